What follows belongs to an exercise in optimizing a design on an open flow for small area, a short achievable clock period and few clock cycles; a production flow would make more cautious choices. At most, simulation tests tie the RTL to the original design; equivalence was not proved. Runs are listed by start time; runs that overlapped did not see each other's results, and the first one shown may already differ from the original design. Not every run is shown, and edits may drop behaviour that the tests do not exercise. For run 2, only the layout was checked, not whether the RTL still works.

$ cat flow/design.v
package rte_pkg;
  localparam int unsigned TABLE_DEPTH = 16;
  localparam int unsigned RESULT_CAP  = 16;
  localparam int unsigned VIEW_MAX    = (TABLE_DEPTH < RESULT_CAP) ? TABLE_DEPTH : RESULT_CAP;
  localparam int unsigned IDX_W       = $clog2(TABLE_DEPTH);
  localparam int unsigned CNT_W       = $clog2(TABLE_DEPTH + 1);
  localparam int unsigned CMD_W    = 3;
  localparam int unsigned STATUS_W = 2;
  localparam int unsigned POS_W    = 4;
  localparam int unsigned COUNT_W  = 5;
  localparam logic [CMD_W-1:0] CMD_APPEND  = 3'd0;
  localparam logic [CMD_W-1:0] CMD_PREPEND = 3'd1;
  localparam logic [CMD_W-1:0] CMD_FIND    = 3'd2;
  localparam logic [CMD_W-1:0] CMD_REMOVE  = 3'd3;
  localparam logic [CMD_W-1:0] CMD_SORT    = 3'd4;
  localparam logic [CMD_W-1:0] CMD_VIEW    = 3'd5;
  localparam logic [STATUS_W-1:0] ST_OK        = 2'd0;
  localparam logic [STATUS_W-1:0] ST_NOT_FOUND = 2'd1;
  localparam logic [STATUS_W-1:0] ST_FULL      = 2'd2;
  localparam logic [STATUS_W-1:0] ST_EMPTY     = 2'd3;
  typedef struct packed {
    logic [31:0] id;
    logic [15:0] score;
    logic [7:0]  cls;
    logic [63:0] name;
  } record_t;
endpackage
module record_table_engine (
  input  logic        clk_i,
  input  logic        rst_ni,
  input  logic        in_valid_i,
  output logic        in_stall_o,
  input  logic [2:0]  cmd_i,
  input  logic [31:0] entry_id_i,
  input  logic [15:0] entry_score_i,
  input  logic [7:0]  entry_class_i,
  input  logic [63:0] entry_name_i,
  output logic        out_valid_o,
  input  logic        out_stall_i,
  output logic [1:0]  status_o,
  output logic [3:0]  position_o,
  output logic [31:0] out_id_o,
  output logic [15:0] out_score_o,
  output logic [7:0]  out_class_o,
  output logic [63:0] out_name_o,
  output logic [4:0]  count_o,
  output logic        last_o
);
  localparam int unsigned CNT_W = rte_pkg::CNT_W;
  localparam int unsigned IDX_W = rte_pkg::IDX_W;
  localparam logic [3:0] S_IDLE  = 4'd0;
  localparam logic [3:0] S_PRE   = 4'd1;
  localparam logic [3:0] S_PREWR = 4'd2;
  localparam logic [3:0] S_FRD   = 4'd3;
  localparam logic [3:0] S_FCMP  = 4'd4;
  localparam logic [3:0] S_RM    = 4'd5;
  localparam logic [3:0] S_RMWR  = 4'd6;
  localparam logic [3:0] S_SI    = 4'd7;
  localparam logic [3:0] S_SKEY  = 4'd8;
  localparam logic [3:0] S_SJ    = 4'd9;
  localparam logic [3:0] S_SCMP  = 4'd10;
  localparam logic [3:0] S_SPUT  = 4'd11;
  localparam logic [3:0] S_VRD   = 4'd12;
  localparam logic [3:0] S_VOUT  = 4'd13;
  localparam logic [3:0] S_RESP  = 4'd14;
  logic [119:0] mem [rte_pkg::TABLE_DEPTH];
  rte_pkg::record_t rd_q, key_q, in_q, in_rec;
  logic [3:0]                  state_q, state_d;
  logic [CNT_W-1:0]            count_q, count_d;
  logic [CNT_W-1:0]            ptr_q, ptr_d;
  logic [IDX_W-1:0]            j_q, j_d;
  logic [rte_pkg::CMD_W-1:0]   cmd_q;
  logic [rte_pkg::STATUS_W-1:0] resp_status_q, resp_status_d;
  logic [CNT_W-1:0]            resp_pos_q, resp_pos_d;
  logic                        key_load;
  logic                        mem_we, mem_re;
  logic [IDX_W-1:0]            mem_waddr, mem_raddr;
  rte_pkg::record_t            mem_wdata;
  logic                        accept, slot_free, out_load, view_load, view_last;
  logic [CNT_W-1:0]            view_n, ptr_inc, ptr_dec;
  logic                        out_valid_q;
  logic [rte_pkg::STATUS_W-1:0] status_q;
  logic [CNT_W-1:0]            pos_q;
  logic [CNT_W-1:0]            cnt_out_q;
  rte_pkg::record_t            out_rec_q;
  logic                        last_q;
  assign in_rec    = {entry_id_i, entry_score_i, entry_class_i, entry_name_i};
  assign in_stall_o = (state_q != S_IDLE);
  assign accept    = in_valid_i && !in_stall_o;
  assign slot_free = !out_valid_q || !out_stall_i;
  assign ptr_inc   = ptr_q + CNT_W'(1);
  assign ptr_dec   = ptr_q - CNT_W'(1);
  assign view_n    = (count_q > CNT_W'(rte_pkg::VIEW_MAX)) ? CNT_W'(rte_pkg::VIEW_MAX) : count_q;
  assign view_last = (ptr_inc == view_n);
  always_comb begin
    state_d       = state_q;
    count_d       = count_q;
    ptr_d         = ptr_q;
    j_d           = j_q;
    resp_status_d = resp_status_q;
    resp_pos_d    = resp_pos_q;
    key_load      = 1'b0;
    mem_we        = 1'b0;
    mem_waddr     = ptr_q[IDX_W-1:0];
    mem_wdata     = rd_q;
    mem_re        = 1'b0;
    mem_raddr     = ptr_q[IDX_W-1:0];
    out_load      = 1'b0;
    view_load     = 1'b0;
    unique case (state_q)
      S_IDLE: begin
        if (accept) begin
          resp_status_d = rte_pkg::ST_OK;
          resp_pos_d    = '0;
          ptr_d         = '0;
          state_d       = S_RESP;
          unique case (cmd_i)
            rte_pkg::CMD_APPEND: begin
              if (count_q == CNT_W'(rte_pkg::TABLE_DEPTH)) begin
                resp_status_d = rte_pkg::ST_FULL;
              end else begin
                mem_we    = 1'b1;
                mem_waddr = count_q[IDX_W-1:0];
                mem_wdata = in_rec;
                count_d   = count_q + CNT_W'(1);
              end
            end
            rte_pkg::CMD_PREPEND: begin
              if (count_q == CNT_W'(rte_pkg::TABLE_DEPTH)) begin
                resp_status_d = rte_pkg::ST_FULL;
              end else begin
                ptr_d   = count_q;
                state_d = S_PRE;
              end
            end
            rte_pkg::CMD_FIND, rte_pkg::CMD_REMOVE: begin
              state_d = S_FRD;
            end
            rte_pkg::CMD_SORT: begin
              ptr_d   = CNT_W'(1);
              state_d = S_SI;
            end
            rte_pkg::CMD_VIEW: begin
              if (count_q == '0) begin
                resp_status_d = rte_pkg::ST_EMPTY;
              end else begin
                state_d = S_VRD;
              end
            end
            default: ;
          endcase
        end
      end
      S_PRE: begin
        if (ptr_q == '0) begin
          mem_we    = 1'b1;
          mem_waddr = '0;
          mem_wdata = in_q;
          count_d   = count_q + CNT_W'(1);
          state_d   = S_RESP;
        end else begin
          mem_re    = 1'b1;
          mem_raddr = ptr_dec[IDX_W-1:0];
          state_d   = S_PREWR;
        end
      end
      S_PREWR: begin
        mem_we  = 1'b1;
        ptr_d   = ptr_dec;
        state_d = S_PRE;
      end
      S_FRD: begin
        if (ptr_q == count_q) begin
          resp_status_d = rte_pkg::ST_NOT_FOUND;
          state_d       = S_RESP;
        end else begin
          mem_re  = 1'b1;
          state_d = S_FCMP;
        end
      end
      S_FCMP: begin
        if (rd_q.id == in_q.id) begin
          if (cmd_q == rte_pkg::CMD_FIND) begin
            resp_pos_d = ptr_q;
            state_d    = S_RESP;
          end else begin
            state_d = S_RM;
          end
        end else begin
          ptr_d   = ptr_inc;
          state_d = S_FRD;
        end
      end
      S_RM: begin
        if (ptr_inc >= count_q) begin
          count_d = count_q - CNT_W'(1);
          state_d = S_RESP;
        end else begin
          mem_re    = 1'b1;
          mem_raddr = ptr_inc[IDX_W-1:0];
          state_d   = S_RMWR;
        end
      end
      S_RMWR: begin
        mem_we  = 1'b1;
        ptr_d   = ptr_inc;
        state_d = S_RM;
      end
      S_SI: begin
        if (ptr_q >= count_q) begin
          state_d = S_RESP;
        end else begin
          mem_re  = 1'b1;
          j_d     = ptr_q[IDX_W-1:0];
          state_d = S_SKEY;
        end
      end
      S_SKEY: begin
        key_load = 1'b1;
        state_d  = S_SJ;
      end
      S_SJ: begin
        if (j_q == '0) begin
          state_d = S_SPUT;
        end else begin
          mem_re    = 1'b1;
          mem_raddr = j_q - IDX_W'(1);
          state_d   = S_SCMP;
        end
      end
      S_SCMP: begin
        if (key_q.score > rd_q.score) begin
          mem_we    = 1'b1;
          mem_waddr = j_q;
          j_d       = j_q - IDX_W'(1);
          state_d   = S_SJ;
        end else begin
          state_d = S_SPUT;
        end
      end
      S_SPUT: begin
        mem_we    = 1'b1;
        mem_waddr = j_q;
        mem_wdata = key_q;
        ptr_d     = ptr_inc;
        state_d   = S_SI;
      end
      S_VRD: begin
        mem_re  = 1'b1;
        state_d = S_VOUT;
      end
      S_VOUT: begin
        if (slot_free) begin
          view_load = 1'b1;
          if (view_last) begin
            state_d = S_IDLE;
          end else begin
            ptr_d   = ptr_inc;
            state_d = S_VRD;
          end
        end
      end
      S_RESP: begin
        if (slot_free) begin
          out_load = 1'b1;
          state_d  = S_IDLE;
        end
      end
      default: state_d = S_IDLE;
    endcase
  end
  always_ff @(posedge clk_i) begin
    if (mem_we) begin
      mem[mem_waddr] <= mem_wdata;
    end
    if (mem_re) begin
      rd_q <= mem[mem_raddr];
    end
  end
  always_ff @(posedge clk_i) begin
    if (accept) begin
      in_q  <= in_rec;
      cmd_q <= cmd_i;
    end
    if (key_load) begin
      key_q <= rd_q;
    end
    resp_status_q <= resp_status_d;
    resp_pos_q    <= resp_pos_d;
    j_q           <= j_d;
    ptr_q         <= ptr_d;
  end
  always_ff @(posedge clk_i or negedge rst_ni) begin
    if (!rst_ni) begin
      state_q <= S_IDLE;
      count_q <= '0;
    end else begin
      state_q <= state_d;
      count_q <= count_d;
    end
  end
  always_ff @(posedge clk_i or negedge rst_ni) begin
    if (!rst_ni) begin
      out_valid_q <= 1'b0;
    end else if (out_load || view_load) begin
      out_valid_q <= 1'b1;
    end else if (!out_stall_i) begin
      out_valid_q <= 1'b0;
    end
  end
  always_ff @(posedge clk_i) begin
    if (out_load) begin
      status_q  <= resp_status_q;
      pos_q     <= resp_pos_q;
      cnt_out_q <= count_q;
      out_rec_q <= '0;
      last_q    <= 1'b1;
    end else if (view_load) begin
      status_q  <= rte_pkg::ST_OK;
      pos_q     <= ptr_q;
      cnt_out_q <= count_q;
      out_rec_q <= rd_q;
      last_q    <= view_last;
    end
  end
  assign out_valid_o = out_valid_q;
  assign status_o    = status_q;
  assign position_o  = rte_pkg::POS_W'(pos_q);
  assign out_id_o    = out_rec_q.id;
  assign out_score_o = out_rec_q.score;
  assign out_class_o = out_rec_q.cls;
  assign out_name_o  = out_rec_q.name;
  assign count_o     = rte_pkg::COUNT_W'(cnt_out_q);
  assign last_o      = last_q;
endmodule
$ cat flow/constraint.sdc
create_clock -name core_clock -period 6.0 [get_ports {clk_i}]
set_input_delay 1.2000 -clock core_clock [delete_from_list [all_inputs] [get_ports {clk_i}]]
set_output_delay 1.2000 -clock core_clock [all_outputs]
set_load 0.01 [all_outputs]
$ cat flow/run.sh
#!/bin/bash
# synth_recipe.tcl (not shown) runs the flow's synth.tcl, then flattens the netlist and writes it again
# the make line also repeats each setting of config.mk as NAME=value (left out here)
make -C /OpenROAD-flow-scripts/flow DESIGN_CONFIG=/design/flow/config.mk WORK_HOME=/design/flow/orfs CLKGATE_MAP_FILE= SYNTH_SCRIPT=/design/flow/synth_recipe.tcl finish
$ cat flow/config.mk
export PLATFORM = sky130hd
export DESIGN_NAME = record_table_engine
export DESIGN_NICKNAME = record_table_engine
export VERILOG_FILES = /design/flow/design.v
export SDC_FILE = /design/flow/constraint.sdc
export NUM_CORES = 4
export LEC_CHECK = 0
export CAP_MARGIN = 20
export CORE_MARGIN = 2
export CORE_UTILIZATION = 30
export SLEW_MARGIN = 20
==> results by group, run 1 <==
Cells and area
  • Commonest non-fill, non-tap cells in the layout: 2,309 x edfxtp_1, 720 x o2111ai_1, 521 x nand2_1, 517 x inv_1, 483 x o221ai_1
  • Nets: 7,083
  • Fill cells: 31,774
  • Synthesis-to-finish area growth: 17.5%
  • Commonest non-fill, non-tap cell in the layout: edfxtp_1
  • Share of cells above drive strength 1: 14.9%

Placed design
  • Port bufs: 260
  • Place WS: 0.708 ns
  • HPWL after DPL: 179,000 um
  • Gp weighted congestion: 0.807

Setup path
  • R2r setup slk: 0.59 ns
  • Crit Path Class: reg2reg
  • Reg2reg path depth: 11
  • Req. time, crit path: 6.54 ns
  • Worst Path Max Fanout: 47
  • Crit path capture type: flip-flop
  • Crit-path max cell delay: 0.74 ns
  • Buffers & Inverters on Critical Path: 2
  • Delay-heaviest family, CP: compound AO/OA/AOI/OAI gates
  • CP Depth: 11
  • Worst R2R End: rd_q[31]$_DFFE_PP_
  • CP dominant cell by count: buf_12
  • CP Launch Type: flip-flop
  • Worst Setup EP: rd_q[31]$_DFFE_PP_
  • Slowest CP cell: xnor2_1
  • Critical path arrival: 5.95 ns
  • Setup crit start: ptr_q[1]$_DFFE_PP_
  • Reg-to-Reg Start: ptr_q[1]$_DFFE_PP_
  • Critical Path, Cell by Cell: nand3_1 > xnor2_1 > ha_1 > o21a_1 > a211oi_4 > o22a_4 > buf_12 > buf_12 > mux2_2 > o211ai_1 > nand4_1

Synth
  • Post-synthesis cell type with the largest combined area: edfxtp_1
  • #FFs+latches synth: 2,440
  • Commonest register cell after synthesis: edfxtp_1
  • Cells after synthesis: 6,802
  • Async S/R FF share, synth: 0.410%
  • Sequential share of the synthesized area: 70.8%
  • EDFF count, synth: 2,309
  • Top cells by area, synth: edfxtp_1 68%, o2111ai_1 6.2%, o221ai_1 4.2%, mux2_2 4.0%, dfxtp_1 2.4%
  • Top cell type's share of synthesized area: 68.2%
  • Yosys warns: 1
  • Netlist Area Pre-Place: 102,000 um2
  • Synthesized area per cell: 14.9 um2
  • Post-synth cell types: 76

Route
  • Vias post-DR: 65,966
  • Final WL: 318,000 um
  • DRC viols: 0
  • Drt via density: 5.66
  • Drt initial violations: 8,188
  • DRT antenna net count: 0
  • Pre-antenna DRT Iters: 8
  • Mean routed wirelength per cell: 27.3 um

GRT
  • Vias in the first global route: 64,993
  • Tot GR Track Use: 17.9%
  • Initial antenna violation count: 30
  • First-pass GRT wire length: 464,000 um
  • GRT Residual Overflow: 0
  • Largest net degree at the start of global routing: 159

Clock network
  • H-tree lvl count: 4
  • CTS sink cnt: 2,440
  • CTS Buf Count: 246
  • Max Buffers Root-to-Sink: 4
  • CTS tree: built
  • Clk root buf: clkbuf_16
  • Post-CTS Hold Buffers: 0
  • Setup repair bufs after CTS: 0
  • Post-CTS resize count: 0
  • Clk pin slew, worst setup/hold paths: 0.07 ns
  • Worst-skew pair later-pin latency: 0.93 ns

STA
  • Worst-margin pin slew: 1.18 ns
  • Final Max Tran Viols: 0
  • Max-slew headroom: 21.6%
  • Period utilisation layout: 90.2%
  • Period minus WS final: 5.41 ns
  • RSZ-0062 raised after global routing: false
  • Final setup fails: 0
  • Worst Clk Skew: 0.116 ns
  • Fmax: 185 MHz
  • Setup slack after layout: 0.587 ns
  • Hold WS: 0.454 ns
  • Final hold vios: 0

Die
  • I/O pin count: 261
  • Die height: 586 um
  • Std cell rows: 213
  • Die area: 344,000 um2
  • Die X: 586 um
  • Initial Util: 30.2%
  • Core area: 337,000 um2

Worst hold path
  • Hold path cells: 2
  • Worst min-delay path class: reg2reg

Job
  • # Max-Cap Violations: 0

Status
  • Outcome: no timing/DRC/antenna violations
how the worst min path moves through the flow:
stage | startpoint | endpoint | slack, ns
4_1_cts | out_rec_q[106]$_SDFFE_PP0P_ | out_rec_q[106]$_SDFFE_PP0P_ | 0.46
3_3_place_gp | out_rec_q[108]$_SDFFE_PP0P_ | out_rec_q[108]$_SDFFE_PP0P_ | 0.45
2_1_floorplan | count_q[4]$_DFFE_PN0P_ | cnt_out_q[4]$_DFFE_PP_ | 0.42
6_report | out_rec_q[106]$_SDFFE_PP0P_ | out_rec_q[106]$_SDFFE_PP0P_ | 0.45
5_1_grt | rd_q[29]$_DFFE_PP_ | key_q[29]$_DFFE_PP_ | 0.46
3_5_place_dp | out_rec_q[93]$_SDFFE_PP0P_ | out_rec_q[93]$_SDFFE_PP0P_ | 0.45
state kept, by name, indices dropped and copies added, names as in the netlist:
signal and flops:
ptr_q 5, last_q 1, resp_pos_q 4, rd_q 120
cmd_q 3, count_q 5, state_q 4, out_rec_q 120
out_valid_q 1, mem 1920, pos_q 4, key_q 120
status_q 2, resp_status_q 2, j_q 4, in_q 120
cnt_out_q 5
worst min-delay path: cells and delay by family, from the launching register on:
kind	cells	cell delay (ns)
DFF	1	0.31
and+or+nand+nor	1	0.05
AOI/OAI and AO/OA	1	0.05
stage by stage:
step | instances | utilization [%] | cell area (um2) | TNS [ns]
global route | 11648 | 35.5 | 119000 | 0
global placement | 11186 | 33.1 | 112000 | 0
detailed placement | 11186 | 33.1 | 112000 | 0
finish | 11652 | 35.5 | 119000 | 0
CTS | 11635 | 35.4 | 119000 | 0
floorplan | 6802 | - | 102000 | -1674.10
synth_stat cells, drive strengths merged (3+ instances only):
cell     instances
nand3           11
and2             6
buf            166
a221oi           4
o22ai            7
a31oi            6
nand4          135
o221ai         483
or4              3
o21ai           26
o21a             5
a21o             8
mux2           482
dfrtp           10
nand2b           9
a21oi          145
a222oi         121
xor2             4
a211o            3
nor4            16
a32oi            3
o31ai            3
nand2          525
a211oi           8
o2111ai        721
clkbuf         515
inv            519
a31o             4
xnor2           43
ha              33
nor3b            3
dfxtp          121
edfxtp        2309
nor2b            9
o211ai         245
a221o            5
nor3            18
nor2            36
final cells by class:
type | instances | area [um2] | area share, %
clock buffers | 329 | 6740 | 5.64
well taps | 4515 | 5650 | 4.73
repair buffers | 553 | 6690 | 5.60
inverters | 519 | 1950 | 1.63
diodes | 14 | 35.0 | 0.0293
multi-input cells | 3162 | 25300 | 21.2
flip-flops and latches | 2440 | 72000 | 60.3
clock inverters | 120 | 1050 | 0.876
layer usage:
layer	up-vias	track usage [%]	routed length, um
li1	28048	-	-
met1	33620	24.6	130000
met2	3730	28.0	146000
met3	564	4.01	32000
met4	4	5.95	9950
met5	-	0	24
cells by family after synthesis:
family	share of synthesized area, %
buffers and inverters	4.68
adders and majority gates	0.426
DFF	70.8
muxes	5.35
xor gates and xnor gates	0.428
and+or+nand+nor	3.43
AOI/OAI and AO/OA	14.9
Testbench counts, summed over its fixed seeds: cycles 78,007.
Power of run 1 is not shown: the default activity estimate is doubtful for this run.
==> run 2: changes to the inputs <==
==> flow/design.v (replaced) <==
package rte_pkg;
  localparam int unsigned TABLE_DEPTH = 16;
  localparam int unsigned RESULT_CAP  = 16;
  localparam int unsigned VIEW_MAX    = (TABLE_DEPTH < RESULT_CAP) ? TABLE_DEPTH : RESULT_CAP;
  localparam int unsigned IDX_W       = $clog2(TABLE_DEPTH);
  localparam int unsigned CNT_W       = $clog2(TABLE_DEPTH + 1);
  localparam int unsigned CMD_W    = 3;
  localparam int unsigned STATUS_W = 2;
  localparam int unsigned POS_W    = 4;
  localparam int unsigned COUNT_W  = 5;
  localparam logic [CMD_W-1:0] CMD_APPEND  = 3'd0;
  localparam logic [CMD_W-1:0] CMD_PREPEND = 3'd1;
  localparam logic [CMD_W-1:0] CMD_FIND    = 3'd2;
  localparam logic [CMD_W-1:0] CMD_REMOVE  = 3'd3;
  localparam logic [CMD_W-1:0] CMD_SORT    = 3'd4;
  localparam logic [CMD_W-1:0] CMD_VIEW    = 3'd5;
  localparam logic [STATUS_W-1:0] ST_OK        = 2'd0;
  localparam logic [STATUS_W-1:0] ST_NOT_FOUND = 2'd1;
  localparam logic [STATUS_W-1:0] ST_FULL      = 2'd2;
  localparam logic [STATUS_W-1:0] ST_EMPTY     = 2'd3;
  typedef struct packed {
    logic [31:0] id;
    logic [15:0] score;
    logic [7:0]  cls;
    logic [63:0] name;
  } record_t;
endpackage
module record_table_engine (
  input  logic        clk_i,
  input  logic        rst_ni,
  input  logic        in_valid_i,
  output logic        in_stall_o,
  input  logic [2:0]  cmd_i,
  input  logic [31:0] entry_id_i,
  input  logic [15:0] entry_score_i,
  input  logic [7:0]  entry_class_i,
  input  logic [63:0] entry_name_i,
  output logic        out_valid_o,
  input  logic        out_stall_i,
  output logic [1:0]  status_o,
  output logic [3:0]  position_o,
  output logic [31:0] out_id_o,
  output logic [15:0] out_score_o,
  output logic [7:0]  out_class_o,
  output logic [63:0] out_name_o,
  output logic [4:0]  count_o,
  output logic        last_o
);
  localparam int unsigned N = rte_pkg::TABLE_DEPTH;
  logic [119:0] tab_q [N];
  logic [4:0]   cnt_q, cnt_d;
  logic [N-1:0] vld_q, vld_d;         
  logic         stall_q, stall_d;
  logic         sort_q, sort_d;       
  logic         view_q, view_d;       
  logic         par_q;                
  logic [3:0]   vpos_q, vpos_d;       
  logic         ov_q, ov_d;
  logic [1:0]   ost_q;
  logic [3:0]   opos_q;
  logic [4:0]   ocnt_q;
  logic         olast_q;
  logic [119:0] orec_q;
  logic         sv_q, sv_d;
  logic [1:0]   sst_q;
  logic [3:0]   spos_q;
  logic [4:0]   scnt_q;
  logic         acc, ofree, push, vload, full;
  logic         is_app, is_pre, is_find, is_rem, is_sort, is_view;
  logic         f_app, f_pre, f_rem, sorting, viewing;
  logic [3:0]   vcur;
  logic         vis_last;
  logic [1:0]   r_st;
  logic [3:0]   r_pos;
  logic [4:0]   r_cnt;
  logic [N-1:0] match, mpre;
  logic         any_match;
  logic [3:0]   mpos;
  logic [N-2:0] inv, swp;
  logic         sorted;
  logic [N:0]   vx;                   
  logic [119:0] in_rec, bus;
  logic [N-1:0] s_hold, s_bus, s_prev, s_next;
  assign acc     = in_valid_i && !stall_q;
  assign ofree   = !ov_q || !out_stall_i;
  assign full    = vld_q[N-1];
  assign is_app  = (cmd_i == rte_pkg::CMD_APPEND);
  assign is_pre  = (cmd_i == rte_pkg::CMD_PREPEND);
  assign is_find = (cmd_i == rte_pkg::CMD_FIND);
  assign is_rem  = (cmd_i == rte_pkg::CMD_REMOVE);
  assign is_sort = (cmd_i == rte_pkg::CMD_SORT);
  assign is_view = (cmd_i == rte_pkg::CMD_VIEW);
  assign f_app   = acc && is_app && !full;
  assign f_pre   = acc && is_pre && !full;
  assign f_rem   = acc && is_rem;
  assign sorting = sort_q || (acc && is_sort);
  assign viewing = view_q || (acc && is_view && vld_q[0]);
  assign vload   = viewing && !sv_q && ofree;
  assign vcur    = view_q ? vpos_q : 4'd0;
  assign vis_last = (5'(vcur) + 5'd1 == cnt_q);
  assign vx      = {1'b0, vld_q};
  always_comb begin
    for (int i = 0; i < N; i++)
      match[i] = vld_q[i] && (tab_q[i][119:88] == entry_id_i);
    mpre[0] = match[0];
    for (int i = 1; i < N; i++) mpre[i] = mpre[i-1] | match[i];
    any_match = mpre[N-1];
    mpos = '0;
    for (int i = N - 1; i >= 0; i--) if (match[i]) mpos = 4'(i);
    for (int i = 0; i < N - 1; i++) begin
      inv[i] = vld_q[i+1] && (tab_q[i+1][87:72] > tab_q[i][87:72]);
      swp[i] = sorting && inv[i] && ((i % 2 == 0) == par_q);
    end
    sorted = ~|inv;
  end
  assign in_rec = {entry_id_i, entry_score_i, entry_class_i, entry_name_i};
  assign bus    = viewing ? tab_q[0] : in_rec;
  always_comb begin
    for (int i = 0; i < N; i++) begin
      s_next[i] = (i < N - 1) && ((f_rem && mpre[i]) || swp[i % (N - 1)] || (vload && vx[i+1]));
      s_prev[i] = (i > 0) && (f_pre || swp[(i + N - 2) % (N - 1)]);
      s_bus[i]  = (f_app && !vld_q[i] && (i == 0 || vld_q[(i + N - 1) % N]))
               || (f_pre && i == 0)
               || (vload && vld_q[i] && !vx[i+1]);
      s_hold[i] = !(s_next[i] || s_prev[i] || s_bus[i]);
    end
  end
  for (genvar i = 0; i < N; i++) begin : g_ent
    rte_entry u_ent (
      .clk_i  (clk_i),
      .hold_i (s_hold[i]),
      .bus_i  (s_bus[i]),
      .prev_i (s_prev[i]),
      .next_i (s_next[i]),
      .bus_d  (bus),
      .prev_d (tab_q[(i + N - 1) % N]),
      .next_d (tab_q[(i + 1) % N]),
      .q_o    (tab_q[i])
    );
  end
  always_comb begin
    cnt_d  = cnt_q;
    vld_d  = vld_q;
    r_st   = rte_pkg::ST_OK;
    r_pos  = '0;
    r_cnt  = cnt_q;
    push   = acc && !(is_view && vld_q[0]);
    if ((is_app || is_pre) && full) r_st = rte_pkg::ST_FULL;
    if ((is_find || is_rem) && !any_match) r_st = rte_pkg::ST_NOT_FOUND;
    if (is_view) r_st = rte_pkg::ST_EMPTY;
    if (is_find && any_match) r_pos = mpos;
    if (f_app || f_pre) begin
      cnt_d = cnt_q + 5'd1;
      vld_d = {vld_q[N-2:0], 1'b1};
    end else if (f_rem && any_match) begin
      cnt_d = cnt_q - 5'd1;
      vld_d = {1'b0, vld_q[N-1:1]};
    end
    if ((is_app || is_pre) && !full) r_cnt = cnt_q + 5'd1;
    if (is_rem && any_match)         r_cnt = cnt_q - 5'd1;
    sort_d = sorting && !sorted;
    view_d = viewing && !(vload && vis_last);
    vpos_d = vload ? vcur + 4'd1 : vcur;
    if (!viewing) vpos_d = vpos_q;
  end
  assign sv_d    = !ofree && (sv_q || push);
  assign ov_d    = ofree ? (push || sv_q || vload) : 1'b1;
  assign stall_d = sort_d || view_d || sv_d;
  always_ff @(posedge clk_i) begin
    if (ofree) begin
      if (sv_q) begin
        ost_q   <= sst_q;
        opos_q  <= spos_q;
        ocnt_q  <= scnt_q;
        olast_q <= 1'b1;
        orec_q  <= '0;
      end else if (vload) begin
        ost_q   <= rte_pkg::ST_OK;
        opos_q  <= vcur;
        ocnt_q  <= cnt_q;
        olast_q <= vis_last;
        orec_q  <= tab_q[0];
      end else begin
        ost_q   <= r_st;
        opos_q  <= r_pos;
        ocnt_q  <= r_cnt;
        olast_q <= 1'b1;
        orec_q  <= '0;
      end
    end
    if (push) begin
      sst_q  <= r_st;
      spos_q <= r_pos;
      scnt_q <= r_cnt;
    end
  end
  always_ff @(posedge clk_i or negedge rst_ni) begin
    if (!rst_ni) begin
      cnt_q   <= '0;
      vld_q   <= '0;
      stall_q <= 1'b0;
      sort_q  <= 1'b0;
      view_q  <= 1'b0;
      par_q   <= 1'b0;
      vpos_q  <= '0;
      ov_q    <= 1'b0;
      sv_q    <= 1'b0;
    end else begin
      cnt_q   <= cnt_d;
      vld_q   <= vld_d;
      stall_q <= stall_d;
      sort_q  <= sort_d;
      view_q  <= view_d;
      par_q   <= par_q ^ sorting;
      vpos_q  <= vpos_d;
      ov_q    <= ov_d;
      sv_q    <= sv_d;
    end
  end
  assign in_stall_o  = stall_q;
  assign out_valid_o = ov_q;
  assign status_o    = ost_q;
  assign position_o  = opos_q;
  assign count_o     = ocnt_q;
  assign last_o      = olast_q;
  assign {out_id_o, out_score_o, out_class_o, out_name_o} = orec_q;
endmodule
module rte_entry (
  input  logic         clk_i,
  input  logic         hold_i,
  input  logic         bus_i,
  input  logic         prev_i,
  input  logic         next_i,
  input  logic [119:0] bus_d,
  input  logic [119:0] prev_d,
  input  logic [119:0] next_d,
  output logic [119:0] q_o
);
  always_ff @(posedge clk_i) begin
    q_o <= ({120{hold_i}} & q_o)
         | ({120{bus_i}}  & bus_d)
         | ({120{prev_i}} & prev_d)
         | ({120{next_i}} & next_d);
  end
endmodule
--- a/flow/config.mk
+++ b/flow/config.mk
@@ -9,3 +9,5 @@
 export CORE_MARGIN = 2
-export CORE_UTILIZATION = 30
+export CORE_UTILIZATION = 60
+export SETUP_SLACK_MARGIN = 2.0
 export SLEW_MARGIN = 20
+export SYNTH_HIERARCHICAL = 1
==> run 2 against run 1 <==
  * Sequential share of layout area fell by 24 points
  * Still clean on timing, DRC and antenna
  * Critical path depth grew 2
  * Fmax up 30%
  * Worst hold slack worse by 0.11 ns
  * First-iteration DRC count rose to 3.0 times the previous value
  * Core utilization rose by 33 points
  * Via count up 66%
  * Register-to-register slack improved by 1.3 ns
==> results by group, run 2 <==
Setup path
  • Crit Path Class: reg2reg (unchanged)
  • CP dominant cell by count: o21a_1 (was buf_12)
  • Buffers & Inverters on Critical Path: 2 (unchanged)
  • Crit path capture type: flip-flop (unchanged)
  • Worst Path Max Fanout: 60 (was 47)
  • Setup crit start: g_ent[14].u_ent.q_o[73]$_DFF_P_ (was ptr_q[1]$_DFFE_PP_)
  • Req. time, crit path: 6.88 ns (was 6.54 ns)
  • Slowest CP cell: a311oi_2 (was xnor2_1)
  • Critical Path, Cell by Cell: inv_1 > ha_1 > nor2b_1 > o21a_1 > o21a_1 > o211ai_1 > a21oi_1 > o21ai_0 > a311oi_2 > or2_4 > bufbuf_16 > a22oi_1 > nand2_1 (was nand3_1 > xnor2_1 > ha_1 > o21a_1 > a211oi_4 > o22a_4 > buf_12 > buf_12 > mux2_2 > o211ai_1 > nand4_1)
  • Reg-to-Reg Start: g_ent[14].u_ent.q_o[73]$_DFF_P_ (was ptr_q[1]$_DFFE_PP_)
  • CP Launch Type: flip-flop (unchanged)
  • Crit-path max cell delay: 0.77 ns (was 0.74 ns)
  • Critical path arrival: 5.03 ns (was 5.95 ns)
  • Delay-heaviest family, CP: compound AO/OA/AOI/OAI gates (unchanged)

Clock network
  • CTS sink cnt: 2,094 (was 2,440)
  • Clk pin slew, worst setup/hold paths: 0.07 ns (about the same)
  • Max Buffers Root-to-Sink: 3 (was 4)
  • H-tree lvl count: 4 (unchanged)
  • CTS tree: built (unchanged)
  • Clk root buf: clkbuf_16 (unchanged)
  • Worst-skew pair later-pin latency: 0.98 ns (was 0.93 ns)
  • CTS Buf Count: 214 (was 246)

Job
  • # Max-Cap Violations: 0 (unchanged)

Synth
  • Most numerous cell in the Yosys netlist: a22oi_1 (was edfxtp_1)
  • Sequential share of the synthesized area: 41.3% (was 70.8%)
  • Synth top cells by count: 3,845 x a22oi_1, 2,072 x nand2_1, 1,920 x dfxtp_1 (was 2,309 x edfxtp_1, 720 x o2111ai_1, 523 x nand2_1)
  • Synthesized area per cell: 9.39 um2 (was 14.9 um2)
  • Cells after synthesis: 11,232 (was 6,802)
  • Top cell type's share of synthesized area: 36.5% (was 68.2%)
  • Commonest register cell after synthesis: dfxtp_1 (was edfxtp_1)
  • EDFF count, synth: 143 (was 2,309)
  • Top cells by area, synth: dfxtp_1 36%, a22oi_1 27%, nand2_1 7.4%, buf_6 6.2%, edfxtp_1 4.1% (was edfxtp_1 68%, o2111ai_1 6.2%, o221ai_1 4.2%, mux2_2 4.0%, dfxtp_1 2.4%)
  • #FFs+latches synth: 2,094 (was 2,440)
  • Post-synth cell types: 79 (was 76)
  • Async S/R FF share, synth: 1.48% (was 0.410%)
  • Post-synthesis cell type with the largest combined area: dfxtp_1 (was edfxtp_1)
  • Netlist Area Pre-Place: 105,000 um2 (was 102,000 um2)
  • Yosys warns: 9 (was 1)

Cells and area
  • Share of cells above drive strength 1: 11.1% (was 14.9%)
  • Fill cells: 13,425 (was 31,774)
  • Commonest non-fill, non-tap cell in the layout: a22oi_1 (was edfxtp_1)
  • Final std cells w/o fill: 13,849 (was 11,652)
  • Area of the multi-input gates: 54,500 um2 (was 25,300 um2)
  • Final Util: 68.3% (was 35.5%)
  • Commonest non-fill, non-tap cells in the layout: 3,841 x a22oi_1, 2,059 x nand2_1, 1,918 x dfxtp_1, 313 x xor2_1, 298 x buf_4 (was 2,309 x edfxtp_1, 720 x o2111ai_1, 521 x nand2_1, 517 x inv_1, 483 x o221ai_1)
  • Synthesis-to-finish area growth: 12.8% (was 17.5%)
  • Register Area: 43,500 um2 (was 72,000 um2)
  • Largest register FFs: 1,920 (unchanged)
  • Top Registers: g_ent.u_ent.q_o x1920, orec_q x120, vld_q x16
  • Nets: 11,667 (was 7,083)
  • Top reg by flops: g_ent.u_ent.q_o (was mem)

STA
  • Hold WS: 0.349 ns (was 0.454 ns)
  • Final hold vios: 0 (unchanged)
  • Period minus WS final: 4.15 ns (was 5.41 ns)
  • Worst Clk Skew: 0.107 ns (was 0.116 ns)
  • Fmax: 241 MHz (was 185 MHz)
  • Final Max Tran Viols: 0 (unchanged)
  • Max-slew headroom: 6.22% (was 21.6%)
  • Final setup fails: 0 (unchanged)
  • Period utilisation layout: 69.2% (was 90.2%)
  • RSZ-0062 raised after global routing: true (was false)
  • Final setup TNS: 0 ns (unchanged)
  • Worst-margin pin slew: 1.41 ns (was 1.18 ns)

Worst hold path
  • Worst min-delay path class: in2async (was reg2reg)

Status
  • Outcome: no timing/DRC/antenna violations (unchanged)

Route
  • Pre-antenna DRT Iters: 13 (was 8)
  • DRC viols: 0 (unchanged)
  • DRT antenna net count: 0 (unchanged)
  • Mean routed wirelength per cell: 38.3 um (was 27.3 um)
  • Drt via density: 7.92 (was 5.66)
  • Drt initial violations: 24,590 (was 8,188)
  • Final WL: 531,000 um (was 318,000 um)
  • Vias post-DR: 109,710 (was 65,966)

Placed design
  • Placed Cells: 13,315 (was 11,186)
  • Port bufs: 260 (unchanged)
  • HPWL after DPL: 307,000 um (was 179,000 um)
  • Gp weighted congestion: 1.10 (was 0.807)

GRT
  • Largest net degree at the start of global routing: 121 (was 159)
  • Tot GR Track Use: 55.6% (was 17.9%)
  • First-pass GRT wire length: 731,000 um (was 464,000 um)
  • GRT Residual Overflow: 0 (unchanged)
  • Vias in the first global route: 102,342 (was 64,993)
  • Initial antenna violation count: 42 (was 30)

Die
  • Die height: 423 um (was 586 um)
  • Std cell rows: 153 (was 213)
  • Core area: 174,000 um2 (was 337,000 um2)
  • Initial Util: 60.5% (was 30.2%)
  • Die X: 423 um (was 586 um)
  • Die area: 179,000 um2 (was 344,000 um2)
  • I/O pin count: 261 (unchanged)
==> run 2: area by class of cell <==
type	instances	area share (%)
Antenna cell	40	0.0842
Clock buffer	307	5.18
Clock inverter	96	1.07
Inverter	258	0.814
Multi-Input combinational cell	7927	45.8
Sequential cell	2094	36.6
Tap cell	2325	2.45
Timing Repair Buffer	802	8.00
==> run 2: path summary, 6_finish.rpt <==
path / to / slack (ns) / cells after the start
max in group asynchronous: vld_q[6]$_DFFE_PN0P_ / 5.02 / 1
worst min-delay path: vpos_q[3]$_DFFE_PN0N_ / 0.35 / 1
min in group core_clock: g_ent[4].u_ent.q_o[1]$_DFF_P_ / 0.47 / 2
worst min register to register: g_ent[4].u_ent.q_o[1]$_DFF_P_ / 0.47 / 2
worst max-delay path: g_ent[15].u_ent.q_o[37]$_DFF_P_ / 1.85 / 13
worst max register to register: g_ent[15].u_ent.q_o[37]$_DFF_P_ / 1.85 / 13
==> run 2: cell families (layout without fill, tap and decap cells) <==
kind of cell	Yosys count	count (layout)	share of synthesized area [%]
compound gates	4227	4228	29.8
simple gates	2803	2806	11.6
flops	2094	2094	41.3
buf+inv	1220	1463	8.89
xor+xnor	525	525	4.36
fa+ha+maj	243	243	2.88
mux	119	119	1.26
other cells	1	46	0.00356
==> run 2: per-stage QoR <==
step | area (um2) | setup WS [ns]
after floorplan | 105000 | 2.01
after global placement | 109000 | 0.329
after detailed placement | 109000 | 0.306
after CTS | 117000 | 1.99
after global routing | 119000 | 1.95
final | 119000 | 1.85
==> run 2: worst register-to-register path, delay by kind of cell (launching register included) <==
kind	cells	cell delay, ns
AOI/OAI and AO/OA	7	1.89
adders and majority gates	1	0.30
DFF	1	0.49
buffers and inverters	2	0.75
and+or+nand+nor	3	0.66
==> run 2: per-layer routing <==
layer / GRT usage, % / part of all wire (%) / vias up
li1: - / - / 42686
met1: 69.1 / 34 / 51759
met4: 42.5 / 9.8 / 30
met2: 74.0 / 38 / 11963
met5: 0.269 / 0.051 / -
met3: 25.4 / 18 / 3272
==> run 2: Yosys stat by module, one instance, submodules excluded <==
module,cells inside,area [um2],copies in the design
record_table_engine,2720,23400,1
rte_entry,532,5130,16
==> run 2: timing repair <==
action | CTS | global route
pin swaps | 7 | 35
setup buffers | 10 | 50
setup endpoints to repair | 1891 | 1846
hold buffers | 0 | 0
gates resized for setup | 211 | 182
cloned | 12 | 19
Power of run 2 is not shown: the default activity estimate is doubtful for this run.
==> run 3: changes to the inputs <==
--- a/flow/design.v
+++ b/flow/design.v
@@ -83,2 +83,14 @@
   logic [N-1:0] s_hold, s_bus, s_prev, s_next;
+  function automatic logic score_gt(input logic [15:0] a, input logic [15:0] b);
+    logic [15:0] g, e;
+    g = a & ~b;
+    e = ~(a ^ b);
+    for (int w = 1; w < 16; w = w * 2) begin
+      for (int k = 0; k < 16; k = k + 2 * w) begin
+        g[k] = g[k + w] | (e[k + w] & g[k]);
+        e[k] = e[k + w] & e[k];
+      end
+    end
+    score_gt = g[0];
+  endfunction
   assign acc     = in_valid_i && !stall_q;
@@ -110,3 +122,3 @@
     for (int i = 0; i < N - 1; i++) begin
-      inv[i] = vld_q[i+1] && (tab_q[i+1][87:72] > tab_q[i][87:72]);
+      inv[i] = vld_q[i+1] && score_gt(tab_q[i+1][87:72], tab_q[i][87:72]);
       swp[i] = sorting && inv[i] && ((i % 2 == 0) == par_q);
==> flow/flow/run.sh (new file) <==
#!/bin/bash
# Layout flow: the standard layout (standard.sh, the ORFS flow from the
# standard synthesis to the final DEF), with one change: buffer_ports puts a
# plain buffer (buf_4) on every input and output port instead of the delay
# cell it picks by default.  Each ORFS step keeps its own log under
# orfs/logs/; make's own output goes to standard.log here.
set -euo pipefail
export BUFFER_PORTS_ARGS="-buffer_cell sky130_fd_sc_hd__buf_4"
bash standard.sh > standard.log 2>&1
==> flow/standard.sh (new file) <==
#!/bin/bash
# synth_recipe.tcl (not shown) runs the flow's synth.tcl, then flattens the netlist and writes it again
# the make line also repeats each setting of config.mk as NAME=value (left out here)
make -C /OpenROAD-flow-scripts/flow DESIGN_CONFIG=/design/flow/config.mk WORK_HOME=/design/flow/orfs CLKGATE_MAP_FILE= SYNTH_SCRIPT=/design/flow/synth_recipe.tcl "${@:-finish}"
--- a/flow/config.mk
+++ b/flow/config.mk
@@ -10,3 +10,3 @@
 export CORE_UTILIZATION = 60
-export SETUP_SLACK_MARGIN = 2.0
+export SETUP_SLACK_MARGIN = 2.5
 export SLEW_MARGIN = 20
removed: flow/run.sh
==> run 3 against run 2 <==
  * Synthesized area decreased by 0.84%
  * The flow now stops in global routing
  * Synthesized cell count decreased by 0.60%
==> results by group, run 3 <==
GRT
  • Largest net degree at the start of global routing: 121
  • GRT Residual Overflow: 155
  • Tot GR Track Use: 83.7%

Synth
  • Netlist Area Pre-Place: 105,000 um2 (about the same)
  • Post-synth cell types: 74 (was 79)
  • Cells after synthesis: 11,165 (was 11,232)
  • Yosys warns: 9 (unchanged)
  • Top cells by area, synth: dfxtp_1 37%, a22oi_1 28%, nand2_1 7.5%, buf_6 5.9%, edfxtp_1 4.1% (was dfxtp_1 36%, a22oi_1 27%, nand2_1 7.4%, buf_6 6.2%, edfxtp_1 4.1%)
  • Most numerous cell in the Yosys netlist: a22oi_1 (unchanged)
  • Top cell type's share of synthesized area: 36.8% (was 36.5%)
  • Synth top cells by count: 3,846 x a22oi_1, 2,079 x nand2_1, 1,920 x dfxtp_1 (was 3,845 x a22oi_1, 2,072 x nand2_1, 1,920 x dfxtp_1)
  • Post-synthesis cell type with the largest combined area: dfxtp_1 (unchanged)
  • Commonest register cell after synthesis: dfxtp_1 (unchanged)
  • Synthesized area per cell: 9.36 um2 (was 9.39 um2)
  • #FFs+latches synth: 2,094 (unchanged)
  • EDFF count, synth: 143 (unchanged)
  • Async S/R FF share, synth: 1.48% (unchanged)
  • Sequential share of the synthesized area: 41.6% (was 41.3%)

Status
  • Stop err: [ERROR GRT-0232] Routing congestion too high. Check the congestion heatmap in the GUI.
  • Stopping stage: global routing
  • Outcome: did not finish (was no timing/DRC/antenna violations)

Placed design
  • HPWL after DPL: 294,000 um (was 307,000 um)
  • Gp weighted congestion: 1.09 (was 1.10)
  • Port bufs: 260 (unchanged)

Clock network
  • Clk root buf: clkbuf_16 (unchanged)
  • Max Buffers Root-to-Sink: 3 (unchanged)
  • H-tree lvl count: 4 (unchanged)
  • CTS sink cnt: 2,094 (unchanged)
  • Post-CTS Hold Buffers: 0 (unchanged)
  • CTS Buf Count: 213 (was 214)

Die
  • Die height: 421 um (was 423 um)
  • I/O pin count: 261 (unchanged)
  • Initial Util: 60.3% (was 60.5%)
  • Std cell rows: 153 (unchanged)
  • Die X: 421 um (was 423 um)
-- run 3: cell types whose count changed after synthesis, sizes merged, moves of 11 or more --
cell,previous run,this run
nand4,117,130
nor2,85,68
and3,10,21
nand3,41,59
xnor2,143,253
nand2b,22,38
xor2,382,264
o21a,50,31
a21o,42,57
o211ai,20,5
ha,243,228
buf,904,893
nor4,176,128
-- run 3: stage by stage --
stage	hold WS, ns	cell area, um2	utilization (%)	worst slack [ns]	cells
after floorplan	0.467	105000	-	1.91	11170
after global placement	0.478	105000	60.8	0.386	13072
after detailed placement	0.489	105000	60.8	0.331	13072
after CTS	0.253	120000	69.1	2.29	13703
-- run 3: kinds of logic after synthesis --
| kind of cell | share of synthesized area, % |
|---|---|
| AOI/OAI and AO/OA | 29.7 |
| muxes | 1.24 |
| buffers and inverters | 8.72 |
| other | 0.00359 |
| adders and majority gates | 2.73 |
| xor gates and xnor gates | 4.33 |
| and+or+nand+nor | 11.6 |
| DFF | 41.6 |
-- run 3: worst max-delay path by stage --
stage / slack, ns / end / startpoint
2_1_floorplan: 1.91 / ocnt_q[4]$_DFFE_PN_ / entry_id_i[9]
3_3_place_gp: 0.39 / g_ent[9].u_ent.q_o[8]$_DFF_P_ / entry_id_i[27]
3_5_place_dp: 0.33 / g_ent[9].u_ent.q_o[40]$_DFF_P_ / entry_id_i[27]
4_1_cts: 2.29 / g_ent[3].u_ent.q_o[112]$_DFF_P_ / entry_id_i[31]
-- run 3: metal layers --
metal	track usage (%)	GRT overflow
met3	76.3	10
met4	77.4	64
met1	85.8	6
met2	93.1	75
met5	52.7	0
-- run 3: modules after synthesis, one instance, submodules excluded --
module               flip-flops and latches  cell area (um2)  cells
rte_entry                               120             5130    532
record_table_engine                     174            22500   2653
-- run 3: timing repair --
| action | in CTS |
|---|---|
| setup buffers | 143 |
| pin swaps | 77 |
| gates resized for setup | 631 |
| gates cloned | 87 |
| endpoints found under the setup margin | 1962 |
Testbench counts for the RTL of run 3, summed over its fixed seeds: cycles 9,586.
==> run 4: changes to the inputs <==
--- a/flow/config.mk
+++ b/flow/config.mk
@@ -9,5 +9,7 @@
 export CORE_MARGIN = 2
-export CORE_UTILIZATION = 60
-export SETUP_SLACK_MARGIN = 2.5
+export CORE_UTILIZATION = 55
+export CTS_BUF_LIST = sky130_fd_sc_hd__clkbuf_4
+export SETUP_SLACK_MARGIN = 2.0
 export SLEW_MARGIN = 20
 export SYNTH_HIERARCHICAL = 1
+export TNS_END_PERCENT = 20
==> run 4 against run 3 <==
  * The run now finishes clean
  * Synthesized area did not move
  * Synthesized cell count did not move
==> results by group, run 4 <==
Status
  • Outcome: no timing/DRC/antenna violations (was did not finish)

Synth
  • Yosys warns: 9 (unchanged)
  • Post-synthesis cell type with the largest combined area: dfxtp_1 (unchanged)
  • Main combinational cell family by area after synthesis: compound AO/OA/AOI/OAI gates (unchanged)
  • #FFs+latches synth: 2,094 (unchanged)
  • Top cell type's share of synthesized area: 36.8% (unchanged)
  • Top cells by area, synth: dfxtp_1 37%, a22oi_1 28%, nand2_1 7.5%, buf_6 5.9%, edfxtp_1 4.1% (unchanged)
  • Cells after synthesis: 11,165 (unchanged)
  • Async S/R FF share, synth: 1.48% (unchanged)
  • Post-synthesis mux area share: 1.24% (unchanged)
  • Post-synth cell types: 74 (unchanged)
  • Adder-cell area share of the yosys netlist: 2.73% (unchanged)
  • Synthesized area per cell: 9.36 um2 (unchanged)
  • Commonest register cell after synthesis: dfxtp_1 (unchanged)
  • Netlist Area Pre-Place: 105,000 um2 (unchanged)
  • XOR/XNOR Fraction of Synth Area: 4.33% (unchanged)
  • Simple-gate share of the synthesized area: 11.6% (unchanged)
  • Sequential share of the synthesized area: 41.6% (unchanged)
  • EDFF count, synth: 143 (unchanged)
  • Compound-gate portion of the synthesized area: 29.7% (unchanged)
  • Synth top cells by count: 3,846 x a22oi_1, 2,079 x nand2_1, 1,920 x dfxtp_1 (unchanged)
  • Most numerous cell in the Yosys netlist: a22oi_1 (unchanged)

Die
  • I/O pin count: 261 (unchanged)
  • Core area: 190,000 um2
  • Die area: 194,000 um2
  • Die height: 440 um (was 421 um)
  • Die X: 440 um (was 421 um)
  • Initial Util: 55.1% (was 60.3%)
  • Std cell rows: 160 (was 153)

Setup path
  • Critical Path, Cell by Cell: xnor2_1 > nand4_1 > nor4_1 > and3_1 > nor4bb_4 > nand2_1 > a22oi_1 > nand2_4 > buf_4 > a22oi_1 > nand2_1
  • Req. time, crit path: 7.47 ns
  • Slowest CP cell: buf_4
  • Crit path capture type: flip-flop
  • CP Launch Type: flip-flop
  • Critical path arrival: 5.70 ns
  • Reg2reg path depth: 11
  • Crit-path max cell delay: 0.84 ns
  • Crit Path Class: reg2reg
  • Worst Path Max Fanout: 48

GRT
  • GRT Residual Overflow: 0
  • Vias in the first global route: 102,174
  • First-pass GRT wire length: 743,000 um
  • Initial antenna violation count: 27
  • Largest net degree at the start of global routing: 121
  • Tot GR Track Use: 52.7%

STA
  • Final setup TNS: 0 ns
  • Worst Clk Skew: 0.152 ns
  • Final hold vios: 0
  • Worst-margin pin slew: 1.36 ns
  • Final setup fails: 0
  • Fmax: 236 MHz
  • Setup slack after layout: 1.77 ns
  • RSZ-0062 raised after global routing: true
  • Max-slew headroom: 9.43%
  • Hold WS: 0.0438 ns
  • Period utilisation layout: 70.5%
  • Final Max Tran Viols: 0
  • Period minus WS final: 4.23 ns

Cells and area
  • Nets: 11,740
  • Commonest non-fill, non-tap cells in the layout: 3,846 x a22oi_1, 2,060 x nand2_1, 1,914 x dfxtp_1, 871 x clkbuf_4, 451 x buf_4
  • Commonest non-fill, non-tap cell in the layout: a22oi_1
  • Share of cells above drive strength 1: 14.9%
  • Top Registers: g_ent.u_ent.q_o x1920, orec_q x120, vld_q x16
  • Largest register FFs: 1,920
  • Fill cells: 16,271
  • Top reg by flops: g_ent.u_ent.q_o
  • Final Util: 60.3%
  • Synthesis-to-finish area growth: 9.29%

Placed design
  • Port bufs: 260 (unchanged)
  • Place WS: 0.548 ns (was 0.331 ns)
  • Gp weighted congestion: 1.06 (was 1.09)
  • HPWL after DPL: 302,000 um (was 294,000 um)

Route
  • Mean routed wirelength per cell: 37.8 um
  • DRT antenna net count: 0
  • Vias post-DR: 108,466
  • DRC viols: 0
  • Final WL: 542,000 um
  • Drt initial violations: 21,473
  • Drt via density: 7.57
  • Pre-antenna DRT Iters: 9

Worst hold path
  • Worst min-delay path class: in2reg
  • Hold path cells: 2

Clock network
  • CTS Buf Count: 581 (was 213)
  • Clk root buf: clkbuf_4 (was clkbuf_16)
  • H-tree lvl count: 6 (was 4)
  • CTS sink cnt: 2,094 (unchanged)
  • Max Buffers Root-to-Sink: 4 (was 3)
  • Clk pin slew, worst setup/hold paths: 0.07 ns
  • Worst-skew pair later-pin latency: 1.63 ns
  • CTS tree: built

Job
  • # Max-Cap Violations: 0
## run 4: what timing repair did
item                                    in CTS  in global routing
cloned                                       7                 13
endpoints found under the setup margin    1776               1775
hold buffers                                 1                  0
gates resized for setup                     73                 79
hold endpoints to repair                    31                  0
setup buffers                                9                 15
pin swaps                                    6                  8
## run 4: cells by family (layout without fill, tap and decap cells)
| family | count (synthesis) | count (layout) |
|---|---|---|
| adder cells (fa/ha/maj) | 228 | 228 |
| AO/OA/AOI/OAI | 4196 | 4196 |
| AND/OR/NAND/NOR | 2798 | 2799 |
| buffers and inverters | 1214 | 1820 |
| other | 1 | 50 |
| flip-flops | 2094 | 2094 |
| multiplexers | 117 | 117 |
| XOR/XNOR | 517 | 517 |
## run 4: path summary, 6_finish.rpt
| kind | startpoint | endpoint | slack [ns] |
|---|---|---|---|
| worst max-delay path | g_ent[6].u_ent.q_o[119]$_DFF_P_ | g_ent[7].u_ent.q_o[20]$_DFF_P_ | 1.77 |
| worst min-delay path | cmd_i[1] | sst_q[1]$_DFFE_PP_ | 0.04 |
| worst max register to register | g_ent[6].u_ent.q_o[119]$_DFF_P_ | g_ent[7].u_ent.q_o[20]$_DFF_P_ | 1.77 |
| worst min register to register | g_ent[9].u_ent.q_o[22]$_DFF_P_ | g_ent[8].u_ent.q_o[22]$_DFF_P_ | 0.45 |
| max in group asynchronous | rst_ni | vld_q[2]$_DFFE_PN0P_ | 5.32 |
| min in group asynchronous | rst_ni | vld_q[0]$_DFFE_PN0P_ | 0.33 |
## run 4: per-module statistics from Yosys (local to each module, per instance)
module | area (um2) | flip-flops and latches | cells inside
record_table_engine | 22500 | 174 | 2653
rte_entry | 5130 | 120 | 532
## run 4: final cells by class
class	instances	area [um2]	area share (%)
clock inverter	104	542	0.474
antenna	44	110	0.0964
clock buffer	871	6540	5.72
multi-input combinational	7863	53300	46.6
inverter	256	961	0.841
timing repair buffer	589	6200	5.42
tap	2511	3140	2.75
sequential	2094	43500	38.1
## run 4: metal layers
layer  share of wire [%]  vias to the layer above  track usage, %
met3                  16                     3009            20.2
li1                    -                    43021               -
met2                  40                    10967            74.0
met4                  10                        6            44.9
met5               0.023                        -           0.571
met1                  34                    51463            63.1
## run 4: worst max-delay path: cells and delay by family, from the launching register on
family,cells,cell delay [ns]
AO/OA/AOI/OAI,2,0.30
XOR/XNOR,1,0.69
buffers and inverters,1,0.84
flip-flops,1,0.35
AND/OR/NAND/NOR,7,1.87
## run 4: stage by stage
stage | cells | cell area [um2]
6_report | 14332 | 114000
5_1_grt | 14307 | 114000
4_1_cts | 14259 | 113000
3_5_place_dp | 13267 | 106000
3_3_place_gp | 13267 | 106000
2_1_floorplan | 11170 | 105000
Power of run 4 is not shown: the default activity estimate is doubtful for this run.
==> run 5: changes to the inputs <==
--- a/flow/config.mk
+++ b/flow/config.mk
@@ -11,3 +11,3 @@
 export CTS_BUF_LIST = sky130_fd_sc_hd__clkbuf_4
-export SETUP_SLACK_MARGIN = 2.0
+export SETUP_SLACK_MARGIN = 2.3
 export SLEW_MARGIN = 20
==> run 5 against run 4 <==
  * Now fails the layout checks on max-slew violations
  * Largest cell class unchanged
  * Fmax down 7.4%
  * Die area stayed put
  * Flip-flop and latch count unchanged
  * Global-route usage is 0.75 points higher
  * Sequential share of layout area decreased by 1.3 points
==> results by group, run 5 <==
Status
  • Outcome: failed layout checks (was no timing/DRC/antenna violations)
  • Failed Checks: max-slew violations

Setup path
  • Worst Path Max Fanout: 120 (was 48)
  • Critical path arrival: 5.93 ns (was 5.70 ns)
  • CP Launch Type: flip-flop (unchanged)
  • Crit path capture type: flip-flop (unchanged)
  • Req. time, crit path: 7.36 ns (was 7.47 ns)
  • Crit Path Class: reg2reg (unchanged)

Synth
  • Commonest register cell after synthesis: dfxtp_1 (unchanged)
  • Most numerous cell in the Yosys netlist: a22oi_1 (unchanged)
  • #FFs+latches synth: 2,094 (unchanged)
  • Synth top cells by count: 3,846 x a22oi_1, 2,079 x nand2_1, 1,920 x dfxtp_1 (unchanged)
  • Netlist Area Pre-Place: 105,000 um2 (unchanged)
  • Top cells by area, synth: dfxtp_1 37%, a22oi_1 28%, nand2_1 7.5%, buf_6 5.9%, edfxtp_1 4.1% (unchanged)
  • Yosys warns: 9 (unchanged)
  • EDFF count, synth: 143 (unchanged)
  • Top cell type's share of synthesized area: 36.8% (unchanged)
  • Async S/R FF share, synth: 1.48% (unchanged)
  • Synthesized area per cell: 9.36 um2 (unchanged)
  • Cells after synthesis: 11,165 (unchanged)
  • Post-synthesis cell type with the largest combined area: dfxtp_1 (unchanged)
  • Post-synth cell types: 74 (unchanged)
  • Sequential share of the synthesized area: 41.6% (unchanged)

Clock network
  • Max Buffers Root-to-Sink: 4 (unchanged)
  • Clk root buf: clkbuf_4 (unchanged)
  • CTS Buf Count: 585 (was 581)
  • CTS tree: built (unchanged)
  • Clk pin slew, worst setup/hold paths: 0.07 ns (about the same)
  • CTS sink cnt: 2,094 (unchanged)
  • Worst-skew pair later-pin latency: 1.57 ns (was 1.63 ns)
  • H-tree lvl count: 6 (unchanged)

Cells and area
  • Nets: 11,807 (was 11,740)
  • Fill cells: 15,824 (was 16,271)
  • Top Registers: g_ent.u_ent.q_o x1920, orec_q x120, vld_q x16 (unchanged)
  • Commonest non-fill, non-tap cell in the layout: a22oi_1 (unchanged)
  • Top reg by flops: g_ent.u_ent.q_o (unchanged)
  • Largest register FFs: 1,920 (unchanged)
  • Register Area: 43,600 um2 (was 43,500 um2)
  • Area of the multi-input gates: 55,700 um2 (was 53,300 um2)
  • Share of cells above drive strength 1: 19.0% (was 14.9%)
  • Commonest non-fill, non-tap cells in the layout: 3,596 x a22oi_1, 2,058 x nand2_1, 1,863 x dfxtp_1, 879 x clkbuf_4, 441 x buf_4 (was 3,846 x a22oi_1, 2,060 x nand2_1, 1,914 x dfxtp_1, 871 x clkbuf_4, 451 x buf_4)
  • Synthesis-to-finish area growth: 13.3% (was 9.29%)

GRT
  • Largest net degree at the start of global routing: 121 (unchanged)
  • First-pass GRT wire length: 751,000 um (was 743,000 um)
  • Tot GR Track Use: 53.5% (was 52.7%)
  • Initial antenna violation count: 48 (was 27)
  • Vias in the first global route: 102,344 (was 102,174)
  • GRT Residual Overflow: 0 (unchanged)

Die
  • I/O pin count: 261 (unchanged)
  • Die height: 440 um (unchanged)
  • Initial Util: 55.1% (unchanged)
  • Std cell rows: 160 (unchanged)
  • Core area: 190,000 um2 (unchanged)
  • Die X: 440 um (unchanged)
  • Die area: 194,000 um2 (unchanged)

Route
  • Final WL: 564,000 um (was 542,000 um)
  • Pre-antenna DRT Iters: 22 (was 9)
  • Drt initial violations: 23,216 (was 21,473)
  • DRT antenna net count: 0 (unchanged)
  • DRC viols: 0 (unchanged)
  • Drt via density: 7.66 (was 7.57)
  • Mean routed wirelength per cell: 39.2 um (was 37.8 um)
  • Vias post-DR: 110,271 (was 108,466)

STA
  • Final Max Tran Viols: 103 (was 0)
  • Period utilisation layout: 76.2% (was 70.5%)
  • Final setup TNS: 0 ns (unchanged)
  • Worst Clk Skew: 0.146 ns (was 0.152 ns)
  • Fmax: 219 MHz (was 236 MHz)
  • Final setup fails: 0 (unchanged)
  • Worst-margin pin slew: 2.12 ns (was 1.36 ns)
  • Max-slew headroom: -41.3% (was 9.43%)
  • Final hold vios: 0 (unchanged)
  • Period minus WS final: 4.57 ns (was 4.23 ns)
  • RSZ-0062 raised after global routing: true (unchanged)

Placed design
  • Port bufs: 260 (unchanged)
  • Gp weighted congestion: 1.07 (was 1.06)
  • HPWL after DPL: 291,000 um (was 302,000 um)

Worst hold path
  • Worst min-delay path class: in2reg (unchanged)

Job
  • # Max-Cap Violations: 0 (unchanged)
==> run 5: cell types whose count changed in the layout (fill, tap and decap cells not counted), moves of 34 or more <==
cell,delta
dfxtp_1,-51
dfxtp_2,+46
a22oi_2,+250
xnor2_1,-36
a22oi_1,-250
buf_16,+34
==> run 5: per-module statistics from Yosys, one instance, submodules excluded <==
module / times used / area [um2] / cells / flip-flops and latches
rte_entry: 16 / 5130 / 532 / 120
record_table_engine: 1 / 22500 / 2653 / 174
==> run 5: worst paths after layout <==
kind	from	end	depth (start not counted)	slack, ns
worst max-delay path	g_ent[2].u_ent.q_o[73]$_DFF_P_	g_ent[3].u_ent.q_o[85]$_DFF_P_	15	1.43
worst min-delay path	cmd_i[1]	sst_q[1]$_DFFE_PP_	2	0.08
worst max register to register	g_ent[2].u_ent.q_o[73]$_DFF_P_	g_ent[3].u_ent.q_o[85]$_DFF_P_	15	1.43
worst min register to register	g_ent[9].u_ent.q_o[16]$_DFF_P_	g_ent[8].u_ent.q_o[16]$_DFF_P_	2	0.45
max in group asynchronous	rst_ni	vld_q[12]$_DFFE_PN0P_	2	5.29
min in group asynchronous	rst_ni	view_q$_DFF_PN0_	2	0.30
==> run 5: cells by family after synthesis <==
group           share of synthesized area [%]
simple gates                             11.6
compound gates                           29.7
fa+ha+maj                                2.73
xor+xnor                                 4.33
flops                                    41.6
buf+inv                                  8.72
other cells                           0.00359
mux                                      1.24
==> run 5: critical path: stages (launching register included) <==
cell and delay [ns]:
dfxtp_2 0.37, inv_1 0.05, ha_1 0.28, nand2_1 0.07, o21bai_1 0.06, a21oi_1 0.20, o21ai_0 0.17, a2111o_1 0.52
a221oi_4 0.34, o21ai_0 0.14, buf_4 0.20, nand2b_2 0.15, nand2_4 0.09, buf_12 0.26, a22oi_1 0.62, nand2_1 0.09
==> run 5: layer usage <==
| metal | track usage, % | vias up | wire [um] |
|---|---|---|---|
| li1 | - | 43128 | - |
| met1 | 63.5 | 52429 | 186000 |
| met2 | 74.5 | 11342 | 222000 |
| met3 | 22.1 | 3338 | 94500 |
| met4 | 45.4 | 34 | 60500 |
| met5 | 0.273 | - | 258 |
==> run 5: area by class of cell <==
| type | instances | area share [%] |
|---|---|---|
| flip-flops and latches | 2094 | 36.8 |
| clock inverters | 94 | 0.476 |
| repair buffers | 649 | 6.59 |
| well taps | 2511 | 2.65 |
| diodes | 50 | 0.106 |
| multi-input cells | 7866 | 47.0 |
| inverters | 256 | 0.811 |
| clock buffers | 879 | 5.57 |
==> run 5: stage by stage <==
step	utilization [%]	hold WS [ns]	setup WS, ns	std cells	instance area, um2
floorplan	-	0.466	1.91	11170	106000
global placement	56.1	0.482	0.441	13232	106000
detailed placement	56.1	0.492	0.359	13232	106000
CTS	61.0	0.0642	2.19	14264	116000
global route	62.5	0.125	1.84	14363	118000
finish	62.5	0.0826	1.43	14399	118000
==> run 5: repair_timing <==
action / 4_1_cts / 5_1_grt
resized for setup: 200 / 315
hold buffers: 1 / 0
endpoints found under the setup margin: 1951 / 1943
setup buffers: 32 / 38
hold endpoints to repair: 31 / 0
pin swaps: 18 / 48
cloned: 26 / 47
Power of run 5 is not shown: the default activity estimate is doubtful for this run.
==> run 6: changes to the inputs <==
--- a/flow/design.v
+++ b/flow/design.v
@@ -57,2 +57,5 @@
   logic [3:0]   vpos_q, vpos_d;       
+  logic         rmp_q, rmp_d;         
+  logic [N-1:0] rmk_q, rmk_d;         
+  logic         sinit_q, sinit_d;     
   logic         ov_q, ov_d;
@@ -75,3 +78,3 @@
   logic [4:0]   r_cnt;
-  logic [N-1:0] match, mpre;
+  logic [N-1:0] idm, match, mpre;
   logic         any_match;
@@ -107,5 +110,5 @@
   assign f_rem   = acc && is_rem;
-  assign sorting = sort_q || (acc && is_sort);
+  assign sorting = sort_q || sinit_q || (acc && is_sort && !rmp_q);
   assign viewing = view_q || (acc && is_view && vld_q[0]);
-  assign vload   = viewing && !sv_q && ofree;
+  assign vload   = viewing && !sv_q && ofree && !rmp_q;
   assign vcur    = view_q ? vpos_q : 4'd0;
@@ -115,3 +118,5 @@
     for (int i = 0; i < N; i++)
-      match[i] = vld_q[i] && (tab_q[i][119:88] == entry_id_i);
+      idm[i] = (tab_q[i][119:88] == entry_id_i);
+    for (int i = 0; i < N; i++)
+      match[i] = vld_q[i] && ((rmp_q && rmk_q[i]) ? ((i < N - 1) && idm[(i + 1) % N]) : idm[i]);
     mpre[0] = match[0];
@@ -131,4 +136,2 @@
     for (int i = 0; i < N; i++) begin
-      s_next[i] = (i < N - 1) && ((f_rem && mpre[i]) || swp[i % (N - 1)] || (vload && vx[i+1]));
-      s_prev[i] = (i > 0) && (f_pre || swp[(i + N - 2) % (N - 1)]);
       s_bus[i]  = (f_app && !vld_q[i] && (i == 0 || vld_q[(i + N - 1) % N]))
@@ -136,2 +139,6 @@
                || (vload && vld_q[i] && !vx[i+1]);
+      s_next[i] = (i < N - 1) && ((rmp_q && rmk_q[i] && !f_pre && !s_bus[i])
+                                  || swp[i % (N - 1)] || (vload && vx[i+1]));
+      s_prev[i] = (i > 0) && ((f_pre && !(rmp_q && rmk_q[(i + N - 1) % N]))
+                              || swp[(i + N - 2) % (N - 1)]);
       s_hold[i] = !(s_next[i] || s_prev[i] || s_bus[i]);
@@ -172,3 +179,6 @@
     if (is_rem && any_match)         r_cnt = cnt_q - 5'd1;
-    sort_d = sorting && !sorted;
+    rmp_d   = f_rem && any_match;
+    rmk_d   = mpre;
+    sinit_d = acc && is_sort && rmp_q;
+    sort_d  = sorting && !sorted;
     view_d = viewing && !(vload && vis_last);
@@ -179,3 +189,6 @@
   assign ov_d    = ofree ? (push || sv_q || vload) : 1'b1;
-  assign stall_d = sort_d || view_d || sv_d;
+  assign stall_d = sort_d || sinit_d || view_d || sv_d;
+  always_ff @(posedge clk_i) begin
+    rmk_q <= rmk_d;
+  end
   always_ff @(posedge clk_i) begin
@@ -217,2 +230,4 @@
       vpos_q  <= '0;
+      rmp_q   <= 1'b0;
+      sinit_q <= 1'b0;
       ov_q    <= 1'b0;
@@ -227,2 +242,4 @@
       vpos_q  <= vpos_d;
+      rmp_q   <= rmp_d;
+      sinit_q <= sinit_d;
       ov_q    <= ov_d;
--- a/flow/config.mk
+++ b/flow/config.mk
@@ -11,3 +11,3 @@
 export CTS_BUF_LIST = sky130_fd_sc_hd__clkbuf_4
-export SETUP_SLACK_MARGIN = 2.3
+export SETUP_SLACK_MARGIN = 2.0
 export SLEW_MARGIN = 20
==> run 6 against run 5 <==
  * Core utilization is 3.2 points lower
  * Register-to-register slack better by 0.36 ns
  * The run now finishes clean
  * Flip-flop and latch count is 18 higher
  * Sequential share of layout area is 2.2 points higher
  * Die area is 0.42% higher
  * Critical path depth is 1 lower
  * Worst hold slack better by 0.014 ns
  * Global-route usage is 2.3 points lower
  * Routed wire length is 6.4% lower
  * Non-clock buffer count is 180 lower
  * Final area is 4.9% lower
  * Fmax is 8.7% higher
  * Critical endpoint is now g_ent[12].u_ent.q_o[91]$_DFF_P_
==> results by group, run 6 <==
Route
  • Drt initial violations: 20,326 (was 23,216)
  • Top layer in use: met5 (unchanged)
  • Mean routed wirelength per cell: 37.2 um (was 39.2 um)
  • Drt via density: 7.52 (was 7.66)
  • Met3 WL post-DR: 83,200 um (was 94,500 um)
  • DRC viols: 0 (unchanged)
  • Met1 wire length: 185,000 um (was 186,000 um)
  • Vias post-DR: 106,535 (was 110,271)
  • Pre-antenna DRT Iters: 9 (was 22)
  • Met2 WL: 212,000 um (was 222,000 um)
  • Final WL: 528,000 um (was 564,000 um)
  • DRT antenna net count: 0 (unchanged)

Synth
  • Cells after synthesis: 11,103 (was 11,165)
  • Post-synthesis cell type with the largest combined area: dfxtp_1 (unchanged)
  • Most numerous cell in the Yosys netlist: a22oi_1 (unchanged)
  • Netlist Area Pre-Place: 105,000 um2 (about the same)
  • EDFF count, synth: 143 (unchanged)
  • Top cell type's share of synthesized area: 36.9% (was 36.8%)
  • Sequential share of the synthesized area: 41.8% (was 41.6%)
  • Synthesized area per cell: 9.46 um2 (was 9.36 um2)
  • Post-synth cell types: 89 (was 74)
  • Commonest register cell after synthesis: dfxtp_1 (unchanged)
  • Async S/R FF share, synth: 1.56% (was 1.48%)
  • Synth top cells by count: 3,843 x a22oi_1, 2,067 x nand2_1, 1,936 x dfxtp_1 (was 3,846 x a22oi_1, 2,079 x nand2_1, 1,920 x dfxtp_1)
  • Yosys warns: 9 (unchanged)
  • #FFs+latches synth: 2,112 (was 2,094)
  • Top cells by area, synth: dfxtp_1 37%, a22oi_1 27%, nand2_1 7.4%, buf_6 6.5%, edfxtp_1 4.1% (was dfxtp_1 37%, a22oi_1 28%, nand2_1 7.5%, buf_6 5.9%, edfxtp_1 4.1%)

Placed design
  • Gp weighted congestion: 1.10 (was 1.07)
  • HPWL after DPL: 264,000 um (was 291,000 um)
  • Placed Cells: 13,090 (was 13,232)
  • Port bufs: 260 (unchanged)

STA
  • RSZ-0062 raised after global routing: true (unchanged)
  • Period minus WS final: 4.21 ns (was 4.57 ns)
  • Max-slew headroom: 10.2% (was -41.3%)
  • Hold WS: 0.0969 ns (was 0.0826 ns)
  • Worst-margin pin slew: 1.34 ns (was 2.12 ns)
  • Worst Clk Skew: 0.144 ns (was 0.146 ns)
  • Final setup fails: 0 (unchanged)
  • Final Max Tran Viols: 0 (was 103)
  • Final setup TNS: 0 ns (unchanged)
  • Fmax: 238 MHz (was 219 MHz)
  • Period utilisation layout: 70.1% (was 76.2%)
  • Final hold vios: 0 (unchanged)

Cells and area
  • Final Util: 59.3% (was 62.5%)
  • Top reg by flops: g_ent.u_ent.q_o (unchanged)
  • Commonest non-fill, non-tap cells in the layout: 3,843 x a22oi_1, 2,062 x nand2_1, 1,936 x dfxtp_1, 922 x clkbuf_4, 414 x xnor2_1 (was 3,596 x a22oi_1, 2,058 x nand2_1, 1,863 x dfxtp_1, 879 x clkbuf_4, 441 x buf_4)
  • Final std cells w/o fill: 14,168 (was 14,399)
  • Largest register FFs: 1,920 (unchanged)
  • Share of cells above drive strength 1: 14.3% (was 19.0%)
  • Synthesis-to-finish area growth: 7.27% (was 13.3%)
  • Nets: 11,567 (was 11,807)
  • Top Registers: g_ent.u_ent.q_o x1920, orec_q x120 (was g_ent.u_ent.q_o x1920, orec_q x120, vld_q x16)
  • Commonest non-fill, non-tap cell in the layout: a22oi_1 (unchanged)
  • Fill cells: 16,877 (was 15,824)

Die
  • Core area: 190,000 um2 (about the same)
  • I/O pin count: 261 (unchanged)
  • Die area: 194,000 um2 (about the same)
  • Die X: 441 um (was 440 um)
  • Std cell rows: 160 (unchanged)
  • Die height: 441 um (was 440 um)
  • Initial Util: 55.3% (was 55.1%)

Status
  • Outcome: no timing/DRC/antenna violations (was failed layout checks)

Job
  • # Max-Cap Violations: 0 (unchanged)

GRT
  • GRT Residual Overflow: 0 (unchanged)
  • Vias in the first global route: 99,629 (was 102,344)
  • First-pass GRT wire length: 725,000 um (was 751,000 um)
  • Tot GR Track Use: 51.2% (was 53.5%)
  • Initial antenna violation count: 42 (was 48)
  • Largest net degree at the start of global routing: 122 (was 121)

Clock network
  • CTS tree: built (unchanged)
  • Worst-skew pair later-pin latency: 1.55 ns (was 1.57 ns)
  • CTS sink cnt: 2,112 (was 2,094)
  • Clk pin slew, worst setup/hold paths: 0.07 ns (about the same)
  • Max Buffers Root-to-Sink: 4 (unchanged)
  • Clk root buf: clkbuf_4 (unchanged)
  • H-tree lvl count: 6 (unchanged)
  • CTS Buf Count: 597 (was 585)

Setup path
  • Crit-path max cell delay: 0.74 ns (was 0.62 ns)
  • Slowest CP cell: clkbuf_8 (was a22oi_1)
  • Worst Path Max Fanout: 48 (was 120)
  • CP Launch Type: flip-flop (unchanged)
  • Crit path capture type: flip-flop (unchanged)
  • Req. time, crit path: 7.36 ns (about the same)
  • Critical path arrival: 5.56 ns (was 5.93 ns)
  • Critical Path, Cell by Cell: inv_1 > ha_1 > a21o_1 > a21oi_1 > nor2b_1 > o21ai_0 > o221ai_1 > a31oi_4 > or2_2 > o311ai_4 > nor3_2 > clkbuf_8 > a22oi_1 > nand2_1 (was inv_1 > ha_1 > nand2_1 > o21bai_1 > a21oi_1 > o21ai_0 > a2111o_1 > a221oi_4 > o21ai_0 > buf_4 > nand2b_2 > nand2_4 > buf_12 > a22oi_1 > nand2_1)
  • Crit Path Class: reg2reg (unchanged)

Worst hold path
  • Worst min-delay path class: in2reg (unchanged)
==> run 6: changes by cell type in the layout (fill, tap and decap cells not counted), moves of 31 or more <==
cell       delta
a22oi_1     +247
clkbuf_4     +43
buf_4        -71
a22oi_2     -249
xor2_2       -36
clkbuf_16    -31
dfxtp_1      +73
a21o_1       +34
nor4_1       -60
dfxtp_2      -52
xnor2_2      -41
xnor2_1     +222
xor2_1      -112
buf_16       -48
==> run 6: metrics by stage <==
step,cell area (um2),worst slack (ns)
after floorplan,105000,1.95
after global placement,104000,0.949
after detailed placement,104000,0.871
after CTS,112000,1.74
after global routing,113000,1.83
final,113000,1.79
==> run 6: per-layer routing <==
metal / vias to the layer above / GRT usage [%]
li1: 42519 / -
met1: 50742 / 62.8
met2: 10380 / 71.8
met3: 2856 / 20.7
met4: 38 / 37.7
met5: - / 0.273
==> run 6: area by class of cell <==
cell class / count / area [um2] / share of cell area, %
antenna: 31 / 77.6 / 0.0689
multi-input combinational: 7775 / 52500 / 46.6
timing repair buffer: 469 / 4610 / 4.09
inverter: 257 / 965 / 0.857
clock buffer: 922 / 6920 / 6.15
clock inverter: 91 / 528 / 0.469
sequential: 2112 / 43900 / 39.0
tap: 2511 / 3140 / 2.79
==> run 6: Yosys stat by module, one instance, submodules excluded <==
| module | flops+latches | cells inside |
|---|---|---|
| record_table_engine | 192 | 2591 |
| rte_entry | 120 | 532 |
==> run 6: kinds of logic (layout without fill, tap and decap cells) <==
logic type                 after synthesis  count (layout)  share of synthesized area (%)
AOI/OAI and AO/OA                     4244            4246                           30.0
xor gates and xnor gates               527             527                           4.42
adders and majority gates              228             228                           2.72
buffers and inverters                 1223            1739                           9.12
DFF                                   2112            2112                           41.8
muxes                                  118             118                           1.25
other                                    1              37                        0.00357
and+or+nand+nor                       2650            2650                           10.7
==> run 6: what timing repair did <==
item / in CTS / in global routing
pin swaps: 2 / 5
endpoints found under the hold margin: 33 / 0
gates resized for setup: 37 / 65
endpoints found under the setup margin: 1392 / 1619
hold buffers: 1 / 0
cloned: 2 / 10
setup buffers: 5 / 16
==> run 6: worst paths after layout <==
| path | start | endpoint | slack (ns) | cells past startpoint |
|---|---|---|---|---|
| min | cmd_i[1] | sst_q[1]$_DFFE_PP_ | 0.1 | 2 |
| min in group asynchronous | rst_ni | vpos_q[3]$_DFFE_PN0N_ | 0.30 | 2 |
| max in group asynchronous | rst_ni | vld_q[2]$_DFFE_PN0P_ | 5.31 | 2 |
| min reg2reg | g_ent[8].u_ent.q_o[35]$_DFF_P_ | g_ent[7].u_ent.q_o[35]$_DFF_P_ | 0.42 | 2 |
| max reg2reg | g_ent[12].u_ent.q_o[85]$_DFF_P_ | g_ent[12].u_ent.q_o[91]$_DFF_P_ | 1.79 | 14 |
| max | g_ent[12].u_ent.q_o[85]$_DFF_P_ | g_ent[12].u_ent.q_o[91]$_DFF_P_ | 1.79 | 14 |
==> run 6: critical path, delay by kind of cell (launching register included) <==
family	cells	cell delay, ns
flops	1	0.42
simple gates	4	0.79
buf+inv	2	0.81
fa+ha+maj	1	0.31
compound gates	7	1.72
Testbench counts for the RTL of run 6, summed over its fixed seeds: cycles 9,680.
Power of run 6 is not shown: the default activity estimate is doubtful for this run.
==> run 7: changes to the inputs <==
--- a/flow/config.mk
+++ b/flow/config.mk
@@ -7,3 +7,3 @@
 export LEC_CHECK = 0
-export CAP_MARGIN = 20
+export CAP_MARGIN = 40
 export CORE_MARGIN = 2
@@ -12,3 +12,3 @@
 export SETUP_SLACK_MARGIN = 2.0
-export SLEW_MARGIN = 20
+export SLEW_MARGIN = 40
 export SYNTH_HIERARCHICAL = 1
==> run 7 against run 6 <==
  * Still clean on timing, DRC and antenna
  * Sequential share of layout area down 0.57 points
  * Flip-flop and latch count unchanged
  * Clock-buffer cell count down 23
  * Non-clock buffer count up 58
  * Worst hold slack better by 0.024 ns
  * Synthesized area unchanged
  * Core utilization up 0.89 points
  * Largest cell class unchanged
  * Highest routed layer unchanged
==> results by group, run 7 <==
Status
  • Outcome: no timing/DRC/antenna violations (unchanged)

Setup path
  • Buffers & Inverters on Critical Path: 0 (was 2)
  • Worst Path Max Fanout: 5 (was 48)
  • Critical Path, Cell by Cell: xnor2_1 > nand4_1 > nor4_2 > nand3_1 > a21boi_0 > nor2_1 > o21ai_0 > a21oi_1 > o2111a_1 > a21o_1 (was inv_1 > ha_1 > a21o_1 > a21oi_1 > nor2b_1 > o21ai_0 > o221ai_1 > a31oi_4 > or2_2 > o311ai_4 > nor3_2 > clkbuf_8 > a22oi_1 > nand2_1)
  • Req. time, crit path: 7.24 ns (was 7.36 ns)
  • CP Launch Type: flip-flop (unchanged)
  • Worst R2R End: opos_q[1]$_DFFE_PN_ (was g_ent[12].u_ent.q_o[91]$_DFF_P_)
  • Reg-to-Reg Start: g_ent[8].u_ent.q_o[107]$_DFF_P_ (was g_ent[12].u_ent.q_o[85]$_DFF_P_)
  • Slowest CP cell: nor4_2 (was clkbuf_8)
  • Crit-path max cell delay: 0.86 ns (was 0.74 ns)
  • Delay-heaviest family, CP: simple AND/OR/NAND/NOR gates (was compound AO/OA/AOI/OAI gates)
  • R2r setup slk: 1.84 ns (was 1.79 ns)
  • Crit path capture type: flip-flop (unchanged)
  • Critical path arrival: 5.40 ns (was 5.56 ns)
  • Crit Path Class: reg2reg (unchanged)
  • Reg2reg path depth: 10 (was 14)

GRT
  • Initial antenna violation count: 41 (was 42)
  • Vias in the first global route: 100,160 (was 99,629)
  • GRT Residual Overflow: 0 (unchanged)
  • Tot GR Track Use: 51.6% (was 51.2%)
  • First-pass GRT wire length: 730,000 um (was 725,000 um)
  • Largest net degree at the start of global routing: 101 (was 122)

Clock network
  • Clk root buf: clkbuf_4 (unchanged)
  • CTS tree: built (unchanged)
  • H-tree lvl count: 6 (unchanged)
  • Clk pin slew, worst setup/hold paths: 0.06 ns (was 0.07 ns)
  • Max Buffers Root-to-Sink: 4 (unchanged)
  • CTS sink cnt: 2,112 (unchanged)
  • CTS Buf Count: 591 (was 597)
  • Worst-skew pair later-pin latency: 1.49 ns (was 1.55 ns)

Cells and area
  • Share of cells above drive strength 1: 14.8% (was 14.3%)
  • Fill cells: 16,583 (was 16,877)
  • Synthesis-to-finish area growth: 8.87% (was 7.27%)
  • Nets: 11,619 (was 11,567)
  • Largest register FFs: 1,920 (unchanged)
  • Top reg by flops: g_ent.u_ent.q_o (unchanged)
  • Commonest non-fill, non-tap cell in the layout: a22oi_1 (unchanged)
  • Top Registers: g_ent.u_ent.q_o x1920, orec_q x120 (unchanged)
  • Fin area: 114,000 um2 (was 113,000 um2)
  • Commonest non-fill, non-tap cells in the layout: 3,843 x a22oi_1, 2,062 x nand2_1, 1,936 x dfxtp_1, 899 x clkbuf_4, 403 x xnor2_1 (was 3,843 x a22oi_1, 2,062 x nand2_1, 1,936 x dfxtp_1, 922 x clkbuf_4, 414 x xnor2_1)

Worst hold path
  • Worst min-delay path class: in2reg (unchanged)
  • Hold path startpoint: cmd_i[1] (unchanged)
  • Hold path cells: 2 (unchanged)
  • Hold path endpoint: sst_q[1]$_DFFE_PP_ (unchanged)

Synth
  • Top cell type's share of synthesized area: 36.9% (unchanged)
  • EDFF count, synth: 143 (unchanged)
  • Top cells by area, synth: dfxtp_1 37%, a22oi_1 27%, nand2_1 7.4%, buf_6 6.5%, edfxtp_1 4.1% (unchanged)
  • Yosys warns: 9 (unchanged)
  • Cells after synthesis: 11,103 (unchanged)
  • Post-synthesis cell type with the largest combined area: dfxtp_1 (unchanged)
  • #FFs+latches synth: 2,112 (unchanged)
  • Sequential share of the synthesized area: 41.8% (unchanged)
  • Synthesized area per cell: 9.46 um2 (unchanged)
  • Synth top cells by count: 3,843 x a22oi_1, 2,067 x nand2_1, 1,936 x dfxtp_1 (unchanged)
  • Async S/R FF share, synth: 1.56% (unchanged)
  • Most numerous cell in the Yosys netlist: a22oi_1 (unchanged)
  • Post-synth cell types: 89 (unchanged)
  • Netlist Area Pre-Place: 105,000 um2 (unchanged)
  • Commonest register cell after synthesis: dfxtp_1 (unchanged)

Die
  • Die X: 441 um (unchanged)
  • Die area: 194,000 um2 (unchanged)
  • I/O pin count: 261 (unchanged)
  • Die height: 441 um (unchanged)
  • Initial Util: 55.3% (unchanged)
  • Std cell rows: 160 (unchanged)
  • Core area: 190,000 um2 (unchanged)

STA
  • Final setup TNS: 0 ns (unchanged)
  • Final Max Tran Viols: 0 (unchanged)
  • Max-slew headroom: 31.2% (was 10.2%)
  • Setup slack after layout: 1.84 ns (was 1.79 ns)
  • Worst Clk Skew: 0.108 ns (was 0.144 ns)
  • RSZ-0062 raised after global routing: true (unchanged)
  • Hold WS: 0.121 ns (was 0.0969 ns)
  • Period utilisation layout: 69.4% (was 70.1%)
  • Period minus WS final: 4.16 ns (was 4.21 ns)
  • Final setup fails: 0 (unchanged)
  • Final hold vios: 0 (unchanged)
  • Worst-margin pin slew: 1.03 ns (was 1.34 ns)
  • Fmax: 240 MHz (was 238 MHz)

Route
  • Drt initial violations: 20,496 (was 20,326)
  • Final WL: 528,000 um (about the same)
  • DRT antenna net count: 0 (unchanged)
  • Mean routed wirelength per cell: 37.2 um (about the same)
  • Vias post-DR: 106,780 (was 106,535)
  • Drt via density: 7.51 (was 7.52)
  • Pre-antenna DRT Iters: 10 (was 9)
  • DRC viols: 0 (unchanged)

Placed design
  • HPWL after DPL: 290,000 um (was 264,000 um)
  • Placed cell area: 106,000 um2 (was 104,000 um2)
  • Port bufs: 260 (unchanged)
  • Gp weighted congestion: 1.10 (unchanged)
  • Place WS: 1.07 ns (was 0.871 ns)

Job
  • # Max-Cap Violations: 0 (unchanged)
-- run 7: cell count changes in the layout (fill, tap and decap cells not counted), moves of 4 or more --
| cell | delta |
|---|---|
| buf_16 | +55 |
| clkbuf_4 | -23 |
| clkinv_1 | +9 |
| clkinv_2 | +4 |
| inv_2 | +7 |
| nor4_1 | -5 |
| xnor2_1 | -11 |
| xnor2_2 | +10 |
-- run 7: kinds of logic after synthesis --
kind of cell | synth area share (%)
compound gates | 30.0
xor+xnor | 4.42
buf+inv | 9.12
flops | 41.8
fa+ha+maj | 2.72
other cells | 0.00357
simple gates | 10.7
mux | 1.25
-- run 7: layout make-up --
type,count,area [um2],area share (%)
clock inverter,109,576,0.504
clock buffer,899,6750,5.90
sequential,2112,43900,38.4
antenna,28,70.1,0.0613
timing repair buffer,527,6210,5.43
tap,2511,3140,2.75
multi-input combinational,7775,52700,46.1
inverter,257,965,0.844
-- run 7: per-stage QoR --
step	cells	util [%]
finish	14218	60.2
global route	14202	60.1
CTS	14167	59.8
detailed placement	13148	55.8
global placement	13090	54.9
floorplan	11108	-
-- run 7: per-module statistics from Yosys (local to each module, per instance) --
module / times used / cell area, um2
rte_entry: 16 / 5130
record_table_engine: 1 / 23000
-- run 7: what timing repair did --
action                                 CTS  global route
endpoints found under the hold margin   33             0
setup endpoints to repair              954          1273
gates cloned                             3            10
hold buffers                             1             0
gates resized for setup                 34            60
setup buffers                            7            11
pin swaps                                3             4
-- run 7: how the worst max path moves through the flow --
stage / endpoint / start / slack [ns] / cells past startpoint
2_1_floorplan: g_ent[5].u_ent.q_o[73]$_DFF_P_ / out_stall_i / 1.95 / 14
3_3_place_gp: g_ent[14].u_ent.q_o[106]$_DFF_P_ / cmd_i[2] / 0.95 / 11
3_5_place_dp: vld_q[7]$_DFFE_PN0P_ / entry_id_i[20] / 1.07 / 13
4_1_cts: g_ent[6].u_ent.q_o[112]$_DFF_P_ / g_ent[6].u_ent.q_o[85]$_DFF_P_ / 1.83 / 15
5_1_grt: g_ent[12].u_ent.q_o[3]$_DFF_P_ / g_ent[12].u_ent.q_o[85]$_DFF_P_ / 1.86 / 14
6_report: opos_q[1]$_DFFE_PN_ / g_ent[8].u_ent.q_o[107]$_DFF_P_ / 1.84 / 10
-- run 7: per-layer routing --
layer | global-route usage, % | wire [um] | up-vias
met5 | 0.868 | 374 | -
met4 | 39.4 | 48400 | 41
met3 | 21.2 | 83900 | 2825
met2 | 71.6 | 211000 | 10391
met1 | 63.0 | 185000 | 50885
li1 | - | - | 42638
-- run 7: worst reg2reg max path, delay by kind of cell (launching register included) --
family	cells	cell delay, ns
flops	1	0.36
compound gates	5	1.45
simple gates	4	1.64
xor+xnor	1	0.49
Power of run 7 is not shown: the default activity estimate is doubtful for this run.
==> run 8: changes to the inputs <==
--- a/flow/config.mk
+++ b/flow/config.mk
@@ -7,8 +7,8 @@
 export LEC_CHECK = 0
-export CAP_MARGIN = 40
+export CAP_MARGIN = 30
 export CORE_MARGIN = 2
-export CORE_UTILIZATION = 55
+export CORE_UTILIZATION = 62
 export CTS_BUF_LIST = sky130_fd_sc_hd__clkbuf_4
 export SETUP_SLACK_MARGIN = 2.0
-export SLEW_MARGIN = 40
+export SLEW_MARGIN = 30
 export SYNTH_HIERARCHICAL = 1
==> run 8 against run 7 <==
  * Now fails the layout checks on max-slew violations
  * Non-clock buffer count is 49 lower
  * Routed wire length down 2.2%
  * Via count increased by 1.9%
  * Clock skew up 0.049 ns
  * Sequential share of layout area is 0.58 points higher
  * Final area down 1.5%
  * Worst hold slack improved by 0.040 ns
==> results by group, run 8 <==
Setup path
  • Critical path arrival: 5.57 ns (was 5.40 ns)
  • Critical Path, Cell by Cell: inv_1 > ha_1 > a21o_1 > a21oi_1 > nor2b_1 > o21ai_0 > o311ai_0 > a31oi_2 > o21ai_4 > nor3_2 > buf_6 > a22oi_1 > nand2_1 (was xnor2_1 > nand4_1 > nor4_2 > nand3_1 > a21boi_0 > nor2_1 > o21ai_0 > a21oi_1 > o2111a_1 > a21o_1)
  • Reg2reg path depth: 13 (was 10)
  • R2r setup slk: 1.77 ns (was 1.84 ns)
  • Crit Path Class: reg2reg (unchanged)
  • Crit-path max cell delay: 0.75 ns (was 0.86 ns)
  • Crit path capture type: flip-flop (unchanged)
  • Worst R2R End: g_ent[10].u_ent.q_o[2]$_DFF_P_ (was opos_q[1]$_DFFE_PN_)
  • Slowest CP cell: buf_6 (was nor4_2)
  • Reg-to-Reg Start: g_ent[10].u_ent.q_o[85]$_DFF_P_ (was g_ent[8].u_ent.q_o[107]$_DFF_P_)
  • Worst Path Max Fanout: 53 (was 5)
  • CP Launch Type: flip-flop (unchanged)
  • Req. time, crit path: 7.34 ns (was 7.24 ns)

Cells and area
  • Commonest non-fill, non-tap cells in the layout: 3,843 x a22oi_1, 2,062 x nand2_1, 1,936 x dfxtp_1, 873 x clkbuf_4, 405 x xnor2_1 (was 3,843 x a22oi_1, 2,062 x nand2_1, 1,936 x dfxtp_1, 899 x clkbuf_4, 403 x xnor2_1)
  • Largest register FFs: 1,920 (unchanged)
  • Top reg by flops: g_ent.u_ent.q_o (unchanged)
  • Nets: 11,554 (was 11,619)
  • Fin area: 113,000 um2 (was 114,000 um2)
  • Share of cells above drive strength 1: 14.2% (was 14.8%)
  • Top Registers: g_ent.u_ent.q_o x1920, orec_q x120 (unchanged)
  • Commonest non-fill, non-tap cell in the layout: a22oi_1 (unchanged)
  • Synthesis-to-finish area growth: 7.26% (was 8.87%)
  • Final std cells w/o fill: 13,818 (was 14,218)
  • Fill cells: 13,685 (was 16,583)

GRT
  • GRT Residual Overflow: 0 (unchanged)
  • Vias in the first global route: 102,540 (was 100,160)
  • GRT busiest layer: met2 (unchanged)
  • Largest net degree at the start of global routing: 122 (was 101)
  • GRT met2 Usage: 77.8% (was 71.6%)
  • Met1 usage: 66.8% (was 63.0%)
  • Tot GR Track Use: 56.7% (was 51.6%)
  • First-pass GRT wire length: 719,000 um (was 730,000 um)
  • GRT met3 Usage: 24.9% (was 21.2%)
  • Initial antenna violation count: 34 (was 41)

Route
  • Vias post-DR: 108,814 (was 106,780)
  • Final WL: 517,000 um (was 528,000 um)
  • Pre-antenna DRT Iters: 13 (was 10)
  • Drt initial violations: 23,885 (was 20,496)
  • Drt via density: 7.87 (was 7.51)
  • DRT antenna net count: 0 (unchanged)
  • Mean routed wirelength per cell: 37.4 um (was 37.2 um)
  • DRC viols: 0 (unchanged)

Worst hold path
  • Hold path endpoint: sst_q[1]$_DFFE_PP_ (unchanged)
  • Hold path startpoint: cmd_i[1] (unchanged)
  • Worst min-delay path class: in2reg (unchanged)
  • Hold path cells: 2 (unchanged)

Clock network
  • Max Buffers Root-to-Sink: 4 (unchanged)
  • CTS sink cnt: 2,112 (unchanged)
  • CTS tree: built (unchanged)
  • Clk root buf: clkbuf_4 (unchanged)
  • CTS Buf Count: 577 (was 591)
  • Clk pin slew, worst setup/hold paths: 0.07 ns (was 0.06 ns)
  • H-tree lvl count: 6 (unchanged)
  • Worst-skew pair later-pin latency: 1.55 ns (was 1.49 ns)

Placed design
  • HPWL after DPL: 263,000 um (was 290,000 um)
  • Port bufs: 260 (unchanged)
  • Gp weighted congestion: 1.08 (was 1.10)
  • Placed cell area: 104,000 um2 (was 106,000 um2)
  • Placed Cells: 12,802 (was 13,148)

Status
  • Outcome: failed layout checks (was no timing/DRC/antenna violations)
  • Failed Checks: max-slew violations

Synth
  • Async S/R FF share, synth: 1.56% (unchanged)
  • Post-synthesis cell type with the largest combined area: dfxtp_1 (unchanged)
  • Post-synth cell types: 89 (unchanged)
  • Commonest register cell after synthesis: dfxtp_1 (unchanged)
  • Yosys warns: 9 (unchanged)
  • Synth top cells by count: 3,843 x a22oi_1, 2,067 x nand2_1, 1,936 x dfxtp_1 (unchanged)
  • Netlist Area Pre-Place: 105,000 um2 (unchanged)
  • Cells after synthesis: 11,103 (unchanged)
  • #FFs+latches synth: 2,112 (unchanged)
  • Synthesized area per cell: 9.46 um2 (unchanged)
  • Most numerous cell in the Yosys netlist: a22oi_1 (unchanged)
  • EDFF count, synth: 143 (unchanged)
  • Top cell type's share of synthesized area: 36.9% (unchanged)
  • Sequential share of the synthesized area: 41.8% (unchanged)
  • Top cells by area, synth: dfxtp_1 37%, a22oi_1 27%, nand2_1 7.4%, buf_6 6.5%, edfxtp_1 4.1% (unchanged)

Die
  • Die X: 416 um (was 441 um)
  • Core area: 169,000 um2 (was 190,000 um2)
  • Die height: 416 um (was 441 um)
  • I/O pin count: 261 (unchanged)
  • Die area: 173,000 um2 (was 194,000 um2)
  • Initial Util: 62.2% (was 55.3%)
  • Std cell rows: 151 (was 160)

STA
  • Max-slew headroom: -16.3% (was 31.2%)
  • Worst Clk Skew: 0.158 ns (was 0.108 ns)
  • Final Max Tran Viols: 63 (was 0)
  • Period utilisation layout: 70.5% (was 69.4%)
  • Final setup fails: 0 (unchanged)
  • Hold WS: 0.161 ns (was 0.121 ns)
  • Final hold vios: 0 (unchanged)
  • Final setup TNS: 0 ns (unchanged)
  • RSZ-0062 raised after global routing: true (unchanged)
  • Worst-margin pin slew: 1.75 ns (was 1.03 ns)
  • Fmax: 236 MHz (was 240 MHz)
  • Period minus WS final: 4.23 ns (was 4.16 ns)

Job
  • # Max-Cap Violations: 0 (unchanged)
==> run 8: cell counts after synthesis <==
No cell type changed its count.
==> run 8: logic make-up (layout without fill, tap and decap cells) <==
logic type / count (synthesis) / after routing / synth area share, %
xor+xnor: 527 / 527 / 4.42
mux: 118 / 118 / 1.25
fa+ha+maj: 228 / 228 / 2.72
flops: 2112 / 2112 / 41.8
simple gates: 2650 / 2650 / 10.7
buf+inv: 1223 / 1690 / 9.12
other cells: 1 / 31 / 0.00357
compound gates: 4244 / 4244 / 30.0
==> run 8: cell type report <==
| type | count | area, um2 | area share (%) |
|---|---|---|---|
| multi-input cells | 7773 | 52600 | 46.7 |
| flip-flops and latches | 2112 | 43900 | 39.0 |
| clock buffers | 873 | 6550 | 5.82 |
| repair buffers | 478 | 5160 | 4.58 |
| well taps | 2218 | 2780 | 2.46 |
| inverters | 257 | 965 | 0.857 |
| clock inverters | 82 | 576 | 0.511 |
| diodes | 25 | 62.6 | 0.0556 |
==> run 8: critical path: cells and delay by family (launching register included) <==
kind            cells  cell delay, ns
fa+ha+maj           1            0.31
compound gates      7            1.98
buf+inv             2            0.83
flops               1            0.43
simple gates        3            0.49
==> run 8: per-stage QoR <==
| step | worst slack, ns | util (%) |
|---|---|---|
| 2_1_floorplan | 1.95 | - |
| 3_3_place_gp | 0.579 | 61.7 |
| 3_5_place_dp | 0.775 | 61.7 |
| 4_1_cts | 1.91 | 66.1 |
| 5_1_grt | 1.79 | 66.7 |
| 6_report | 1.77 | 66.7 |
==> run 8: metal layers <==
layer | wire length [um] | share of wire (%)
met5 | 396 | 0.077
met1 | 166000 | 32
met3 | 91000 | 18
met4 | 56400 | 11
met2 | 203000 | 39
==> run 8: Yosys stat by module, one instance, submodules excluded <==
module               cells inside  copies in the design
record_table_engine          2591                     1
rte_entry                     532                    16
==> run 8: worst max path at each step <==
stage                                                from                               to  depth (start not counted)
after floorplan                               out_stall_i   g_ent[5].u_ent.q_o[73]$_DFF_P_                         14
final                     g_ent[10].u_ent.q_o[85]$_DFF_P_   g_ent[10].u_ent.q_o[2]$_DFF_P_                         13
after global routing      g_ent[11].u_ent.q_o[85]$_DFF_P_  g_ent[11].u_ent.q_o[39]$_DFF_P_                         13
after global placement                     entry_id_i[26]            vld_q[12]$_DFFE_PN0P_                         13
after CTS                 g_ent[14].u_ent.q_o[73]$_DFF_P_   g_ent[15].u_ent.q_o[4]$_DFF_P_                         15
after detailed placement                    entry_id_i[3]            vld_q[13]$_DFFE_PN0P_                         13
==> run 8: timing repair <==
item,in CTS,in global routing
setup endpoints to repair,1308,1581
setup buffers,1,7
gates resized for setup,37,58
cloned,5,6
hold endpoints to repair,33,0
hold buffers,1,0
pin swaps,2,5
Power of run 8 is not shown: the default activity estimate is doubtful for this run.

-- afterwards: timing with drivers on the ports --
How much do the figures lean on ideal ports? The routed layouts below were timed once more, with nothing changed but the port constraints.
Step 1: set_driving_cell puts a clkbuf_16 on clk_i and a buf_2 on each other input, an assumption about the parent block.
Step 2 moves the port delays by t, midway between the first and last clock arrival at a register: inputs arrive t later, outputs are due t later. That takes back most of the time a late clock gives input paths.
Three values: ideal ports, drivers, drivers and shift; two values: the first two.
| run | shift t [ns] | setup slack, ns | worst data-port slew with drivers (ns) | pins driven straight from the clock port |
|---|---|---|---|---|
| run 1 | 0.960 | 0.587 / 0.587 / 0.587 | 0.32 | 1 |
| run 2 | 1.035 | 1.846 / 1.846 / 0.835 | 0.24 | 1 |
| run 4 | 1.645 | 1.769 / 1.769 / 0.595 | 0.19 | 1 |
| run 5 | 1.588 | 1.430 / 1.430 / 0.578 | 0.23 | 1 |
| run 6 | 1.579 | 1.795 / 1.795 / 0.707 | 0.26 | 1 |
| run 7 | 1.545 | 1.836 / 1.836 / 0.727 | 0.21 | 1 |
| run 8 | 1.560 | 1.768 / 1.768 / 0.646 | 0.16 | 1 |
For run 4, which loses most, drivers alone change the setup slack by 0.000 ns; drivers and shift together by -1.174 ns.
